What follows belongs to an exercise in optimizing a design on an open flow for small area, a short achievable clock period and few clock cycles per item; a production flow would make more cautious choices. In this exercise RTL edits were held to simulation tests only and were not proved equivalent to the original. Order is by start time. A run may have started before the one above it ended, and the first run may already hold edits. Some runs may be left out. An edit can pass the tests and still lose a function that they never use.

==> flow/design.v <==
package sdida_pkg;
    localparam int NUM_SLOTS = 256;
    localparam int SLOT_W    = $clog2(NUM_SLOTS);
    localparam int CNT_W     = $clog2(NUM_SLOTS + 1);
    localparam int ID_W      = 8;
    localparam int OWNER_W   = 16;
    typedef enum logic {
        REQ_ALLOC   = 1'b0,
        REQ_RELEASE = 1'b1
    } req_type_t;
    typedef enum logic [1:0] {
        STAT_OK      = 2'd0,
        STAT_FULL    = 2'd1,
        STAT_INVALID = 2'd2
    } status_t;
    typedef enum logic [1:0] {
        ST_IDLE,
        ST_OWN,
        ST_FREE,
        ST_RESP
    } state_t;
endpackage
module sticky_device_id_allocator_unit (
    input  logic        clk,
    input  logic        rst_n,
    input  logic        s_tvalid,
    output logic        s_tready,
    input  logic [23:0] s_tdata,    
    input  logic        s_tuser,    
    output logic        m_tvalid,
    input  logic        m_tready,
    output logic [15:0] m_tdata     
);
    localparam int NS      = sdida_pkg::NUM_SLOTS;
    localparam int SLOT_W  = sdida_pkg::SLOT_W;
    localparam int CNT_W   = sdida_pkg::CNT_W;
    localparam int OWNER_W = sdida_pkg::OWNER_W;
    localparam int RES_W   = 11;    
    logic               req_v;
    logic               req_rel;
    logic [OWNER_W-1:0] req_data;    
    logic               proc;
    logic               ob_v0, ob_v1;
    logic [RES_W-1:0]   ob_d0, ob_d1;
    logic [RES_W-1:0]   res;
    assign proc     = req_v & ~(ob_v0 & ob_v1);
    assign s_tready = ~req_v | ~(ob_v0 & ob_v1);
    always_ff @(posedge clk or negedge rst_n)
    begin
        if (!rst_n)
        begin
            req_v <= 1'b0;
        end
        else if (s_tready)
        begin
            req_v <= s_tvalid;
        end
    end
    always_ff @(posedge clk)
    begin
        if (s_tready && s_tvalid)
        begin
            req_rel  <= s_tuser;
            req_data <= s_tuser ? {8'd0, s_tdata[23:16]}
                                : {s_tdata[7:0], s_tdata[12:8], s_tdata[15:13]};
        end
    end
    logic [OWNER_W-1:0] key [NS];
    logic [NS-1:0]      held;
    logic [CNT_W-1:0]   rec_cnt;
    logic [15:0] hi_lt, hi_eq, lo_lt;
    logic [NS-1:0] rec;
    always_comb
    begin
        for (int j = 0; j < 16; j++)
        begin
            hi_lt[j] = rec_cnt[8] | (4'(j) < rec_cnt[7:4]);
            hi_eq[j] = ~rec_cnt[8] & (4'(j) == rec_cnt[7:4]);
            lo_lt[j] = (4'(j) < rec_cnt[3:0]);
        end
    end
    for (genvar i = 0; i < NS; i++)
    begin : g_rec
        assign rec[i] = hi_lt[i/16] | (hi_eq[i/16] & lo_lt[i%16]);
    end
    logic [NS-1:0] match;
    for (genvar i = 0; i < NS; i++)
    begin : g_match
        assign match[i] = rec[i] & (key[i] == req_data);
    end
    logic             any_match;
    logic [SLOT_W-1:0] match_id;
    always_comb
    begin
        any_match = |match;
        match_id  = '0;
        for (int i = 0; i < NS; i++)
        begin
            if (match[i])
            begin
                match_id = match_id | SLOT_W'(i);
            end
        end
    end
    logic [15:0]       grp_free;
    logic [15:0]       grp_first;
    logic [NS-1:0]     loc_first;
    logic [NS-1:0]     first_free;
    logic              any_free;
    logic [3:0]        grp_id;
    logic [3:0]        loc_id [16];
    logic [SLOT_W-1:0] free_id;
    always_comb
    begin
        for (int g = 0; g < 16; g++)
        begin
            logic seen;
            grp_free[g] = ~&held[16*g +: 16];
            seen = 1'b0;
            loc_id[g] = '0;
            for (int j = 0; j < 16; j++)
            begin
                loc_first[16*g + j] = ~held[16*g + j] & ~seen;
                seen = seen | ~held[16*g + j];
            end
            for (int j = 0; j < 16; j++)
            begin
                if (loc_first[16*g + j])
                begin
                    loc_id[g] = loc_id[g] | 4'(j);
                end
            end
        end
        begin
            logic seen;
            seen   = 1'b0;
            grp_id = '0;
            for (int g = 0; g < 16; g++)
            begin
                grp_first[g] = grp_free[g] & ~seen;
                seen = seen | grp_free[g];
            end
            for (int g = 0; g < 16; g++)
            begin
                if (grp_first[g])
                begin
                    grp_id = grp_id | 4'(g);
                end
            end
        end
        any_free = |grp_free;
        for (int i = 0; i < NS; i++)
        begin
            first_free[i] = grp_first[i/16] & loc_first[i];
        end
        free_id = '0;
        for (int g = 0; g < 16; g++)
        begin
            if (grp_first[g])
            begin
                free_id = free_id | {4'(g), loc_id[g]};
            end
        end
    end
    logic          do_alloc, do_release, do_claim;
    logic [NS-1:0] rel_dec;
    assign do_alloc   = proc & ~req_rel;
    assign do_release = proc & req_rel;
    assign do_claim   = do_alloc & ~any_match;
    always_comb
    begin
        for (int i = 0; i < NS; i++)
        begin
            rel_dec[i] = (req_data[SLOT_W-1:0] == SLOT_W'(i));
        end
    end
    for (genvar i = 0; i < NS; i++)
    begin : g_slot
        logic wr;
        assign wr = do_claim & first_free[i];
        always_ff @(posedge clk)
        begin
            if (wr)
            begin
                key[i] <= req_data;
            end
        end
        always_ff @(posedge clk or negedge rst_n)
        begin
            if (!rst_n)
            begin
                held[i] <= 1'b0;
            end
            else
            begin
                held[i] <= (held[i] & ~(do_release & rel_dec[i])) | (do_alloc & match[i]) | wr;
            end
        end
    end
    always_ff @(posedge clk or negedge rst_n)
    begin
        if (!rst_n)
        begin
            rec_cnt <= '0;
        end
        else if (do_claim && any_free && !rec_cnt[8] && free_id == rec_cnt[7:0])
        begin
            rec_cnt <= rec_cnt + 1'b1;
        end
    end
    always_comb
    begin
        if (req_rel)
        begin
            res = {1'b0, sdida_pkg::STAT_OK, 8'd0};
        end
        else if (any_match)
        begin
            res = {1'b1, sdida_pkg::STAT_OK, match_id};
        end
        else if (any_free)
        begin
            res = {1'b0, sdida_pkg::STAT_OK, free_id};
        end
        else
        begin
            res = {1'b0, sdida_pkg::STAT_FULL, 8'd0};
        end
    end
    logic pop;
    assign pop = ob_v0 & m_tready;
    always_ff @(posedge clk or negedge rst_n)
    begin
        if (!rst_n)
        begin
            ob_v0 <= 1'b0;
            ob_v1 <= 1'b0;
        end
        else
        begin
            ob_v0 <= (ob_v0 & ~pop) | ob_v1 | proc;
            ob_v1 <= (ob_v1 & ~pop) | (proc & ob_v0 & ~(pop & ~ob_v1));
        end
    end
    always_ff @(posedge clk)
    begin
        if (!ob_v0 || pop)
        begin
            ob_d0 <= ob_v1 ? ob_d1 : res;
        end
        if (proc && ob_v0 && !(pop && !ob_v1))
        begin
            ob_d1 <= res;
        end
    end
    assign m_tvalid = ob_v0;
    assign m_tdata  = {5'd0, ob_d0};
endmodule
==> flow/run.sh <==
#!/bin/bash
# synth_recipe.tcl (not shown) runs the flow's synth.tcl, then flattens the netlist and writes it again
# the make line also repeats each setting of config.mk as NAME=value (left out here)
make -C /OpenROAD-flow-scripts/flow DESIGN_CONFIG=/design/flow/config.mk WORK_HOME=/design/flow/orfs CLKGATE_MAP_FILE= SYNTH_SCRIPT=/design/flow/synth_recipe.tcl finish
==> flow/config.mk <==
export PLATFORM = sky130hd
export DESIGN_NAME = sticky_device_id_allocator_unit
export DESIGN_NICKNAME = sticky_device_id_allocator_unit
export VERILOG_FILES = /design/flow/design.v
export SDC_FILE = /design/flow/constraint.sdc
export NUM_CORES = 4
export LEC_CHECK = 0
export CAP_MARGIN = 20
export CELL_PAD_IN_SITES_DETAIL_PLACEMENT = 1
export CELL_PAD_IN_SITES_GLOBAL_PLACEMENT = 2
export CORE_MARGIN = 2
export CORE_UTILIZATION = 30
export PLACE_DENSITY = 0.45
export SLEW_MARGIN = 20
export SYNTH_MEMORY_MAX_BITS = 8192
==> flow/constraint.sdc <==
create_clock -name core_clock -period 5.5 [get_ports {clk}]
set_input_delay 1.1000 -clock core_clock [delete_from_list [all_inputs] [get_ports {clk}]]
set_output_delay 1.1000 -clock core_clock [all_outputs]
set_load 0.01 [all_outputs]
==> impl_metrics.csv, run 1 <==
group,metric,value,unit
floorplanning,start_util,0.301,
routing,wl_met1,426000,um
cells_and_area,final_util,0.385,
synth,yosysWarnings,3,
floorplanning,die_w,813,um
placement,portBuffers,40,
timing,worstMarginPinSlew,1.35,ns
global_route,globalRoute.totalOverflow,0,
worst_setup_path,worst_setup_path_end_kind,"flop",
worst_hold_path,min-delay-path-class,"reg -> reg",
floorplanning,fp.dieArea,0.661,sq mm
routing,detail_route.wl_per_cell,37.3,um
timing,finalClockSkew,0.0576,ns
global_route,grt_use_total,0.266,
synth,yosys_most_used_dff,"sky130_fd_sc_hd__edfxtp_1",
global_route,number_of_global_route_vias_before_repair,130163,
placement,gpl.final_weighted_congestion,0.981,
synth,yosys-top-cells-area,"sky130_fd_sc_hd__edfxtp_1 (63%), sky130_fd_sc_hd__xor2_1 (15%), sky130_fd_sc_hd__dfrtp_1 (3.4%)",
timing,timing.max_slew.rel_slack,0.0975,
worst_setup_path,worstSetupPathType,"reg -> reg",
cts,h-tree-depth,6,
cts,clock_sinks,4401,
routing,detail_route.drc_violations,0,
worst_setup_path,worstPathBufferInverterCount,11,
timing,fmaxAchievable,0.176,GHz
worst_setup_path,timing.critical_path.required,6.34,ns
worst_setup_path,startpoint_type,"flop",
outcome,failed_layout_checks,"negative setup slack",
synth,synth-edff-count,4133,
job,max_cap_violations,0,
routing,met3WireLength,45200,um
placement,hpwlAfterDp,648000,um
cells_and_area,nets,15750,
synth,synth_top_area_cell,"sky130_fd_sc_hd__edfxtp_1",
global_route,grt_antenna_before_repair,108,
routing,vias,128570,
cells_and_area,layout.filler_cells,65578,
floorplanning,core.rowCount,297,
cts,clkSlewWorstSetupHoldPaths,0.05,ns
synth,synthTopCellsByCount,"sky130_fd_sc_hd__edfxtp_1 (4133), sky130_fd_sc_hd__xor2_1 (3350), sky130_fd_sc_hd__nor4_1 (1023)",
routing,top_layer_used,"met5",
global_route,wire_length_of_the_first_global_routing_pass,1200000,um
cells_and_area,area_growth_syn_to_layout,28.1,%
routing,drt_first_pass_iters,7,
routing,met2RoutedLength,421000,um
floorplanning,placeableCoreArea,0.653,sq mm
routing,post_drt_via_cell_ratio,5.17,
timing,final_setup_margin,-0.188,ns
worst_setup_path,worst_path_most_repeated_cell,"sky130_fd_sc_hd__buf_4",
routing,route.final.wire_length,928000,um
synth,synth_cell_types,90,
synth,mappedNetlistArea,0.196,sq mm
timing,min_period,5.69,ns
worst_setup_path,critical_path.cell_chain,"buf_4 > nand2b_1 > buf_4 > nor3_2 > buf_4 > a21oi_1 > buf_4 > o32ai_2 > nor4_1 > buf_4 > nand4_1 > buf_4 > nor4_4 > nand2_4 > nor2_4 > buf_12 > nand2_4 > buf_16 > buf_12 > buf_4 > nor3_4 > buf_12",
synth,synth_top_area_share,0.633,
synth,synth_async_sr_flop_share,0.0609,
routing,ant_nets,0,
cells_and_area,drive_above_1_share,0.220,
timing,maxSlewViolCount,0,
timing,finalHoldViolations,0,
outcome,status,"finished with violations",
timing,setup_repair_after_global_routing_missed_its_margin,"true",
worst_setup_path,worstPathArrival,6.53,ns
synth,syn-mean-instance-area,14.5,sq um
cts,cts_buf_count,550,
synth,post-synth-top-count-cell,"sky130_fd_sc_hd__edfxtp_1",
synth,synth_seq_area_share,0.667,
timing,post-route-period-util,1.03,
worst_setup_path,critPathMaxStageDelay,0.93,ns
worst_setup_path,critical_path_peak_fanout,16,
global_route,grt_max_degree,115,
worst_setup_path,timing.critical_path.max_delay_family,"buffers and inverters",
cts,tritoncts,"built",
routing,initialDrtViolationCount,11588,
worst_setup_path,slowest_stage,"sky130_fd_sc_hd__nor3_2",
floorplanning,design.portCount,47,
floorplanning,die_height,813,um
placement,post-place-ws,-1.29,ns
timing,finalSetupViolations,1486,
cts,clk_latency_worst_skew_pair,1.12,ns
synth,ys_ff_latch,4401,
cts,clock_tree.root_cell,"sky130_fd_sc_hd__clkbuf_16",
synth,synthesis.instances,13501,
cts,cts.path.max_buffers,4,
timing,finalSetupTns,-90.04,ns
[worst paths after layout]
kind / start / end / slack [ns] / cells after the start
max in group asynchronous: rst_n / held[107] / 3.49 / 3
setup reg to reg: rec_cnt[4] / key[158][0] / -0.19 / 22
hold / removal: held[5] / held[5] / 0.54 / 1
hold reg to reg: held[5] / held[5] / 0.54 / 1
min in group asynchronous: rst_n / held[143] / 0.60 / 2
setup / recovery: rec_cnt[4] / key[158][0] / -0.19 / 22
[layout by cell type (no fill, tap or decap), types with 31 or more instances in the layout]
cell type and n:
sky130_fd_sc_hd__a21oi_1 296, sky130_fd_sc_hd__a22oi_1 62, sky130_fd_sc_hd__a31oi_1 70, sky130_fd_sc_hd__and3_1 100, sky130_fd_sc_hd__buf_12 545, sky130_fd_sc_hd__buf_16 60
sky130_fd_sc_hd__buf_4 1561, sky130_fd_sc_hd__buf_6 56, sky130_fd_sc_hd__bufinv_16 36, sky130_fd_sc_hd__clkbuf_1 132, sky130_fd_sc_hd__clkbuf_16 613, sky130_fd_sc_hd__clkdlybuf4s50_1 39
sky130_fd_sc_hd__clkinv_1 114, sky130_fd_sc_hd__clkinv_2 75, sky130_fd_sc_hd__dfrtp_1 265, sky130_fd_sc_hd__diode_2 39, sky130_fd_sc_hd__edfxtp_1 4133, sky130_fd_sc_hd__inv_1 61
sky130_fd_sc_hd__nand2_1 409, sky130_fd_sc_hd__nand2b_1 86, sky130_fd_sc_hd__nand3_1 168, sky130_fd_sc_hd__nand4_1 450, sky130_fd_sc_hd__nor2_1 316, sky130_fd_sc_hd__nor2_2 70
sky130_fd_sc_hd__nor3_1 96, sky130_fd_sc_hd__nor3_4 110, sky130_fd_sc_hd__nor4_1 926, sky130_fd_sc_hd__nor4_2 49, sky130_fd_sc_hd__nor4_4 55, sky130_fd_sc_hd__o211ai_1 32
sky130_fd_sc_hd__o21a_1 63, sky130_fd_sc_hd__o21ai_0 177, sky130_fd_sc_hd__o22ai_1 45, sky130_fd_sc_hd__o31ai_1 96, sky130_fd_sc_hd__or2_2 31, sky130_fd_sc_hd__or4_1 36
sky130_fd_sc_hd__xnor2_1 761, sky130_fd_sc_hd__xor2_1 3328
[cells by family after synthesis]
group | share of synthesized area
buffers and inverters | 0.0248
AND/OR/NAND/NOR | 0.0899
multiplexers | 0.00111
other | 0.0000191
AO/OA/AOI/OAI | 0.0337
adder cells (fa/ha/maj) | 0.000191
flip-flops | 0.667
XOR/XNOR | 0.184
[registers in the layout, indices dropped and copies added (netlist names)]
signal / flops
held: 256
key: 4096
ob_d0: 10
ob_d1: 10
ob_v0: 1
ob_v1: 1
rec_cnt: 9
req_data: 16
req_rel: 1
req_v: 1
[layout make-up]
class,count,area [sq um],share of cell area
flip-flops and latches,4401,131000,0.521
multi-input cells,8349,64000,0.255
repair buffers,2354,27600,0.110
clock buffers,695,14500,0.0576
well taps,8671,10800,0.0432
clock inverters,283,3140,0.0125
inverters,62,236,0.000941
diodes,39,97.6,0.000388
[worst register-to-register path, cell delays in order, from the launching register on]
cell and delay, ns:
sky130_fd_sc_hd__dfrtp_2 0.41, sky130_fd_sc_hd__buf_4 0.23, sky130_fd_sc_hd__nand2b_1 0.24, sky130_fd_sc_hd__buf_4 0.17, sky130_fd_sc_hd__nor3_2 0.93, sky130_fd_sc_hd__buf_4 0.42, sky130_fd_sc_hd__a21oi_1 0.21, sky130_fd_sc_hd__buf_4 0.25
sky130_fd_sc_hd__o32ai_2 0.41, sky130_fd_sc_hd__nor4_1 0.13, sky130_fd_sc_hd__buf_4 0.20, sky130_fd_sc_hd__nand4_1 0.09, sky130_fd_sc_hd__buf_4 0.19, sky130_fd_sc_hd__nor4_4 0.07, sky130_fd_sc_hd__nand2_4 0.14, sky130_fd_sc_hd__nor2_4 0.07
sky130_fd_sc_hd__buf_12 0.14, sky130_fd_sc_hd__nand2_4 0.15, sky130_fd_sc_hd__buf_16 0.23, sky130_fd_sc_hd__buf_12 0.21, sky130_fd_sc_hd__buf_4 0.28, sky130_fd_sc_hd__nor3_4 0.06, sky130_fd_sc_hd__buf_12 0.17
[timing repair]
| action | in CTS | in global routing |
|---|---|---|
| setup endpoints to repair | 4365 | 3949 |
| endpoints found under the hold margin | 1 | 0 |
| gates cloned | 22 | 59 |
| gates resized for setup | 121 | 231 |
| setup buffers | 88 | 293 |
| pin swaps | 40 | 65 |
| hold buffers | 1 | 0 |
[layer usage]
layer	up-vias	global-route usage
met5	-	0
met4	8	0.0896
met3	1119	0.0361
met2	3597	0.418
met1	69226	0.377
li1	54620	-
[per-stage QoR]
| step | area (sq um) | instances | hold slack [ns] |
|---|---|---|---|
| floorplan | 199000 | 13506 | 0.494 |
| detailed placement | 226000 | 23383 | 0.527 |
| global placement | 226000 | 23376 | 0.522 |
| global route | 251000 | 24816 | 0.543 |
| finish | 251000 | 24854 | 0.543 |
| CTS | 246000 | 24472 | 0.461 |
Testbench counts, summed over its fixed seeds: cycles 9,616, items 9,600.
Power of run 1 is not shown: the default activity estimate is doubtful for this run.
==> inputs of run 2 (changes only) <==
==> flow/design.v (replaced) <==
package sdida_pkg;
    localparam int NUM_SLOTS = 256;
    localparam int SLOT_W    = $clog2(NUM_SLOTS);
    localparam int CNT_W     = $clog2(NUM_SLOTS + 1);
    localparam int ID_W      = 8;
    localparam int OWNER_W   = 16;
    typedef enum logic {
        REQ_ALLOC   = 1'b0,
        REQ_RELEASE = 1'b1
    } req_type_t;
    typedef enum logic [1:0] {
        STAT_OK      = 2'd0,
        STAT_FULL    = 2'd1,
        STAT_INVALID = 2'd2
    } status_t;
    typedef enum logic [1:0] {
        ST_IDLE,
        ST_OWN,
        ST_FREE,
        ST_RESP
    } state_t;
endpackage
module sticky_device_id_allocator_unit (
    input  logic        clk,
    input  logic        rst_n,
    input  logic        s_tvalid,
    output logic        s_tready,
    input  logic [23:0] s_tdata,    
    input  logic        s_tuser,    
    output logic        m_tvalid,
    input  logic        m_tready,
    output logic [15:0] m_tdata     
);
    localparam int NS      = sdida_pkg::NUM_SLOTS;
    localparam int NG      = NS / 16;
    localparam int SLOT_W  = sdida_pkg::SLOT_W;
    localparam int CNT_W   = sdida_pkg::CNT_W;
    localparam int OWNER_W = sdida_pkg::OWNER_W;
    localparam int RES_W   = 11;    
    localparam int QD      = 4;     
    logic               a_v, a_rel;
    logic [OWNER_W-1:0] a_data;      
    logic               b_v, b_rel;
    logic [OWNER_W-1:0] b_data;
    logic [NG-1:0]      b_grp_hit;   
    logic [NG-1:0][3:0] b_grp_loc;
    logic [NG-1:0]      b_grp_ff;    
    logic               b_feq;       
    logic               b_wh;        
    logic [SLOT_W-1:0]  b_wh_id;
    logic               w_v;
    logic [SLOT_W-1:0]  w_id;        
    logic [OWNER_W-1:0] w_key;
    logic               c_v, c_claim;
    logic [RES_W-1:0]   c_res;
    logic [RES_W-1:0]   q_data [QD];
    logic [1:0]         q_rd, q_wr;
    logic [2:0]         q_cnt;
    logic [OWNER_W-1:0] key [NS];
    logic [NS-1:0]      held;
    logic [CNT_W-1:0]   rec_cnt;
    logic a_go;
    assign a_go     = a_v & ((q_cnt + 3'(b_v) + 3'(c_v)) <= 3'(QD - 1));
    assign s_tready = ~a_v | a_go;
    logic [NG-1:0]     grp_free;
    logic [NG-1:0]     grp_first;
    logic [NS-1:0]     loc_first;
    logic [NS-1:0]     first_free;
    logic              any_free;
    logic [NG-1:0][3:0] loc_id;
    logic [SLOT_W-1:0] free_id;
    always_comb
    begin
        for (int g = 0; g < NG; g++)
        begin
            logic seen;
            grp_free[g] = ~&held[16*g +: 16];
            seen = 1'b0;
            loc_id[g] = '0;
            for (int j = 0; j < 16; j++)
            begin
                loc_first[16*g + j] = ~held[16*g + j] & ~seen;
                seen = seen | ~held[16*g + j];
            end
            for (int j = 0; j < 16; j++)
            begin
                if (loc_first[16*g + j])
                begin
                    loc_id[g] = loc_id[g] | 4'(j);
                end
            end
        end
        begin
            logic seen;
            seen = 1'b0;
            for (int g = 0; g < NG; g++)
            begin
                grp_first[g] = grp_free[g] & ~seen;
                seen = seen | grp_free[g];
            end
        end
        any_free = |grp_free;
        for (int i = 0; i < NS; i++)
        begin
            first_free[i] = grp_first[i/16] & loc_first[i];
        end
        free_id = '0;
        for (int g = 0; g < NG; g++)
        begin
            if (grp_first[g])
            begin
                free_id = free_id | {4'(g), loc_id[g]};
            end
        end
    end
    logic [15:0] hi_lt, hi_eq, lo_lt;
    logic [NS-1:0] rec;
    always_comb
    begin
        for (int j = 0; j < 16; j++)
        begin
            hi_lt[j] = rec_cnt[8] | (4'(j) < rec_cnt[7:4]);
            hi_eq[j] = ~rec_cnt[8] & (4'(j) == rec_cnt[7:4]);
            lo_lt[j] = (4'(j) < rec_cnt[3:0]);
        end
    end
    for (genvar i = 0; i < NS; i++)
    begin : g_rec
        assign rec[i] = hi_lt[i/16] | (hi_eq[i/16] & lo_lt[i%16]);
    end
    logic [NS-1:0] w_dec;
    always_comb
    begin
        for (int i = 0; i < NS; i++)
        begin
            w_dec[i] = w_v & (w_id == SLOT_W'(i));
        end
    end
    logic [NS-1:0] key_eq, match, match_ff;
    for (genvar i = 0; i < NS; i++)
    begin : g_match
        assign key_eq[i]   = rec[i] & (key[i] == a_data);
        assign match[i]    = key_eq[i] & ~w_dec[i] & ~first_free[i];
        assign match_ff[i] = key_eq[i] & first_free[i];
    end
    logic [NG-1:0]      grp_hit, grp_ff;
    logic [NG-1:0][3:0] grp_hit_loc;
    always_comb
    begin
        for (int g = 0; g < NG; g++)
        begin
            grp_hit[g]     = |match[16*g +: 16];
            grp_ff[g]      = |match_ff[16*g +: 16];
            grp_hit_loc[g] = '0;
            for (int j = 0; j < 16; j++)
            begin
                if (match[16*g + j])
                begin
                    grp_hit_loc[g] = grp_hit_loc[g] | 4'(j);
                end
            end
        end
    end
    logic              hit_w, hit_g, b_match;
    logic [SLOT_W-1:0] hit_g_id, b_match_id;
    always_comb
    begin
        hit_w    = w_v ? b_feq : |b_grp_ff;
        hit_g    = |b_grp_hit;
        hit_g_id = '0;
        for (int g = 0; g < NG; g++)
        begin
            if (b_grp_hit[g])
            begin
                hit_g_id[7:4] = hit_g_id[7:4] | 4'(g);
            end
            hit_g_id[3:0] = hit_g_id[3:0] | b_grp_loc[g];
        end
        b_match    = hit_g | b_wh | hit_w;
        b_match_id = hit_g_id | (b_wh ? b_wh_id : '0) | (hit_w ? w_id : '0);
    end
    logic b_alloc, b_release, b_claim;
    assign b_alloc   = b_v & ~b_rel;
    assign b_release = b_v & b_rel;
    assign b_claim   = b_alloc & ~b_match;
    logic [SLOT_W-1:0] tgt_id;
    logic [NS-1:0]     tgt_dec;
    logic              tgt_set;
    assign tgt_id  = b_rel ? b_data[SLOT_W-1:0] : b_match_id;
    assign tgt_set = b_alloc & b_match;
    always_comb
    begin
        for (int i = 0; i < NS; i++)
        begin
            tgt_dec[i] = (tgt_id == SLOT_W'(i));
        end
    end
    for (genvar i = 0; i < NS; i++)
    begin : g_slot
        always_ff @(posedge clk)
        begin
            if (w_dec[i])
            begin
                key[i] <= w_key;
            end
        end
        always_ff @(posedge clk or negedge rst_n)
        begin
            if (!rst_n)
            begin
                held[i] <= 1'b0;
            end
            else
            begin
                held[i] <= (held[i] & ~(b_release & tgt_dec[i])) | (tgt_set & tgt_dec[i])
                         | (b_claim & first_free[i]);
            end
        end
    end
    always_ff @(posedge clk or negedge rst_n)
    begin
        if (!rst_n)
        begin
            rec_cnt <= '0;
        end
        else if (w_v && !rec_cnt[8] && w_id == rec_cnt[7:0])
        begin
            rec_cnt <= rec_cnt + 1'b1;
        end
    end
    always_ff @(posedge clk or negedge rst_n)
    begin
        if (!rst_n)
        begin
            a_v <= 1'b0;
            b_v <= 1'b0;
            c_v <= 1'b0;
            w_v <= 1'b0;
        end
        else
        begin
            if (s_tready)
            begin
                a_v <= s_tvalid;
            end
            b_v <= a_go;
            c_v <= b_v;
            w_v <= b_claim & any_free;
        end
    end
    always_ff @(posedge clk)
    begin
        if (s_tready && s_tvalid)
        begin
            a_rel  <= s_tuser;
            a_data <= s_tuser ? {8'd0, s_tdata[23:16]}
                              : {s_tdata[7:0], s_tdata[12:8], s_tdata[15:13]};
        end
        b_rel     <= a_rel;
        b_data    <= a_data;
        b_grp_hit <= grp_hit;
        b_grp_loc <= grp_hit_loc;
        b_grp_ff  <= grp_ff;
        b_feq     <= (a_data == b_data);
        b_wh      <= w_v & (a_data == w_key);
        b_wh_id   <= w_id;
        w_id      <= free_id;
        w_key     <= b_data;
        c_claim   <= b_claim & any_free;
        if (b_rel)
        begin
            c_res <= {1'b0, sdida_pkg::STAT_OK, 8'd0};
        end
        else if (b_match)
        begin
            c_res <= {1'b1, sdida_pkg::STAT_OK, b_match_id};
        end
        else if (any_free)
        begin
            c_res <= {1'b0, sdida_pkg::STAT_OK, 8'd0};
        end
        else
        begin
            c_res <= {1'b0, sdida_pkg::STAT_FULL, 8'd0};
        end
    end
    logic [RES_W-1:0] res;
    logic             pop;
    assign res = c_claim ? {1'b0, sdida_pkg::STAT_OK, w_id} : c_res;
    assign pop = (q_cnt != 3'd0) & m_tready;
    always_ff @(posedge clk or negedge rst_n)
    begin
        if (!rst_n)
        begin
            q_rd  <= '0;
            q_wr  <= '0;
            q_cnt <= '0;
        end
        else
        begin
            if (pop)
            begin
                q_rd <= q_rd + 1'b1;
            end
            if (c_v)
            begin
                q_wr <= q_wr + 1'b1;
            end
            q_cnt <= q_cnt + 3'(c_v) - 3'(pop);
        end
    end
    always_ff @(posedge clk)
    begin
        for (int k = 0; k < QD; k++)
        begin
            if (c_v && q_wr == 2'(k))
            begin
                q_data[k] <= res;
            end
        end
    end
    assign m_tvalid = (q_cnt != 3'd0);
    assign m_tdata  = {5'd0, q_data[q_rd]};
endmodule
--- a/flow/config.mk
+++ b/flow/config.mk
@@ -10,6 +10,7 @@
 export CELL_PAD_IN_SITES_GLOBAL_PLACEMENT = 2
 export CORE_MARGIN = 2
-export CORE_UTILIZATION = 30
-export PLACE_DENSITY = 0.45
+export CORE_UTILIZATION = 40
+export PLACE_DENSITY = 0.55
+export SETUP_SLACK_MARGIN = 2.5
 export SLEW_MARGIN = 20
 export SYNTH_MEMORY_MAX_BITS = 8192
==> impl_metrics.csv, run 2 <==
group,metric,value,unit
worst_setup_path,worstPathArrival,4.77,ns
timing,post-route-period-util,0.700,
synth,largest_family_of_logic_cells_by_synthesized_area,"XOR/XNOR gates",
routing,detail_route.wl_per_cell,42.1,um
cts,clk_latency_worst_skew_pair,1.12,ns
global_route,globalRoute.totalOverflow,0,
worst_setup_path,r2r-start,"a_data[0]",
routing,drt_first_pass_iters,6,
worst_setup_path,startpoint_type,"flop",
cts,cts_buf_count,529,
cells_and_area,nets,16275,
global_route,grt_use_total,0.373,
cells_and_area,leading_registers_by_flop_count,"key (4096), held (256), b_grp_loc (64)",
cts,tritoncts,"built",
synth,yosysWarnings,3,
synth,synth_seq_area_share,0.662,
floorplanning,start_util,0.402,
synth,synth_compound_area_frac,0.0440,
worst_setup_path,worst_setup_path_end_kind,"flop",
placement,gpl.final_weighted_congestion,1.02,
placement,portBuffers,40,
worst_hold_path,min-delay-start,"b_data[14]",
synth,synth_simple_gate_area_frac,0.0947,
timing,finalHoldViolations,0,
timing,timing.max_slew.rel_slack,0.111,
cts,h-tree-depth,6,
synth,yosys_most_used_dff,"sky130_fd_sc_hd__edfxtp_1",
worst_setup_path,crit_path_start,"a_data[0]",
synth,synth_cell_types,100,
timing,maxSlewViolCount,0,
routing,initialDrtViolationCount,15666,
floorplanning,placeableCoreArea,0.506,sq mm
synth,mappedNetlistArea,0.204,sq mm
cells_and_area,most_frequent_standard_cell_in_the_layout_excluding_fill_and_tap_cells,"sky130_fd_sc_hd__edfxtp_1",
timing,finalSetupViolations,0,
cells_and_area,area_growth_syn_to_layout,25.6,%
outcome,status,"complete, no violations",
worst_setup_path,worstSetupPathType,"reg -> reg",
synth,synth_top_area_share,0.613,
global_route,wire_length_of_the_first_global_routing_pass,1300000,um
job,max_cap_violations,0,
synth,syn-mean-instance-area,14.1,sq um
routing,route.final.wire_length,985000,um
synth,synth_fa_ha_area_frac,0.000996,
global_route,grt_max_degree,91,
synth,post-synth-top-count-cell,"sky130_fd_sc_hd__edfxtp_1",
floorplanning,design.portCount,47,
cts,clock_tree.root_cell,"sky130_fd_sc_hd__clkbuf_16",
routing,post_drt_via_cell_ratio,6.14,
timing,finalClockSkew,0.0485,ns
global_route,number_of_global_route_vias_before_repair,144060,
cells_and_area,layout.filler_cells,48532,
synth,synth-edff-count,4153,
cts,cts.path.max_buffers,4,
cells_and_area,largest_register_ff_count,4096,
synth,yosys-top-cells-area,"sky130_fd_sc_hd__edfxtp_1 (61%), sky130_fd_sc_hd__xnor2_1 (9.5%), sky130_fd_sc_hd__xor2_1 (8.3%)",
timing,hold-worst-slack,0.355,ns
synth,synthesis.instances,14464,
timing,min_period,3.85,ns
cts,clock_sinks,4587,
floorplanning,die_w,717,um
cts,clkSlewWorstSetupHoldPaths,0.06,ns
worst_hold_path,min-delay-path-class,"reg -> reg",
cells_and_area,layout_common_cells,"sky130_fd_sc_hd__edfxtp_1 (4153), sky130_fd_sc_hd__xnor2_1 (2190), sky130_fd_sc_hd__xor2_1 (1921)",
floorplanning,core.rowCount,261,
synth,synth_xor_area_frac,0.179,
synth,ys_ff_latch,4587,
floorplanning,fp.dieArea,0.515,sq mm
timing,worstMarginPinSlew,1.33,ns
cells_and_area,final_util,0.505,
timing,fmaxAchievable,0.260,GHz
worst_setup_path,timing.critical_path.required,6.42,ns
synth,synth_top_area_cell,"sky130_fd_sc_hd__edfxtp_1",
synth,synth_async_sr_flop_share,0.0602,
placement,hpwlAfterDp,584000,um
worst_hold_path,hold_path_depth,0,
floorplanning,die_height,717,um
cells_and_area,drive_above_1_share,0.241,
worst_setup_path,critical_path_peak_fanout,20,
cells_and_area,registers.top_by_ff_count,"key",
routing,ant_nets,0,
global_route,grt_antenna_before_repair,85,
worst_setup_path,length_in_cells_of_the_worst_reg_to_reg_path,11,
synth,synth.area.mux_share,0.00138,
timing,setup_repair_after_global_routing_missed_its_margin,"true",
routing,vias,143645,
synth,synthTopCellsByCount,"sky130_fd_sc_hd__edfxtp_1 (4153), sky130_fd_sc_hd__xnor2_1 (2211), sky130_fd_sc_hd__xor2_1 (1937)",
routing,detail_route.drc_violations,0,
-- run 2: logic make-up (layout without fill, tap and decap cells) --
| family | count (synthesis) | after routing |
|---|---|---|
| multiplexers | 26 | 26 |
| AND/OR/NAND/NOR | 3494 | 3498 |
| other | 1 | 41 |
| adder cells (fa/ha/maj) | 15 | 15 |
| XOR/XNOR | 4148 | 4148 |
| AO/OA/AOI/OAI | 1319 | 1320 |
| flip-flops | 4587 | 4587 |
| buffers and inverters | 874 | 3039 |
-- run 2: metrics by stage --
stage	area, sq um	setup TNS [ns]	cells	setup WS (ns)
2_1_floorplan	204000	0	14469	2.17
3_3_place_gp	219000	-0.219	21417	-0.219
6_report	256000	0	23380	1.65
3_5_place_dp	219000	0	21419	0.599
4_1_cts	250000	0	23034	1.76
5_1_grt	256000	0	23348	1.73
-- run 2: routing by layer --
layer,up-vias,share of wire,global-route usage,routed length (um)
met5,-,0.00017,0,171
met4,28,0.062,0.179,61400
met3,1985,0.078,0.0718,76400
met2,6650,0.46,0.598,452000
met1,77496,0.40,0.488,395000
li1,57486,-,-,-
-- run 2: layout make-up --
cell class              count  area, sq um  share of cell area
flip-flops and latches   4587       135000               0.528
multi-input cells        9013        73000               0.285
repair buffers           1994        22300              0.0870
clock buffers             699        14200              0.0555
well taps                6706         8390              0.0328
clock inverters           240         2410             0.00941
inverters                 106          414             0.00162
diodes                     35         87.6            0.000343
-- run 2: worst paths after layout --
| kind | end | slack [ns] |
|---|---|---|
| setup / recovery | b_grp_ff[11] | 1.65 |
| hold / removal | w_key[14] | 0.36 |
| setup reg to reg | b_grp_ff[11] | 1.65 |
| hold reg to reg | w_key[14] | 0.36 |
| max in group asynchronous | held[29] | 3.64 |
| min in group asynchronous | q_rd[1] | 0.49 |
-- run 2: what timing repair did --
action	CTS	global route
pin swaps	384	390
setup buffers	602	293
setup endpoints to repair	2549	399
gates resized for setup	1562	665
gates cloned	73	18
hold endpoints to repair	10	0
hold buffers	1	0
-- run 2: critical path: stages (launching register included) --
cell and delay, ns:
sky130_fd_sc_hd__edfxtp_1 0.39, sky130_fd_sc_hd__buf_4 0.17, sky130_fd_sc_hd__buf_12 0.17, sky130_fd_sc_hd__buf_16 0.26
sky130_fd_sc_hd__xor2_1 0.23, sky130_fd_sc_hd__nor4_2 0.17, sky130_fd_sc_hd__nand4_1 0.60, sky130_fd_sc_hd__a21oi_2 0.37
sky130_fd_sc_hd__a31oi_1 0.20, sky130_fd_sc_hd__o2111ai_1 0.28, sky130_fd_sc_hd__a21oi_1 0.16, sky130_fd_sc_hd__o221ai_4 0.51
Testbench counts for the RTL of run 2, summed over its fixed seeds: cycles 9,632, items 9,600.
Power of run 2 is not shown: the default activity estimate is doubtful for this run.
==> inputs of run 3 (changes only) <==
--- a/flow/design.v
+++ b/flow/design.v
@@ -33,5 +33,8 @@
 );
     localparam int NS      = sdida_pkg::NUM_SLOTS;
-    localparam int NG      = NS / 16;
+    localparam int NG      = NS / 16;    
+    localparam int CS      = 8;          
+    localparam int NC      = NS / CS;
+    localparam int CL_W    = $clog2(CS);
     localparam int SLOT_W  = sdida_pkg::SLOT_W;
     localparam int CNT_W   = sdida_pkg::CNT_W;
@@ -43,6 +46,6 @@
     logic               b_v, b_rel;
     logic [OWNER_W-1:0] b_data;
-    logic [NG-1:0]      b_grp_hit;   
-    logic [NG-1:0][3:0] b_grp_loc;
+    logic [NC-1:0]      b_grp_hit;   
+    logic [NC-1:0][CL_W-1:0] b_grp_loc;
     logic [NG-1:0]      b_grp_ff;    
     logic               b_feq;       
@@ -55,12 +58,12 @@
     logic [RES_W-1:0]   c_res;
     logic [RES_W-1:0]   q_data [QD];
-    logic [1:0]         q_rd, q_wr;
-    logic [2:0]         q_cnt;
+    logic [QD-1:0]      q_v;
+    logic               rdy;         
     logic [OWNER_W-1:0] key [NS];
     logic [NS-1:0]      held;
     logic [CNT_W-1:0]   rec_cnt;
     logic a_go;
-    assign a_go     = a_v & ((q_cnt + 3'(b_v) + 3'(c_v)) <= 3'(QD - 1));
-    assign s_tready = ~a_v | a_go;
+    assign a_go     = a_v & rdy;
+    assign s_tready = rdy;
     logic [NG-1:0]     grp_free;
     logic [NG-1:0]     grp_first;
@@ -141,41 +144,49 @@
     begin : g_match
         assign key_eq[i]   = rec[i] & (key[i] == a_data);
-        assign match[i]    = key_eq[i] & ~w_dec[i] & ~first_free[i];
-        assign match_ff[i] = key_eq[i] & first_free[i];
+        assign match[i]    = key_eq[i] & ~w_dec[i];
+        assign match_ff[i] = key_eq[i] & loc_first[i];
     end
-    logic [NG-1:0]      grp_hit, grp_ff;
-    logic [NG-1:0][3:0] grp_hit_loc;
+    logic [NC-1:0]      grp_hit;
+    logic [NG-1:0]      grp_ff;
+    logic [NC-1:0][CL_W-1:0] grp_hit_loc;
     always_comb
     begin
-        for (int g = 0; g < NG; g++)
+        for (int g = 0; g < NC; g++)
         begin
-            grp_hit[g]     = |match[16*g +: 16];
-            grp_ff[g]      = |match_ff[16*g +: 16];
+            grp_hit[g]     = |match[CS*g +: CS];
             grp_hit_loc[g] = '0;
-            for (int j = 0; j < 16; j++)
+            for (int j = 0; j < CS; j++)
             begin
-                if (match[16*g + j])
+                if (match[CS*g + j])
                 begin
-                    grp_hit_loc[g] = grp_hit_loc[g] | 4'(j);
+                    grp_hit_loc[g] = grp_hit_loc[g] | CL_W'(j);
                 end
             end
         end
     end
-    logic              hit_w, hit_g, b_match;
+    always_comb
+    begin
+        for (int g = 0; g < NG; g++)
+        begin
+            grp_ff[g] = grp_first[g] & |match_ff[16*g +: 16];
+        end
+    end
+    logic              hit_w, hit_g, hit_ff, b_match;
     logic [SLOT_W-1:0] hit_g_id, b_match_id;
     always_comb
     begin
-        hit_w    = w_v ? b_feq : |b_grp_ff;
+        hit_w    = w_v & b_feq;
+        hit_ff   = |b_grp_ff;
         hit_g    = |b_grp_hit;
         hit_g_id = '0;
-        for (int g = 0; g < NG; g++)
+        for (int g = 0; g < NC; g++)
         begin
             if (b_grp_hit[g])
             begin
-                hit_g_id[7:4] = hit_g_id[7:4] | 4'(g);
+                hit_g_id[SLOT_W-1:CL_W] = hit_g_id[SLOT_W-1:CL_W] | (SLOT_W-CL_W)'(g);
             end
-            hit_g_id[3:0] = hit_g_id[3:0] | b_grp_loc[g];
+            hit_g_id[CL_W-1:0] = hit_g_id[CL_W-1:0] | b_grp_loc[g];
         end
-        b_match    = hit_g | b_wh | hit_w;
+        b_match    = (hit_g & ~(w_v & hit_ff)) | b_wh | hit_w;
         b_match_id = hit_g_id | (b_wh ? b_wh_id : '0) | (hit_w ? w_id : '0);
     end
@@ -287,25 +298,34 @@
     logic [RES_W-1:0] res;
     logic             pop;
+    logic [QD-1:0]    q_vp, q_vn;
     assign res = c_claim ? {1'b0, sdida_pkg::STAT_OK, w_id} : c_res;
-    assign pop = (q_cnt != 3'd0) & m_tready;
+    assign pop = q_v[0] & m_tready;
+    always_comb
+    begin
+        for (int k = 0; k < QD; k++)
+        begin
+            q_vp[k] = pop ? ((k == QD - 1) ? 1'b0 : q_v[(k + 1) % QD]) : q_v[k];
+        end
+        for (int k = 0; k < QD; k++)
+        begin
+            q_vn[k] = q_vp[k] | (c_v & ((k == 0) ? 1'b1 : q_vp[(k + QD - 1) % QD]));
+        end
+    end
+    logic       a_v_next, room_next;
+    assign a_v_next  = rdy ? s_tvalid : a_v;
+    assign room_next = (a_go & b_v)  ? ~q_vn[QD-3]
+                     : (a_go | b_v)  ? ~q_vn[QD-2]
+                     :                 ~q_vn[QD-1];
     always_ff @(posedge clk or negedge rst_n)
     begin
         if (!rst_n)
         begin
-            q_rd  <= '0;
-            q_wr  <= '0;
-            q_cnt <= '0;
+            q_v <= '0;
+            rdy <= 1'b1;
         end
         else
         begin
-            if (pop)
-            begin
-                q_rd <= q_rd + 1'b1;
-            end
-            if (c_v)
-            begin
-                q_wr <= q_wr + 1'b1;
-            end
-            q_cnt <= q_cnt + 3'(c_v) - 3'(pop);
+            q_v <= q_vn;
+            rdy <= ~a_v_next | room_next;
         end
     end
@@ -314,11 +334,15 @@
         for (int k = 0; k < QD; k++)
         begin
-            if (c_v && q_wr == 2'(k))
+            if (c_v && !q_vp[k] && (k == 0 || q_vp[(k + QD - 1) % QD]))
             begin
                 q_data[k] <= res;
             end
+            else if (pop)
+            begin
+                q_data[k] <= (k == QD - 1) ? q_data[k] : q_data[(k + 1) % QD];
+            end
         end
     end
-    assign m_tvalid = (q_cnt != 3'd0);
-    assign m_tdata  = {5'd0, q_data[q_rd]};
+    assign m_tvalid = q_v[0];
+    assign m_tdata  = {5'd0, q_data[0]};
 endmodule
--- a/flow/config.mk
+++ b/flow/config.mk
@@ -11,4 +11,6 @@
 export CORE_MARGIN = 2
 export CORE_UTILIZATION = 40
+export CTS_CLUSTER_DIAMETER = 80
+export CTS_CLUSTER_SIZE = 24
 export PLACE_DENSITY = 0.55
 export SETUP_SLACK_MARGIN = 2.5
==> impl_metrics.csv, run 3 <==
group,metric,value,unit
worst_setup_path,worstPathArrival,4.44,ns
outcome,status,"complete, no violations",
placement,portBuffers,40,
worst_setup_path,timing.critical_path.max_delay_family,"buffers and inverters",
synth,synth_cell_types,99,
routing,route.final.wire_length,933000,um
synth,synth-edff-count,4153,
cells_and_area,area_growth_syn_to_layout,21.6,%
cells_and_area,drive_above_1_share,0.222,
synth,syn-mean-instance-area,14.3,sq um
timing,hold-worst-slack,0.339,ns
cells_and_area,final_util,0.488,
cells_and_area,registers.top_by_ff_count,"key",
synth,synth_top_area_cell,"sky130_fd_sc_hd__edfxtp_1",
cts,cts.path.max_buffers,4,
floorplanning,placeableCoreArea,0.506,sq mm
floorplanning,design.portCount,47,
global_route,grt_max_degree,104,
global_route,number_of_global_route_vias_before_repair,135584,
worst_hold_path,min-delay-path-class,"reg -> reg",
cts,h-tree-depth,5,
worst_setup_path,startpoint_type,"flop",
placement,hpwlAfterDp,557000,um
floorplanning,fp.dieArea,0.513,sq mm
global_route,grt_use_total,0.351,
cells_and_area,multi_input_comb_area,0.0705,sq mm
synth,largest_family_of_logic_cells_by_synthesized_area,"XOR/XNOR gates",
worst_setup_path,timing.critical_path.required,6.32,ns
synth,ys_ff_latch,4633,
cts,clock_sinks,4633,
cells_and_area,nets,15683,
cells_and_area,leading_registers_by_flop_count,"key (4096), held (256), b_grp_loc (96)",
synth,synth_top_area_share,0.614,
global_route,globalRoute.totalOverflow,0,
routing,ant_nets,0,
worst_setup_path,critPathMaxStageDelay,0.51,ns
cts,clk_latency_worst_skew_pair,1.03,ns
synth,yosys_most_used_dff,"sky130_fd_sc_hd__edfxtp_1",
routing,detail_route.drc_violations,0,
cts,clock_tree.root_cell,"sky130_fd_sc_hd__clkbuf_16",
cells_and_area,layout_common_cells,"sky130_fd_sc_hd__edfxtp_1 (4153), sky130_fd_sc_hd__xnor2_1 (2636), sky130_fd_sc_hd__xor2_1 (1396)",
worst_setup_path,critical_path.cell_chain,"buf_12 > buf_16 > buf_16 > buf_12 > buf_6 > buf_8 > buf_16 > buf_6 > buf_12 > xnor2_4 > nand4_1 > nor4_4 > nand2_1 > o21a_1 > nand4_1",
synth,synth_seq_area_share,0.668,
floorplanning,die_height,717,um
timing,finalHoldViolations,0,
timing,finalClockSkew,0.0608,ns
routing,detail_route.wl_per_cell,41.3,um
worst_setup_path,worst_setup_path_end_kind,"flop",
synth,synth_fa_ha_area_frac,0.000123,
placement,gpl.final_weighted_congestion,1.03,
synth,synthTopCellsByCount,"sky130_fd_sc_hd__edfxtp_1 (4153), sky130_fd_sc_hd__xnor2_1 (2712), sky130_fd_sc_hd__xor2_1 (1431)",
global_route,wire_length_of_the_first_global_routing_pass,1230000,um
worst_setup_path,slowest_stage,"sky130_fd_sc_hd__nor4_4",
job,max_cap_violations,0,
synth,synth_compound_area_frac,0.0403,
synth,yosysWarnings,3,
routing,vias,137635,
worst_setup_path,worstSetupPathType,"reg -> reg",
synth,synthesis.instances,14200,
cts,tritoncts,"built",
worst_setup_path,critical_path_peak_fanout,8,
timing,min_period,3.63,ns
cts,cts_buf_count,289,
floorplanning,core.rowCount,261,
cells_and_area,seqCellArea,0.136,sq mm
synth,synth_simple_gate_area_frac,0.0925,
timing,post-route-period-util,0.660,
cells_and_area,most_frequent_standard_cell_in_the_layout_excluding_fill_and_tap_cells,"sky130_fd_sc_hd__edfxtp_1",
cells_and_area,largest_register_ff_count,4096,
synth,synth.area.mux_share,0.00105,
timing,setup_repair_after_global_routing_missed_its_margin,"true",
timing,worstMarginPinSlew,1.33,ns
synth,synth_async_sr_flop_share,0.0591,
placement,post-place-ws,0.485,ns
floorplanning,die_w,717,um
synth,mappedNetlistArea,0.203,sq mm
synth,yosys-top-cells-area,"sky130_fd_sc_hd__edfxtp_1 (61%), sky130_fd_sc_hd__xnor2_1 (12%), sky130_fd_sc_hd__xor2_1 (6.2%)",
routing,initialDrtViolationCount,16142,
synth,synth_xor_area_frac,0.179,
routing,post_drt_via_cell_ratio,6.09,
cts,clkSlewWorstSetupHoldPaths,0.09,ns
global_route,grt_antenna_before_repair,90,
synth,post-synth-top-count-cell,"sky130_fd_sc_hd__edfxtp_1",
floorplanning,start_util,0.402,
timing,final_setup_margin,1.87,ns
timing,finalSetupViolations,0,
routing,drt_first_pass_iters,5,
timing,finalSetupTns,0,ns
worst_setup_path,worstPathBufferInverterCount,9,
timing,fmaxAchievable,0.276,GHz
cells_and_area,layout.filler_cells,48755,
timing,timing.max_slew.rel_slack,0.112,
timing,maxSlewViolCount,0,
run 3: what timing repair did:
action	CTS	global route
setup endpoints to repair	3629	543
setup buffers	516	323
cloned	61	38
resized for setup	1118	782
pin swaps	331	462
hold buffers	1	0
endpoints found under the hold margin	7	0
run 3: worst paths after layout:
path	start	endpoint	slack, ns	cells past startpoint
worst max-delay path	a_data[11]	b_grp_hit[26]	1.87	15
worst min-delay path	b_data[8]	w_key[8]	0.34	0
worst max register to register	a_data[11]	b_grp_hit[26]	1.87	15
worst min register to register	b_data[8]	w_key[8]	0.34	0
max in group asynchronous	rst_n	held[172]	3.55	3
min in group asynchronous	rst_n	q_v[0]	0.66	2
run 3: cell families after synthesis:
group | Yosys count
simple gates | 3352
flops | 4633
fa+ha+maj | 2
compound gates | 1208
other cells | 1
buf+inv | 841
xor+xnor | 4143
mux | 20
run 3: stage by stage:
stage	cells	area [sq um]
final	22598	247000
after global routing	22563	247000
after CTS	22194	239000
after detailed placement	21128	218000
after global placement	21117	218000
after floorplan	14205	203000
run 3: final cells by class:
cell class / count / area share
well taps: 6706 / 0.0340
flip-flops and latches: 4633 / 0.550
repair buffers: 1902 / 0.0892
clock buffers: 316 / 0.0304
multi-input cells: 8733 / 0.286
clock inverters: 172 / 0.00839
diodes: 43 / 0.000436
inverters: 93 / 0.00159
run 3: layer usage:
metal / vias to the layer above / global-route usage / part of all wire
li1: 55492 / - / -
met1: 74678 / 0.483 / 0.42
met2: 5951 / 0.564 / 0.46
met3: 1478 / 0.0511 / 0.069
met4: 36 / 0.135 / 0.050
met5: - / 0 / 0.00027
run 3: worst register-to-register path: stages (launching register included):
cell and delay, ns:
sky130_fd_sc_hd__edfxtp_1 0.42, sky130_fd_sc_hd__buf_12 0.16, sky130_fd_sc_hd__buf_16 0.13, sky130_fd_sc_hd__buf_16 0.16, sky130_fd_sc_hd__buf_12 0.31, sky130_fd_sc_hd__buf_6 0.11
sky130_fd_sc_hd__buf_8 0.12, sky130_fd_sc_hd__buf_16 0.15, sky130_fd_sc_hd__buf_6 0.12, sky130_fd_sc_hd__buf_12 0.13, sky130_fd_sc_hd__xnor2_4 0.13, sky130_fd_sc_hd__nand4_1 0.15
sky130_fd_sc_hd__nor4_4 0.51, sky130_fd_sc_hd__nand2_1 0.17, sky130_fd_sc_hd__o21a_1 0.24, sky130_fd_sc_hd__nand4_1 0.44
Testbench counts for the RTL of run 3, summed over its fixed seeds: cycles 9,632, items 9,600.
Power of run 3 is not shown: the default activity estimate is doubtful for this run.
==> inputs of run 4 (changes only) <==
--- a/flow/design.v
+++ b/flow/design.v
@@ -44,4 +44,7 @@
     logic               a_v, a_rel;
     logic [OWNER_W-1:0] a_data;      
+    localparam int NQ = 4;
+    localparam logic [NQ*OWNER_W-1:0] CMP_MASK = 64'haaaa_5555_ffff_0000;
+    logic [NQ-1:0][OWNER_W-1:0] a_cmp;
     logic               b_v, b_rel;
     logic [OWNER_W-1:0] b_data;
@@ -54,4 +57,6 @@
     logic               w_v;
     logic [SLOT_W-1:0]  w_id;        
+    logic [NG-1:0]      w_goh;       
+    logic [15:0]        w_loh;
     logic [OWNER_W-1:0] w_key;
     logic               c_v, c_claim;
@@ -137,5 +142,5 @@
         for (int i = 0; i < NS; i++)
         begin
-            w_dec[i] = w_v & (w_id == SLOT_W'(i));
+            w_dec[i] = w_v & w_goh[i/16] & w_loh[i%16];
         end
     end
@@ -143,5 +148,5 @@
     for (genvar i = 0; i < NS; i++)
     begin : g_match
-        assign key_eq[i]   = rec[i] & (key[i] == a_data);
+        assign key_eq[i]   = rec[i] & ((key[i] ^ CMP_MASK[OWNER_W*(i/(NS/NQ)) +: OWNER_W]) == a_cmp[i/(NS/NQ)]);
         assign match[i]    = key_eq[i] & ~w_dec[i];
         assign match_ff[i] = key_eq[i] & loc_first[i];
@@ -267,4 +272,9 @@
             a_data <= s_tuser ? {8'd0, s_tdata[23:16]}
                               : {s_tdata[7:0], s_tdata[12:8], s_tdata[15:13]};
+            for (int k = 0; k < NQ; k++)
+            begin
+                a_cmp[k] <= CMP_MASK[OWNER_W*k +: OWNER_W] ^ (s_tuser ? {8'd0, s_tdata[23:16]}
+                                                   : {s_tdata[7:0], s_tdata[12:8], s_tdata[15:13]});
+            end
         end
         b_rel     <= a_rel;
@@ -277,4 +287,15 @@
         b_wh_id   <= w_id;
         w_id      <= free_id;
+        w_goh     <= grp_first;
+        for (int j = 0; j < 16; j++)
+        begin
+            logic any;
+            any = 1'b0;
+            for (int g = 0; g < NG; g++)
+            begin
+                any = any | first_free[16*g + j];
+            end
+            w_loh[j] <= any;
+        end
         w_key     <= b_data;
         c_claim   <= b_claim & any_free;
==> impl_metrics.csv, run 4 <==
group,metric,value,unit
synth,syn-mean-instance-area,14.1,sq um
synth,synthesis.instances,14595,
placement,portBuffers,40,
floorplanning,start_util,0.401,
timing,setup_repair_after_global_routing_missed_its_margin,"true",
worst_setup_path,worst_path_most_repeated_cell,"sky130_fd_sc_hd__buf_4",
cells_and_area,most_frequent_standard_cell_in_the_layout_excluding_fill_and_tap_cells,"sky130_fd_sc_hd__edfxtp_1",
job,max_cap_violations,0,
cts,clock_tree.root_cell,"sky130_fd_sc_hd__clkbuf_16",
routing,detail_route.wl_per_cell,44.2,um
worst_setup_path,worstSetupPathType,"reg -> reg",
cells_and_area,drive_above_1_share,0.224,
floorplanning,core.rowCount,263,
synth,largest_family_of_logic_cells_by_synthesized_area,"XOR/XNOR gates",
routing,detail_route.drc_violations,0,
cts,tritoncts,"built",
synth,synth_async_sr_flop_share,0.0585,
global_route,number_of_global_route_vias_before_repair,137049,
timing,fmaxAchievable,0.280,GHz
routing,drt_first_pass_iters,6,
worst_setup_path,startpoint_type,"flop",
synth,synth_top_area_share,0.608,
global_route,grt_max_degree,109,
synth,mappedNetlistArea,0.206,sq mm
synth,post-synth-top-count-cell,"sky130_fd_sc_hd__edfxtp_1",
timing,finalHoldViolations,0,
synth,synth_xor_area_frac,0.176,
timing,final_setup_margin,1.92,ns
cells_and_area,leading_registers_by_flop_count,"key (4096), held (256), b_grp_loc (96)",
worst_setup_path,r2r-end,"b_grp_ff[5]",
cells_and_area,registers.top_by_ff_count,"key",
timing,finalSetupViolations,0,
cts,h-tree-depth,5,
synth,synthTopCellsByCount,"sky130_fd_sc_hd__edfxtp_1 (4169), sky130_fd_sc_hd__xnor2_1 (2113), sky130_fd_sc_hd__xor2_1 (2030)",
worst_setup_path,worstPathBufferInverterCount,4,
placement,gpl.final_weighted_congestion,1.05,
worst_setup_path,critPathMaxStageDelay,0.82,ns
routing,post_drt_via_cell_ratio,6.25,
synth,yosys-top-cells-area,"sky130_fd_sc_hd__edfxtp_1 (61%), sky130_fd_sc_hd__xnor2_1 (9.0%), sky130_fd_sc_hd__xor2_1 (8.6%)",
floorplanning,fp.dieArea,0.521,sq mm
synth,ys_ff_latch,4681,
cts,clock_sinks,4681,
synth,synth-edff-count,4169,
worst_setup_path,rrSetupSlack,1.92,ns
routing,ant_nets,0,
floorplanning,design.portCount,47,
synth,synth_top_area_cell,"sky130_fd_sc_hd__edfxtp_1",
cells_and_area,largest_register_ff_count,4096,
worst_setup_path,crit_path_start,"a_cmp[32]",
synth,synth_fa_ha_area_frac,0.000122,
timing,maxSlewViolCount,0,
synth,synth.area.mux_share,0.00114,
floorplanning,die_height,721,um
timing,worstMarginPinSlew,1.32,ns
global_route,wire_length_of_the_first_global_routing_pass,1290000,um
routing,route.final.wire_length,1020000,um
placement,post-place-ws,-0.357,ns
cts,cts.path.max_buffers,4,
worst_hold_path,min-delay-path-class,"in -> async",
cts,cts_buf_count,285,
floorplanning,placeableCoreArea,0.513,sq mm
synth,synth_compound_area_frac,0.0445,
synth,yosys_most_used_dff,"sky130_fd_sc_hd__edfxtp_1",
worst_setup_path,length_in_cells_of_the_worst_reg_to_reg_path,11,
placement,hpwlAfterDp,624000,um
timing,timing.max_slew.rel_slack,0.117,
worst_setup_path,worstPathArrival,4.53,ns
floorplanning,die_w,721,um
worst_setup_path,r2r-start,"a_cmp[32]",
routing,initialDrtViolationCount,18183,
global_route,globalRoute.totalOverflow,0,
worst_setup_path,critical_path_peak_fanout,18,
worst_setup_path,critical_path.cell_chain,"buf_4 > buf_12 > xnor2_1 > nor4_1 > nand4_1 > a311oi_1 > buf_4 > a221o_1 > a2111oi_1 > buf_2 > a31oi_1",
timing,post-route-period-util,0.650,
global_route,grt_use_total,0.367,
cts,clkSlewWorstSetupHoldPaths,0.10,ns
worst_setup_path,worst_setup_path_end_kind,"flop",
worst_setup_path,timing.critical_path.required,6.45,ns
cells_and_area,area_growth_syn_to_layout,21.0,%
synth,synth_simple_gate_area_frac,0.0942,
synth,synth_cell_types,104,
cts,clk_latency_worst_skew_pair,1.07,ns
outcome,status,"complete, no violations",
timing,finalClockSkew,0.0574,ns
synth,yosysWarnings,3,
cells_and_area,nets,16000,
worst_setup_path,slowest_stage,"sky130_fd_sc_hd__nand4_1",
timing,min_period,3.58,ns
cells_and_area,layout.filler_cells,49574,
cells_and_area,layout_common_cells,"sky130_fd_sc_hd__edfxtp_1 (4169), sky130_fd_sc_hd__xnor2_1 (2091), sky130_fd_sc_hd__xor2_1 (2012)",
global_route,grt_antenna_before_repair,114,
worst_setup_path,timing.critical_path.max_delay_family,"simple AND/OR/NAND/NOR gates",
routing,vias,143646,
synth,synth_seq_area_share,0.664,
-- run 4: through the flow --
stage | hold slack [ns] | instances | utilization | TNS (ns) | cell area, sq um
2_1_floorplan | 0.323 | 14600 | - | 0 | 206000
3_3_place_gp | 0.343 | 21423 | 0.428 | -0.267 | 219000
5_1_grt | 0.0390 | 22915 | 0.485 | 0 | 249000
4_1_cts | 0.0302 | 22190 | 0.458 | 0 | 235000
6_report | 0.00631 | 22985 | 0.486 | 0 | 249000
3_5_place_dp | 0.329 | 21432 | 0.428 | -0.357 | 220000
-- run 4: logic make-up (layout without fill, tap and decap cells) --
logic type	Yosys count	in the layout
AOI/OAI and AO/OA	1372	1372
adders and majority gates	2	2
DFF	4681	4681
other	1	90
xor gates and xnor gates	4143	4143
muxes	23	23
and+or+nand+nor	3458	3460
buffers and inverters	915	2457
-- run 4: layout make-up --
class,count,area (sq um),share of cell area
Timing Repair Buffer,1844,21000,0.0842
Clock buffer,317,7370,0.0296
Multi-Input combinational cell,9006,72700,0.292
Antenna cell,84,210,0.000844
Inverter,151,598,0.00240
Sequential cell,4681,137000,0.550
Clock inverter,145,1740,0.00697
Tap cell,6757,8450,0.0339
-- run 4: worst reg2reg max path, delay by kind of cell, from the launching register on --
kind	cells	cell delay [ns]
AND/OR/NAND/NOR	2	1.09
AO/OA/AOI/OAI	4	1.00
buffers and inverters	4	0.78
flip-flops	1	0.42
XOR/XNOR	1	0.17
-- run 4: worst max-delay path by stage --
| stage | to | slack, ns | depth (start not counted) |
|---|---|---|---|
| 3_3_place_gp | b_grp_ff[8] | -0.27 | 10 |
| 5_1_grt | b_grp_ff[5] | 1.98 | 10 |
| 3_5_place_dp | b_grp_ff[8] | -0.36 | 11 |
| 6_report | b_grp_ff[5] | 1.92 | 11 |
| 2_1_floorplan | b_wh | 2.74 | 4 |
| 4_1_cts | b_grp_ff[5] | 2.09 | 12 |
-- run 4: what timing repair did --
item / 4_1_cts / 5_1_grt
setup buffers: 260 / 650
cloned: 36 / 58
hold buffers: 0 / 0
pin swaps: 139 / 491
resized for setup: 618 / 1511
endpoints found under the hold margin: 0 / 0
setup endpoints to repair: 479 / 467
-- run 4: metal layers --
metal  part of all wire  vias to the layer above  GRT usage
li1                   -                    56906          -
met2               0.45                     7464      0.571
met4              0.061                       32      0.176
met3              0.081                     1796     0.0554
met5            0.00024                        -          0
met1               0.41                    77448      0.504
Testbench counts for the RTL of run 4, summed over its fixed seeds: cycles 9,632, items 9,600.
Power of run 4 is not shown: the default activity estimate is doubtful for this run.
==> inputs of run 5 (changes only) <==
--- a/flow/design.v
+++ b/flow/design.v
@@ -200,14 +200,13 @@
     assign b_release = b_v & b_rel;
     assign b_claim   = b_alloc & ~b_match;
-    logic [SLOT_W-1:0] tgt_id;
-    logic [NS-1:0]     tgt_dec;
-    logic              tgt_set;
-    assign tgt_id  = b_rel ? b_data[SLOT_W-1:0] : b_match_id;
-    assign tgt_set = b_alloc & b_match;
+    logic [NS-1:0] rel_dec, hit_dec;
     always_comb
     begin
         for (int i = 0; i < NS; i++)
         begin
-            tgt_dec[i] = (tgt_id == SLOT_W'(i));
+            rel_dec[i] = (b_data[SLOT_W-1:0] == SLOT_W'(i));
+            hit_dec[i] = (b_grp_hit[i/CS] & (b_grp_loc[i/CS] == CL_W'(i%CS)))
+                       | (b_wh & (b_wh_id == SLOT_W'(i)))
+                       | (hit_w & w_goh[i/16] & w_loh[i%16]);
         end
     end
@@ -229,5 +228,5 @@
             else
             begin
-                held[i] <= (held[i] & ~(b_release & tgt_dec[i])) | (tgt_set & tgt_dec[i])
+                held[i] <= (held[i] & ~(b_release & rel_dec[i])) | (b_alloc & hit_dec[i])
                          | (b_claim & first_free[i]);
             end
==> impl_metrics.csv, run 5 <==
group,metric,value,unit
routing,drt_first_pass_iters,7,
timing,finalSetupTns,0,ns
worst_setup_path,startpoint_type,"flop",
routing,post_drt_via_cell_ratio,6.32,
placement,portBuffers,40,
cts,cts.path.max_buffers,4,
global_route,grt_max_degree,129,
routing,route.final.wire_length,1080000,um
cells_and_area,nets,16829,
synth,synth_cell_types,103,
worst_setup_path,timing.critical_path.required,6.31,ns
cells_and_area,largest_register_ff_count,4096,
cells_and_area,most_frequent_standard_cell_in_the_layout_excluding_fill_and_tap_cells,"sky130_fd_sc_hd__edfxtp_1",
timing,worstMarginPinSlew,1.33,ns
timing,timing.max_slew.rel_slack,0.106,
global_route,number_of_global_route_vias_before_repair,147723,
synth,ys_ff_latch,4681,
cts,clkSlewWorstSetupHoldPaths,0.09,ns
routing,vias,152055,
cells_and_area,layout_common_cells,"sky130_fd_sc_hd__edfxtp_1 (4169), sky130_fd_sc_hd__xnor2_1 (2127), sky130_fd_sc_hd__xor2_1 (1963)",
cells_and_area,area_growth_syn_to_layout,20.1,%
worst_setup_path,worstPathArrival,4.38,ns
routing,detail_route.drc_violations,0,
placement,gpl.final_weighted_congestion,1.06,
timing,finalClockSkew,0.0663,ns
cells_and_area,registers.top_by_ff_count,"key",
floorplanning,fp.dieArea,0.531,sq mm
placement,dpl_cell_area,0.224,sq mm
timing,finalSetupViolations,0,
synth,yosys_most_used_dff,"sky130_fd_sc_hd__edfxtp_1",
cts,clock_tree.root_cell,"sky130_fd_sc_hd__clkbuf_16",
worst_setup_path,worstSetupPathType,"reg -> reg",
routing,ant_nets,0,
synth,mappedNetlistArea,0.210,sq mm
worst_setup_path,r2r-start,"rec_cnt[8]",
timing,finalHoldViolations,0,
cts,h-tree-depth,5,
worst_setup_path,worst_setup_path_end_kind,"flop",
timing,min_period,3.57,ns
cells_and_area,final_util,0.482,
timing,maxSlewViolCount,0,
cts,ctsHoldBuffers,0,
cts,clk_latency_worst_skew_pair,1.06,ns
synth,synthesis.instances,15487,
global_route,groute.layer.met2.usage,0.611,
worst_setup_path,critical_path.cell_chain,"buf_4 > buf_4 > nor2_4 > and3_1 > buf_4 > nand2_1 > a21oi_2 > inv_1 > o21ai_2 > a222oi_1 > a41oi_4",
synth,synthTopCellsByCount,"sky130_fd_sc_hd__edfxtp_1 (4169), sky130_fd_sc_hd__xnor2_1 (2162), sky130_fd_sc_hd__xor2_1 (1981)",
job,max_cap_violations,0,
global_route,globalRoute.totalOverflow,0,
worst_setup_path,worst_path_most_repeated_cell,"sky130_fd_sc_hd__buf_4",
synth,synth_top_area_share,0.596,
cells_and_area,leading_registers_by_flop_count,"key (4096), held (256), b_grp_loc (96)",
worst_setup_path,critical_path_peak_fanout,13,
synth,yosys-top-cells-area,"sky130_fd_sc_hd__edfxtp_1 (60%), sky130_fd_sc_hd__xnor2_1 (9.0%), sky130_fd_sc_hd__xor2_1 (8.3%)",
global_route,grt_util_met1,0.512,
floorplanning,core.rowCount,266,
global_route,grt_antenna_before_repair,145,
synth,post-synth-top-count-cell,"sky130_fd_sc_hd__edfxtp_1",
synth,synth_async_sr_flop_share,0.0585,
global_route,grt_use_met3,0.0739,
synth,syn-mean-instance-area,13.6,sq um
synth,synth_top_area_cell,"sky130_fd_sc_hd__edfxtp_1",
global_route,wire_length_of_the_first_global_routing_pass,1390000,um
floorplanning,die_height,729,um
cts,cts_buf_count,291,
outcome,status,"complete, no violations",
floorplanning,design.portCount,47,
routing,detail_route.wl_per_cell,44.7,um
cells_and_area,final_cell_area,0.252,sq mm
synth,synth_seq_area_share,0.651,
cells_and_area,drive_above_1_share,0.206,
synth,synth-edff-count,4169,
floorplanning,die_w,729,um
worst_setup_path,crit_path_start,"rec_cnt[8]",
synth,yosysWarnings,3,
global_route,grt_use_total,0.390,
worst_setup_path,length_in_cells_of_the_worst_reg_to_reg_path,11,
worst_setup_path,slowest_stage,"sky130_fd_sc_hd__a222oi_1",
worst_hold_path,min-delay-path-class,"in -> async",
routing,initialDrtViolationCount,19998,
timing,fmaxAchievable,0.280,GHz
worst_setup_path,critPathMaxStageDelay,1.07,ns
timing,hold-worst-slack,0.0255,ns
floorplanning,placeableCoreArea,0.524,sq mm
placement,hpwlAfterDp,677000,um
global_route,grt.busiest_layer,"met2",
timing,post-route-period-util,0.649,
cts,tritoncts,"built",
cts,clock_sinks,4681,
floorplanning,start_util,0.401,
timing,setup_repair_after_global_routing_missed_its_margin,"true",
[run 5: changes by cell type after synthesis, sizes merged, moves of 46 or more]
cell    previous run  this run
xor2            2030      1981
nor2b             41       101
nor2             372       423
inv              148       195
a221oi           108        46
o21ai            367       720
a32oi              7       110
xnor2           2113      2162
clkbuf           268       315
a21oi            200       311
a31oi            154        41
a211oi            69        23
nand2            598       828
a22oi             52       177
[run 5: area by class of cell]
| class | instances | area (sq um) |
|---|---|---|
| fillers | 51440 | 272000 |
| clock buffers | 341 | 7680 |
| inverters | 198 | 926 |
| repair inverters | 1 | 11.3 |
| clock inverters | 133 | 1730 |
| flip-flops and latches | 4681 | 137000 |
| well taps | 6968 | 8720 |
| repair buffers | 1804 | 20200 |
| diodes | 130 | 325 |
| multi-input cells | 9821 | 75700 |
[run 5: routing by layer]
metal / routed length [um] / vias up
met4: 74400 / 56
met3: 89700 / 2107
met5: 676 / -
met2: 489000 / 8485
met1: 423000 / 81451
li1: - / 59956
[run 5: logic make-up (layout without fill, tap and decap cells)]
kind of cell    count (synthesis)  count (layout)  synth area share
flops                        4681            4681             0.651
xor+xnor                     4143            4143             0.173
simple gates                 3785            3786            0.0983
compound gates               1861            1861            0.0565
buf+inv                       991            2477            0.0200
mux                            23              23           0.00111
fa+ha+maj                       2               2          0.000119
other cells                     1             136         0.0000179
[run 5: critical path, delay by kind of cell (launching register included)]
kind                   cells  cell delay [ns]
AO/OA/AOI/OAI              4             1.61
AND/OR/NAND/NOR            3             0.48
buffers and inverters      4             0.67
flip-flops                 1             0.54
[run 5: worst paths after layout]
check,endpoint,slack (ns)
max,b_grp_ff[6],1.93
min,b_v,0.03
max reg2reg,b_grp_ff[6],1.93
min reg2reg,w_key[8],0.35
max in group asynchronous,held[103],4.04
min in group core_clock,w_key[8],0.35
[run 5: per-stage QoR]
step	instances	setup WS (ns)
2_1_floorplan	15492	2.68
3_3_place_gp	22473	0.881
3_5_place_dp	22485	0.869
4_1_cts	23536	2.29
5_1_grt	23972	2.17
6_report	24077	1.93
[run 5: repair_timing]
action | in CTS | in global routing
cloned | 53 | 25
gates resized for setup | 1284 | 715
setup endpoints to repair | 1805 | 329
setup buffers | 524 | 382
pin swaps | 280 | 319
Testbench counts for the RTL of run 5, summed over its fixed seeds: cycles 9,632, items 9,600.
Power of run 5 is not shown: the default activity estimate is doubtful for this run.
==> inputs of run 6 (changes only) <==
--- a/flow/config.mk
+++ b/flow/config.mk
@@ -14,5 +14,5 @@
 export CTS_CLUSTER_SIZE = 24
 export PLACE_DENSITY = 0.55
-export SETUP_SLACK_MARGIN = 2.5
+export SETUP_SLACK_MARGIN = 2.0
 export SLEW_MARGIN = 20
 export SYNTH_MEMORY_MAX_BITS = 8192
==> impl_metrics.csv, run 6 <==
group,metric,value,unit
global_route,grt_antenna_before_repair,158,
cts,cts_buf_count,291,
global_route,wire_length_of_the_first_global_routing_pass,1350000,um
synth,largest_family_of_logic_cells_by_synthesized_area,"XOR/XNOR gates",
worst_hold_path,min-delay-path-class,"in -> async",
synth,synth_seq_area_share,0.651,
synth,synth_fa_ha_area_frac,0.000119,
outcome,status,"finished with violations",
cells_and_area,drive_above_1_share,0.117,
worst_setup_path,critPathMaxStageDelay,0.74,ns
synth,synth_top_area_share,0.596,
timing,min_period,3.76,ns
floorplanning,fp.dieArea,0.531,sq mm
worst_setup_path,length_in_cells_of_the_worst_reg_to_reg_path,8,
floorplanning,placeableCoreArea,0.524,sq mm
cts,clk_latency_worst_skew_pair,1.04,ns
timing,worstMarginPinSlew,1.55,ns
synth,synth_top_area_cell,"sky130_fd_sc_hd__edfxtp_1",
routing,post_drt_via_cell_ratio,6.29,
floorplanning,start_util,0.401,
floorplanning,core.rowCount,266,
global_route,grt_use_total,0.374,
cts,clock_tree.root_cell,"sky130_fd_sc_hd__clkbuf_16",
cells_and_area,nets,15983,
cts,ctsHoldBuffers,0,
cells_and_area,registers.top_by_ff_count,"key",
worst_setup_path,worst_path_most_repeated_cell,"sky130_fd_sc_hd__buf_4",
timing,finalSetupViolations,0,
cts,clkSlewWorstSetupHoldPaths,0.09,ns
floorplanning,die_w,729,um
routing,initialDrtViolationCount,18810,
cells_and_area,layout.filler_cells,52221,
global_route,number_of_global_route_vias_before_repair,145099,
synth,synth_compound_area_frac,0.0565,
placement,gpl.final_weighted_congestion,1.06,
synth,yosys-top-cells-area,"sky130_fd_sc_hd__edfxtp_1 (60%), sky130_fd_sc_hd__xnor2_1 (9.0%), sky130_fd_sc_hd__xor2_1 (8.3%)",
synth,syn-mean-instance-area,13.6,sq um
cts,clock_sinks,4681,
outcome,failed_layout_checks,"antenna violations, max-slew violations",
routing,detail_route.drc_violations,0,
timing,setup_repair_after_global_routing_missed_its_margin,"true",
placement,hpwlAfterDp,677000,um
cells_and_area,multi_input_comb_area,0.0709,sq mm
cells_and_area,layout_common_cells,"sky130_fd_sc_hd__edfxtp_1 (4169), sky130_fd_sc_hd__xnor2_1 (2162), sky130_fd_sc_hd__xor2_1 (1981)",
floorplanning,die_height,729,um
timing,maxSlewViolCount,25,
routing,detail_route.wl_per_cell,43.8,um
routing,route.final.wire_length,1020000,um
routing,drt_first_pass_iters,9,
cts,tritoncts,"built",
global_route,globalRoute.totalOverflow,0,
cells_and_area,seqCellArea,0.137,sq mm
worst_setup_path,slowest_stage,"sky130_fd_sc_hd__a21oi_4",
synth,post-synth-top-count-cell,"sky130_fd_sc_hd__edfxtp_1",
synth,yosys_most_used_dff,"sky130_fd_sc_hd__edfxtp_1",
cells_and_area,leading_registers_by_flop_count,"key (4096), held (256), b_grp_loc (96)",
worst_setup_path,critical_path.cell_chain,"buf_4 > a21oi_4 > buf_4 > nor2_1 > o21ai_0 > o22ai_1 > nor4_2 > a21oi_1",
job,max_cap_violations,0,
worst_setup_path,worst_setup_path_end_kind,"flop",
synth,yosysWarnings,3,
worst_setup_path,worstSetupPathType,"reg -> reg",
timing,finalClockSkew,0.0770,ns
placement,portBuffers,40,
global_route,grt_max_degree,129,
synth,synth.area.mux_share,0.00111,
timing,fmaxAchievable,0.266,GHz
cells_and_area,area_growth_syn_to_layout,12.8,%
floorplanning,design.portCount,47,
routing,ant_nets,2,
cts,cts.path.max_buffers,4,
cells_and_area,most_frequent_standard_cell_in_the_layout_excluding_fill_and_tap_cells,"sky130_fd_sc_hd__edfxtp_1",
timing,finalSetupTns,0,ns
synth,synth_cell_types,103,
synth,synth-edff-count,4169,
cts,h-tree-depth,5,
timing,post-route-period-util,0.684,
routing,vias,146285,
timing,finalHoldViolations,0,
synth,synthesis.instances,15487,
synth,synth_simple_gate_area_frac,0.0983,
synth,mappedNetlistArea,0.210,sq mm
worst_setup_path,critical_path_peak_fanout,15,
synth,synth_async_sr_flop_share,0.0585,
synth,synth_xor_area_frac,0.173,
cells_and_area,largest_register_ff_count,4096,
synth,synthTopCellsByCount,"sky130_fd_sc_hd__edfxtp_1 (4169), sky130_fd_sc_hd__xnor2_1 (2162), sky130_fd_sc_hd__xor2_1 (1981)",
worst_setup_path,worstPathArrival,4.58,ns
worst_setup_path,startpoint_type,"flop",
worst_setup_path,timing.critical_path.required,6.32,ns
timing,timing.max_slew.rel_slack,-0.0352,
synth,ys_ff_latch,4681,
run 6: per-layer routing:
layer | global-route usage | vias to the layer above | part of all wire
met1 | 0.494 | 78447 | 0.40
met3 | 0.0651 | 1893 | 0.077
met5 | 0 | - | 0.00029
met4 | 0.187 | 42 | 0.058
li1 | - | 58244 | -
met2 | 0.597 | 7659 | 0.46
run 6: worst max-delay path: cells and delay by family (launching register included):
family	cells	cell delay [ns]
AO/OA/AOI/OAI	4	1.44
buffers and inverters	2	0.77
AND/OR/NAND/NOR	2	0.74
flip-flops	1	0.59
run 6: cell type report:
| cell class | instances | area share |
|---|---|---|
| sequential | 4681 | 0.578 |
| multi-input combinational | 9820 | 0.299 |
| timing repair buffer | 960 | 0.0414 |
| tap | 6968 | 0.0368 |
| clock buffer | 341 | 0.0324 |
| clock inverter | 133 | 0.00728 |
| inverter | 198 | 0.00342 |
| antenna | 155 | 0.00164 |
run 6: timing repair:
action                     4_1_cts  5_1_grt
setup buffers                   77       50
pin swaps                       34       35
setup endpoints to repair      369      158
gates cloned                     4        7
resized for setup              262      147
run 6: logic make-up (layout without fill, tap and decap cells):
logic type	Yosys count	count (layout)
flip-flops	4681	4681
other	1	161
buffers and inverters	991	1632
AND/OR/NAND/NOR	3785	3785
AO/OA/AOI/OAI	1861	1861
adder cells (fa/ha/maj)	2	2
multiplexers	23	23
XOR/XNOR	4143	4143
run 6: stage by stage:
stage                     instance area, sq um  instances  utilization  worst slack (ns)  hold slack [ns]
after floorplan                         210000      15492            -              2.68            0.323
after global placement                  224000      22473        0.427             0.881            0.343
after detailed placement                224000      22485        0.428             0.869            0.346
after CTS                               235000      23040        0.449              1.83           0.0254
after global routing                    237000      23118        0.452              1.83           0.0480
final                                   237000      23256        0.452              1.74           0.0483
run 6: final timing paths:
kind                            start            to  slack [ns]
max                        rec_cnt[2]  b_grp_ff[14]        1.74
min                             rst_n           b_v        0.05
max reg2reg                rec_cnt[2]  b_grp_ff[14]        1.74
min reg2reg                 b_data[8]      w_key[8]        0.35
max in group asynchronous       rst_n      held[98]        4.06
min in group core_clock     b_data[8]      w_key[8]        0.35
Power of run 6 is not shown: the default activity estimate is doubtful for this run.
==> inputs of run 7 (changes only) <==
--- a/flow/config.mk
+++ b/flow/config.mk
@@ -10,9 +10,9 @@
 export CELL_PAD_IN_SITES_GLOBAL_PLACEMENT = 2
 export CORE_MARGIN = 2
-export CORE_UTILIZATION = 40
+export CORE_UTILIZATION = 46
 export CTS_CLUSTER_DIAMETER = 80
 export CTS_CLUSTER_SIZE = 24
-export PLACE_DENSITY = 0.55
-export SETUP_SLACK_MARGIN = 2.0
+export PLACE_DENSITY = 0.62
+export SETUP_SLACK_MARGIN = 2.3
 export SLEW_MARGIN = 20
 export SYNTH_MEMORY_MAX_BITS = 8192
==> impl_metrics.csv, run 7 <==
group,metric,value,unit
cts,cts.path.max_buffers,4,
routing,post_drt_via_cell_ratio,6.68,
cells_and_area,layout_common_cells,"sky130_fd_sc_hd__edfxtp_1 (4169), sky130_fd_sc_hd__xnor2_1 (2159), sky130_fd_sc_hd__xor2_1 (1979)",
timing,finalHoldViolations,0,
worst_setup_path,timing.critical_path.required,6.42,ns
floorplanning,design.portCount,47,
routing,route.final.wire_length,1000000,um
cells_and_area,area_growth_syn_to_layout,14.0,%
global_route,grt_antenna_before_repair,130,
cts,clock_tree.root_cell,"sky130_fd_sc_hd__clkbuf_16",
timing,fmaxAchievable,0.290,GHz
outcome,status,"complete, no violations",
timing,maxSlewViolCount,0,
routing,drt_first_pass_iters,7,
synth,yosysWarnings,3,
routing,ant_nets,0,
cts,ctsHoldBuffers,0,
synth,post-synth-top-count-cell,"sky130_fd_sc_hd__edfxtp_1",
worst_hold_path,min-delay-path-class,"in -> async",
synth,synth-edff-count,4169,
placement,portBuffers,40,
worst_setup_path,length_in_cells_of_the_worst_reg_to_reg_path,7,
synth,yosys-top-cells-area,"sky130_fd_sc_hd__edfxtp_1 (60%), sky130_fd_sc_hd__xnor2_1 (9.0%), sky130_fd_sc_hd__xor2_1 (8.3%)",
floorplanning,start_util,0.461,
cts,clock_sinks,4681,
synth,yosys_most_used_dff,"sky130_fd_sc_hd__edfxtp_1",
floorplanning,die_height,680,um
worst_setup_path,critical_path_peak_fanout,17,
worst_setup_path,r2r-end,"held[25]",
synth,synthesis.instances,15487,
routing,initialDrtViolationCount,21050,
timing,worstMarginPinSlew,1.36,ns
synth,synth_seq_area_share,0.651,
global_route,grt_use_total,0.417,
cts,clkSlewWorstSetupHoldPaths,0.09,ns
worst_setup_path,crit_path_start,"w_loh[9]",
synth,ys_ff_latch,4681,
timing,setup_repair_after_global_routing_missed_its_margin,"true",
cells_and_area,nets,16238,
global_route,wire_length_of_the_first_global_routing_pass,1310000,um
floorplanning,die_w,680,um
placement,gpl.final_weighted_congestion,1.08,
timing,finalClockSkew,0.0826,ns
cells_and_area,drive_above_1_share,0.143,
timing,post-route-period-util,0.627,
synth,synth_async_sr_flop_share,0.0585,
floorplanning,fp.dieArea,0.462,sq mm
timing,finalSetupViolations,0,
global_route,globalRoute.totalOverflow,0,
cells_and_area,most_frequent_standard_cell_in_the_layout_excluding_fill_and_tap_cells,"sky130_fd_sc_hd__edfxtp_1",
timing,min_period,3.45,ns
cells_and_area,layout.filler_cells,43922,
routing,vias,150205,
floorplanning,core.rowCount,248,
timing,finalSetupTns,0,ns
global_route,grt_max_degree,146,
worst_setup_path,r2r-start,"w_loh[9]",
cts,h-tree-depth,5,
cts,cts_buf_count,269,
worst_setup_path,worst_setup_path_end_kind,"flop",
synth,mappedNetlistArea,0.210,sq mm
placement,hpwlAfterDp,642000,um
cells_and_area,largest_register_ff_count,4096,
floorplanning,placeableCoreArea,0.456,sq mm
worst_setup_path,rrSetupSlack,2.05,ns
synth,synthTopCellsByCount,"sky130_fd_sc_hd__edfxtp_1 (4169), sky130_fd_sc_hd__xnor2_1 (2162), sky130_fd_sc_hd__xor2_1 (1981)",
job,max_cap_violations,0,
synth,synth_top_area_share,0.596,
synth,syn-mean-instance-area,13.6,sq um
routing,detail_route.wl_per_cell,44.7,um
synth,synth_cell_types,103,
timing,timing.max_slew.rel_slack,0.0963,
worst_setup_path,worstPathArrival,4.37,ns
worst_setup_path,startpoint_type,"flop",
worst_setup_path,worstSetupPathType,"reg -> reg",
synth,synth_top_area_cell,"sky130_fd_sc_hd__edfxtp_1",
global_route,number_of_global_route_vias_before_repair,146292,
cells_and_area,registers.top_by_ff_count,"key",
routing,detail_route.drc_violations,0,
cells_and_area,leading_registers_by_flop_count,"key (4096), held (256), b_grp_loc (96)",
cts,clk_latency_worst_skew_pair,1.03,ns
cts,tritoncts,"built",
==> run 7: cell counts after synthesis <==
No cell type changed its count.
==> run 7: per-stage QoR <==
stage	worst slack [ns]	hold slack, ns	cell area [sq um]	util	cells
finish	2.05	0.0153	240000	0.526	22481
global route	2.10	0.0288	239000	0.525	22377
CTS	2.19	0.0373	235000	0.516	22056
detailed placement	0.881	0.349	222000	0.488	21458
global placement	0.800	0.344	222000	0.487	21452
floorplan	2.68	0.323	210000	-	15492
==> run 7: repair_timing <==
| action | 4_1_cts | 5_1_grt |
|---|---|---|
| setup buffers | 161 | 263 |
| endpoints found under the setup margin | 929 | 233 |
| gates cloned | 22 | 29 |
| resized for setup | 527 | 375 |
| pin swaps | 80 | 120 |
==> run 7: final cells by class <==
type,count,area [sq um],area share
clock inverter,80,1070,0.00446
multi-input combinational,9821,72300,0.302
inverter,198,876,0.00366
tap,6000,7510,0.0313
clock buffer,335,7200,0.0301
antenna,130,325,0.00136
timing repair buffer,1235,13200,0.0551
timing repair inverter,1,8.76,0.0000366
sequential,4681,137000,0.572
==> run 7: kinds of logic after synthesis <==
group / after synthesis / synth area share
AOI/OAI and AO/OA: 1861 / 0.0565
muxes: 23 / 0.00111
xor gates and xnor gates: 4143 / 0.173
other: 1 / 0.0000179
adders and majority gates: 2 / 0.000119
DFF: 4681 / 0.651
buffers and inverters: 991 / 0.0200
and+or+nand+nor: 3785 / 0.0983
==> run 7: layer usage <==
metal | GRT usage | up-vias | routed length, um
li1 | - | 58678 | -
met1 | 0.548 | 79660 | 383000
met2 | 0.646 | 9489 | 453000
met3 | 0.0762 | 2326 | 94500
met4 | 0.250 | 52 | 73700
met5 | 0 | - | 357
==> run 7: critical path: stages, from the launching register on <==
cell and delay, ns:
sky130_fd_sc_hd__dfxtp_2 1.20, sky130_fd_sc_hd__buf_4 0.46, sky130_fd_sc_hd__nand3_1 0.16, sky130_fd_sc_hd__inv_1 0.69, sky130_fd_sc_hd__a22oi_1 0.37, sky130_fd_sc_hd__o21ai_0 0.16
sky130_fd_sc_hd__a31oi_1 0.12, sky130_fd_sc_hd__o21ai_0 0.18
==> run 7: worst max path at each step <==
stage / to / cells after the start
detailed placement: w_loh[10] / 10
global route: b_grp_ff[9] / 9
CTS: held[154] / 7
floorplan: w_loh[8] / 14
global placement: b_grp_hit[11] / 9
finish: held[25] / 7
Power of run 7 is not shown: the default activity estimate is doubtful for this run.
==> inputs of run 8 (changes only) <==
==> flow/design.v: back to that of run 3 <==
==> impl_metrics.csv, run 8 <==
group,metric,value,unit
outcome,status,"complete, no violations",
timing,setup_repair_after_global_routing_missed_its_margin,"true",
cts,clkSlewWorstSetupHoldPaths,0.10,ns
routing,detail_route.wl_per_cell,41.2,um
timing,finalSetupViolations,0,
global_route,grt_max_degree,109,
cts,tritoncts,"built",
synth,synth-edff-count,4153,
worst_setup_path,r2r-start,"a_data[8]",
routing,ant_nets,0,
synth,yosysWarnings,3,
worst_setup_path,worstPathBufferInverterCount,4,
cells_and_area,multi_input_comb_area,0.0674,sq mm
floorplanning,start_util,0.461,
timing,finalSetupTns,0,ns
timing,hold-worst-slack,0.0652,ns
worst_setup_path,r2r-end,"b_grp_ff[6]",
worst_setup_path,worstPathArrival,4.36,ns
floorplanning,fp.dieArea,0.447,sq mm
cts,cts.path.max_buffers,4,
worst_setup_path,slowest_stage,"sky130_fd_sc_hd__nand4_1",
floorplanning,die_w,668,um
worst_setup_path,worst-path-stages,11,
synth,synth_top_area_share,0.614,
timing,min_period,3.48,ns
floorplanning,placeableCoreArea,0.441,sq mm
worst_setup_path,rrSetupSlack,2.02,ns
worst_setup_path,length_in_cells_of_the_worst_reg_to_reg_path,11,
timing,post-route-period-util,0.632,
worst_setup_path,critical_path.cell_chain,"buf_4 > buf_12 > buf_16 > buf_6 > xor2_1 > nor4_2 > nand4_1 > a21oi_2 > a21oi_1 > o311a_1 > a41oi_4",
cells_and_area,layout.filler_cells,41768,
timing,finalHoldViolations,0,
job,max_cap_violations,0,
cells_and_area,area_growth_syn_to_layout,15.3,%
cts,h-tree-depth,4,
timing,timing.max_slew.rel_slack,0.0683,
cells_and_area,registers.top_by_ff_count,"key",
global_route,wire_length_of_the_first_global_routing_pass,1160000,um
timing,finalClockSkew,0.0530,ns
synth,ys_ff_latch,4633,
routing,drt_first_pass_iters,6,
synth,yosys-top-cells-area,"sky130_fd_sc_hd__edfxtp_1 (61%), sky130_fd_sc_hd__xnor2_1 (12%), sky130_fd_sc_hd__xor2_1 (6.2%)",
cts,clock_tree.root_cell,"sky130_fd_sc_hd__clkbuf_16",
synth,synthTopCellsByCount,"sky130_fd_sc_hd__edfxtp_1 (4153), sky130_fd_sc_hd__xnor2_1 (2712), sky130_fd_sc_hd__xor2_1 (1431)",
synth,post-synth-top-count-cell,"sky130_fd_sc_hd__edfxtp_1",
floorplanning,design.portCount,47,
synth,synth_seq_area_share,0.668,
worst_setup_path,timing.critical_path.max_delay_family,"compound AO/OA/AOI/OAI gates",
routing,route.final.wire_length,873000,um
worst_setup_path,timing.critical_path.required,6.38,ns
synth,synth_cell_types,99,
global_route,globalRoute.totalOverflow,0,
cts,cts_buf_count,239,
global_route,grt_use_total,0.380,
cells_and_area,seqCellArea,0.136,sq mm
synth,synthesis.instances,14200,
cts,clock_sinks,4633,
routing,initialDrtViolationCount,17120,
cells_and_area,layout_common_cells,"sky130_fd_sc_hd__edfxtp_1 (4153), sky130_fd_sc_hd__xnor2_1 (2704), sky130_fd_sc_hd__xor2_1 (1419)",
routing,detail_route.drc_violations,0,
routing,post_drt_via_cell_ratio,6.40,
global_route,number_of_global_route_vias_before_repair,134323,
cells_and_area,nets,15163,
cells_and_area,largest_register_ff_count,4096,
synth,syn-mean-instance-area,14.3,sq um
synth,synth_top_area_cell,"sky130_fd_sc_hd__edfxtp_1",
placement,gpl.final_weighted_congestion,1.02,
synth,mappedNetlistArea,0.203,sq mm
worst_setup_path,startpoint_type,"flop",
cts,clk_latency_worst_skew_pair,1.05,ns
synth,synth_async_sr_flop_share,0.0591,
cells_and_area,drive_above_1_share,0.158,
placement,hpwlAfterDp,526000,um
timing,fmaxAchievable,0.288,GHz
cells_and_area,most_frequent_standard_cell_in_the_layout_excluding_fill_and_tap_cells,"sky130_fd_sc_hd__edfxtp_1",
worst_hold_path,min-delay-path-class,"in -> async",
routing,vias,135751,
worst_setup_path,critical_path_peak_fanout,18,
floorplanning,core.rowCount,244,
timing,maxSlewViolCount,0,
synth,yosys_most_used_dff,"sky130_fd_sc_hd__edfxtp_1",
worst_setup_path,critPathMaxStageDelay,0.48,ns
placement,portBuffers,40,
cts,ctsHoldBuffers,0,
cells_and_area,leading_registers_by_flop_count,"key (4096), held (256), b_grp_loc (96)",
floorplanning,die_height,668,um
timing,worstMarginPinSlew,1.40,ns
worst_setup_path,worstSetupPathType,"reg -> reg",
global_route,grt_antenna_before_repair,92,
worst_setup_path,worst_setup_path_end_kind,"flop",
[run 8: changes by cell type in the layout (fill, tap and decap cells not counted), sizes merged, moves of 196 or more]
cell | previous run | this run
nand2 | 829 | 573
xor2 | 1981 | 1431
a21oi | 311 | 115
xnor2 | 2162 | 2712
o21ai | 720 | 369
and3 | 231 | 28
[run 8: layer usage]
| metal | vias up | wire length (um) | track usage | share of wire |
|---|---|---|---|---|
| met4 | 38 | 46000 | 0.166 | 0.053 |
| met2 | 6761 | 406000 | 0.606 | 0.47 |
| met3 | 1564 | 71500 | 0.0590 | 0.082 |
| met1 | 73088 | 349000 | 0.517 | 0.40 |
| met5 | - | 275 | 0 | 0.00031 |
| li1 | 54300 | - | - | - |
[run 8: through the flow]
stage	setup WS, ns	cells	util	area, sq um
after global placement	0.637	20224	0.489	216000
after detailed placement	0.795	20229	0.490	216000
after floorplan	2.31	14205	-	203000
after global routing	2.03	21178	0.532	234000
final	2.02	21218	0.532	234000
after CTS	2.07	20880	0.521	229000
[run 8: layout make-up]
class / instances / share of cell area
clock inverter: 64 / 0.00379
timing repair buffer: 1433 / 0.0683
antenna: 56 / 0.000598
inverter: 93 / 0.00155
tap: 5904 / 0.0315
clock buffer: 303 / 0.0267
sequential: 4633 / 0.580
multi-input combinational: 8732 / 0.288
[run 8: worst reg2reg max path, cell delays in order (launching register included)]
cell                       delay [ns]
sky130_fd_sc_hd__edfxtp_1        0.45
sky130_fd_sc_hd__buf_4           0.18
sky130_fd_sc_hd__buf_12          0.17
sky130_fd_sc_hd__buf_16          0.34
sky130_fd_sc_hd__buf_6           0.17
sky130_fd_sc_hd__xor2_1          0.19
sky130_fd_sc_hd__nor4_2          0.28
sky130_fd_sc_hd__nand4_1         0.48
sky130_fd_sc_hd__a21oi_2         0.33
sky130_fd_sc_hd__a21oi_1         0.12
sky130_fd_sc_hd__o311a_1         0.17
sky130_fd_sc_hd__a41oi_4         0.48
[run 8: cells by family (layout without fill, tap and decap cells)]
| group | count (synthesis) | in the layout | synth area share |
|---|---|---|---|
| buffers and inverters | 841 | 1893 | 0.0193 |
| flip-flops | 4633 | 4633 | 0.668 |
| AND/OR/NAND/NOR | 3352 | 3353 | 0.0925 |
| adder cells (fa/ha/maj) | 2 | 2 | 0.000123 |
| XOR/XNOR | 4143 | 4143 | 0.179 |
| AO/OA/AOI/OAI | 1208 | 1208 | 0.0403 |
| multiplexers | 20 | 20 | 0.00105 |
| other | 1 | 62 | 0.0000185 |
[run 8: what timing repair did]
action                                  in CTS  in global routing
pin swaps                                  136                167
setup buffers                              239                262
endpoints found under the setup margin    1769                410
cloned                                      45                 19
gates resized for setup                    566                427
[run 8: worst max path at each step]
| stage | from | slack [ns] | end |
|---|---|---|---|
| after floorplan | w_id[6] | 2.31 | b_grp_hit[31] |
| after global placement | rec_cnt[2] | 0.64 | b_grp_ff[8] |
| after detailed placement | rec_cnt[1] | 0.80 | b_grp_ff[8] |
| after CTS | w_id[6] | 2.07 | b_grp_hit[16] |
| after global routing | a_data[8] | 2.03 | b_grp_ff[6] |
| final | a_data[8] | 2.02 | b_grp_ff[6] |
Testbench counts for the RTL of run 8, summed over its fixed seeds: cycles 9,632, items 9,600.
Power of run 8 is not shown: the default activity estimate is doubtful for this run.
==> inputs of run 9 (changes only) <==
==> flow/design.v: back to that of run 5 <==
--- a/flow/config.mk
+++ b/flow/config.mk
@@ -10,8 +10,8 @@
 export CELL_PAD_IN_SITES_GLOBAL_PLACEMENT = 2
 export CORE_MARGIN = 2
-export CORE_UTILIZATION = 46
+export CORE_UTILIZATION = 49
 export CTS_CLUSTER_DIAMETER = 80
 export CTS_CLUSTER_SIZE = 24
-export PLACE_DENSITY = 0.62
+export PLACE_DENSITY = 0.65
 export SETUP_SLACK_MARGIN = 2.3
 export SLEW_MARGIN = 20
==> impl_metrics.csv, run 9 <==
group,metric,value,unit
outcome,status,"complete, no violations",
routing,post_drt_via_cell_ratio,6.78,
global_route,globalRoute.totalOverflow,0,
cts,clock_tree.root_cell,"sky130_fd_sc_hd__clkbuf_16",
worst_hold_path,hold_path_end,"w_key[10]",
worst_setup_path,timing.critical_path.required,6.43,ns
synth,post-synth-top-count-cell,"sky130_fd_sc_hd__edfxtp_1",
timing,timing.max_slew.rel_slack,0.132,
floorplanning,design.portCount,47,
cells_and_area,largest_register_ff_count,4096,
worst_setup_path,r2r-start,"a_cmp[59]",
synth,synth-edff-count,4169,
timing,min_period,3.39,ns
global_route,grt_use_total,0.427,
worst_setup_path,worstPathBufferInverterCount,2,
placement,gpl.final_weighted_congestion,1.13,
cts,clock_sinks,4681,
synth,synth_async_sr_flop_share,0.0585,
global_route,number_of_global_route_vias_before_repair,145528,
cts,cts.path.max_buffers,4,
cts,h-tree-depth,4,
cells_and_area,finalNonFillerCells,21998,
global_route,wire_length_of_the_first_global_routing_pass,1270000,um
cts,clk_latency_worst_skew_pair,1.07,ns
timing,finalClockSkew,0.0641,ns
synth,ys_ff_latch,4681,
worst_setup_path,startpoint_type,"flop",
floorplanning,fp.dieArea,0.434,sq mm
floorplanning,core.rowCount,240,
routing,initialDrtViolationCount,22338,
cells_and_area,most_frequent_standard_cell_in_the_layout_excluding_fill_and_tap_cells,"sky130_fd_sc_hd__edfxtp_1",
cts,clkSlewWorstSetupHoldPaths,0.10,ns
synth,yosys-top-cells-area,"sky130_fd_sc_hd__edfxtp_1 (60%), sky130_fd_sc_hd__xnor2_1 (9.0%), sky130_fd_sc_hd__xor2_1 (8.3%)",
worst_hold_path,min-delay-start,"b_data[10]",
worst_setup_path,worstPathArrival,4.32,ns
timing,maxSlewViolCount,0,
routing,vias,149217,
timing,post-route-period-util,0.617,
worst_setup_path,length_in_cells_of_the_worst_reg_to_reg_path,10,
synth,mappedNetlistArea,0.210,sq mm
cells_and_area,drive_above_1_share,0.132,
worst_setup_path,r2r-end,"b_grp_ff[6]",
placement,hpwlAfterDp,607000,um
cts,tritoncts,"built",
global_route,grt_antenna_before_repair,109,
worst_setup_path,critPathMaxStageDelay,0.45,ns
worst_setup_path,rrSetupSlack,2.11,ns
floorplanning,die_w,659,um
floorplanning,placeableCoreArea,0.427,sq mm
synth,yosysWarnings,3,
job,max_cap_violations,0,
cells_and_area,final_cell_area,0.238,sq mm
synth,synth_cell_types,103,
synth,syn-mean-instance-area,13.6,sq um
worst_setup_path,slowest_stage,"sky130_fd_sc_hd__edfxtp_1",
timing,finalSetupTns,0,ns
cells_and_area,leading_registers_by_flop_count,"key (4096), held (256), b_grp_loc (96)",
synth,synthesis.instances,15487,
cells_and_area,layout_common_cells,"sky130_fd_sc_hd__edfxtp_1 (4169), sky130_fd_sc_hd__xnor2_1 (2156), sky130_fd_sc_hd__xor2_1 (1975)",
placement,dpl_cell_area,0.221,sq mm
worst_setup_path,critical_path.cell_chain,"clkbuf_16 > buf_12 > xnor2_1 > nor4_1 > nand4_1 > a21oi_2 > nand3b_1 > o21ai_1 > a222oi_1 > a41oi_2",
routing,detail_route.drc_violations,0,
routing,drt_first_pass_iters,8,
placement,cells_after_dpl,21040,
timing,fmaxAchievable,0.295,GHz
timing,finalSetupViolations,0,
worst_hold_path,min-delay-path-class,"reg -> reg",
cells_and_area,area_growth_syn_to_layout,13.1,%
placement,portBuffers,40,
routing,ant_nets,0,
global_route,grt_max_degree,158,
floorplanning,die_height,659,um
synth,synth_top_area_cell,"sky130_fd_sc_hd__edfxtp_1",
worst_setup_path,critical_path_peak_fanout,21,
worst_setup_path,worst_setup_path_end_kind,"flop",
timing,setup_repair_after_global_routing_missed_its_margin,"true",
cells_and_area,nets,16071,
floorplanning,start_util,0.492,
cells_and_area,registers.top_by_ff_count,"key",
synth,synthTopCellsByCount,"sky130_fd_sc_hd__edfxtp_1 (4169), sky130_fd_sc_hd__xnor2_1 (2162), sky130_fd_sc_hd__xor2_1 (1981)",
worst_hold_path,hold_path_depth,0,
synth,synth_top_area_share,0.596,
cells_and_area,final_util,0.557,
cts,cts_buf_count,245,
worst_setup_path,timing.critical_path.max_delay_family,"compound AO/OA/AOI/OAI gates",
synth,synth_seq_area_share,0.651,
worst_setup_path,worstSetupPathType,"reg -> reg",
synth,yosys_most_used_dff,"sky130_fd_sc_hd__edfxtp_1",
routing,route.final.wire_length,964000,um
timing,worstMarginPinSlew,1.30,ns
timing,finalHoldViolations,0,
routing,detail_route.wl_per_cell,43.8,um
run 9: cell count changes after synthesis, sizes merged, moves of 108 or more:
cell | previous run | this run
xnor2 | 2712 | 2162
xor2 | 1431 | 1981
o21ai | 369 | 720
nand2 | 573 | 828
and3 | 28 | 231
a21oi | 115 | 311
clkbuf | 193 | 315
nand4 | 853 | 736
a31oi | 150 | 41
a22oi | 69 | 177
run 9: how the worst max path moves through the flow:
stage                          start  slack (ns)       endpoint  depth (start not counted)
final                      a_cmp[59]        2.11    b_grp_ff[6]                         10
after CTS                  a_cmp[53]        2.10    b_grp_ff[6]                          9
after global routing       a_cmp[33]        2.16  b_grp_hit[22]                         11
after floorplan              held[0]        2.68       w_loh[8]                         14
after global placement    rec_cnt[3]        0.53    b_grp_ff[2]                          8
after detailed placement  rec_cnt[1]        0.73   b_grp_ff[15]                         11
run 9: worst reg2reg max path, stage by stage, from the launching register on:
cell and delay [ns]:
sky130_fd_sc_hd__edfxtp_1 0.45, sky130_fd_sc_hd__clkbuf_16 0.25, sky130_fd_sc_hd__buf_12 0.47, sky130_fd_sc_hd__xnor2_1 0.22
sky130_fd_sc_hd__nor4_1 0.40, sky130_fd_sc_hd__nand4_1 0.38, sky130_fd_sc_hd__a21oi_2 0.34, sky130_fd_sc_hd__nand3b_1 0.11
sky130_fd_sc_hd__o21ai_1 0.12, sky130_fd_sc_hd__a222oi_1 0.16, sky130_fd_sc_hd__a41oi_2 0.38
run 9: repair_timing:
action,CTS,global route
setup buffers,170,214
endpoints found under the setup margin,452,242
gates cloned,17,35
pin swaps,92,133
resized for setup,505,505
hold buffers,1,0
endpoints found under the hold margin,8,0
run 9: through the flow:
step                hold WS, ns  worst slack, ns
floorplan                 0.323             2.68
global placement          0.345            0.526
detailed placement        0.347            0.734
CTS                       0.358             2.10
global route              0.364             2.16
finish                    0.355             2.11
run 9: area by class of cell:
class                   instances  area (sq um)
diodes                        122           305
well taps                    5687          7120
repair buffers               1094         12300
flip-flops and latches       4681        137000
clock buffers                 332          6540
fillers                     40783        189000
multi-input cells            9820         72600
inverters                     198           845
clock inverters                64           921
run 9: metal layers:
metal  GRT usage  vias up  routed length (um)
li1            -    58330                   -
met1       0.558    78269              359000
met2       0.651    10057              429000
met3      0.0973     2482              103000
met4       0.257       79               71300
met5           0        -                 754
run 9: cell families (layout without fill, tap and decap cells):
logic type,after synthesis,count (layout),share of synthesized area
simple gates,3785,3785,0.0983
buf+inv,991,1688,0.0200
mux,23,23,0.00111
fa+ha+maj,2,2,0.000119
other cells,1,128,0.0000179
flops,4681,4681,0.651
compound gates,1861,1861,0.0565
xor+xnor,4143,4143,0.173
Testbench counts for the RTL of run 9, summed over its fixed seeds: cycles 9,632, items 9,600.
Power of run 9 is not shown: the default activity estimate is doubtful for this run.
==> inputs of run 10 (changes only) <==
==> flow/design.v: back to that of run 3 <==
==> impl_metrics.csv, run 10 <==
group,metric,value,unit
timing,finalClockSkew,0.0643,ns
cts,h-tree-depth,4,
worst_setup_path,critical_path_peak_fanout,51,
worst_setup_path,worst_setup_path_end_kind,"flop",
synth,yosys_most_used_dff,"sky130_fd_sc_hd__edfxtp_1",
cells_and_area,area_growth_syn_to_layout,13.7,%
cts,clk_latency_worst_skew_pair,1.08,ns
routing,detail_route.drc_violations,0,
floorplanning,design.portCount,47,
cts,cts_buf_count,237,
routing,vias,135366,
global_route,globalRoute.totalOverflow,0,
worst_setup_path,worstSetupPathType,"reg -> reg",
synth,synth_simple_gate_area_frac,0.0925,
synth,synth_top_area_cell,"sky130_fd_sc_hd__edfxtp_1",
cts,tritoncts,"built",
global_route,grt_antenna_before_repair,88,
cells_and_area,multi_input_comb_area,0.0670,sq mm
cells_and_area,layout.filler_cells,38644,
floorplanning,start_util,0.492,
floorplanning,fp.dieArea,0.420,sq mm
cts,cts.path.max_buffers,4,
timing,fmaxAchievable,0.289,GHz
timing,finalHoldViolations,0,
synth,synth_async_sr_flop_share,0.0591,
timing,finalSetupTns,0,ns
placement,gpl.final_weighted_congestion,1.05,
routing,initialDrtViolationCount,18403,
global_route,grt_max_degree,120,
timing,post-route-period-util,0.629,
floorplanning,die_height,648,um
cts,clkSlewWorstSetupHoldPaths,0.10,ns
job,max_cap_violations,0,
cells_and_area,layout_common_cells,"sky130_fd_sc_hd__edfxtp_1 (4153), sky130_fd_sc_hd__xnor2_1 (2703), sky130_fd_sc_hd__xor2_1 (1422)",
routing,detail_route.wl_per_cell,41.2,um
placement,portBuffers,40,
floorplanning,die_w,648,um
placement,hpwlAfterDp,527000,um
synth,synth_xor_area_frac,0.179,
synth,largest_family_of_logic_cells_by_synthesized_area,"XOR/XNOR gates",
synth,synth_cell_types,99,
synth,synthesis.instances,14200,
cells_and_area,leading_registers_by_flop_count,"key (4096), held (256), b_grp_loc (96)",
routing,route.final.wire_length,848000,um
outcome,status,"complete, no violations",
worst_setup_path,timing.critical_path.required,6.39,ns
timing,setup_repair_after_global_routing_missed_its_margin,"true",
synth,mappedNetlistArea,0.203,sq mm
cts,clock_sinks,4633,
cells_and_area,seqCellArea,0.136,sq mm
worst_setup_path,worstPathArrival,4.36,ns
cells_and_area,nets,14968,
routing,post_drt_via_cell_ratio,6.58,
cells_and_area,drive_above_1_share,0.145,
routing,ant_nets,0,
synth,syn-mean-instance-area,14.3,sq um
cts,clock_tree.root_cell,"sky130_fd_sc_hd__clkbuf_16",
synth,yosys-top-cells-area,"sky130_fd_sc_hd__edfxtp_1 (61%), sky130_fd_sc_hd__xnor2_1 (12%), sky130_fd_sc_hd__xor2_1 (6.2%)",
global_route,wire_length_of_the_first_global_routing_pass,1140000,um
timing,maxSlewViolCount,0,
floorplanning,placeableCoreArea,0.413,sq mm
synth,yosysWarnings,3,
worst_hold_path,min-delay-path-class,"reg -> reg",
cells_and_area,registers.top_by_ff_count,"key",
synth,post-synth-top-count-cell,"sky130_fd_sc_hd__edfxtp_1",
timing,timing.max_slew.rel_slack,0.0809,
synth,synth.area.mux_share,0.00105,
cells_and_area,most_frequent_standard_cell_in_the_layout_excluding_fill_and_tap_cells,"sky130_fd_sc_hd__edfxtp_1",
timing,finalSetupViolations,0,
global_route,grt_use_total,0.396,
synth,synth_fa_ha_area_frac,0.000123,
routing,drt_first_pass_iters,6,
synth,synth-edff-count,4153,
timing,worstMarginPinSlew,1.38,ns
synth,synthTopCellsByCount,"sky130_fd_sc_hd__edfxtp_1 (4153), sky130_fd_sc_hd__xnor2_1 (2712), sky130_fd_sc_hd__xor2_1 (1431)",
global_route,number_of_global_route_vias_before_repair,134295,
synth,synth_seq_area_share,0.668,
worst_setup_path,startpoint_type,"flop",
synth,ys_ff_latch,4633,
synth,synth_compound_area_frac,0.0403,
cells_and_area,largest_register_ff_count,4096,
timing,min_period,3.46,ns
synth,synth_top_area_share,0.614,
floorplanning,core.rowCount,236,
[run 10: changes by cell type after synthesis, moves of 123 or more]
cell                      previous run  this run
sky130_fd_sc_hd__nand2_1           823       571
sky130_fd_sc_hd__buf_2             333       499
sky130_fd_sc_hd__xnor2_1          2162      2712
sky130_fd_sc_hd__a21oi_1           311       115
sky130_fd_sc_hd__and3_1            231        28
sky130_fd_sc_hd__xor2_1           1981      1431
sky130_fd_sc_hd__nand4_1           727       850
sky130_fd_sc_hd__o21ai_0           711       363
[run 10: worst paths after layout]
kind,from,to,slack (ns),cells past startpoint
min in group asynchronous,rst_n,q_v[0],0.60,2
worst max-delay path,a_data[4],b_grp_hit[26],2.04,8
worst max register to register,a_data[4],b_grp_hit[26],2.04,8
max in group asynchronous,rst_n,held[187],3.71,3
worst min-delay path,b_data[15],w_key[15],0.36,0
worst min register to register,b_data[15],w_key[15],0.36,0
[run 10: final cells by class]
class,instances,share of cell area
timing repair buffer,1241,0.0591
clock buffer,276,0.0266
sequential,4633,0.588
multi-input combinational,8731,0.290
tap,5474,0.0297
clock inverter,69,0.00383
antenna,50,0.000542
inverter,93,0.00158
[run 10: cells by family (layout without fill, tap and decap cells)]
logic type | after synthesis | count (layout)
flip-flops | 4633 | 4633
XOR/XNOR | 4143 | 4143
AND/OR/NAND/NOR | 3352 | 3352
AO/OA/AOI/OAI | 1208 | 1208
buffers and inverters | 841 | 1679
multiplexers | 20 | 20
adder cells (fa/ha/maj) | 2 | 2
other | 1 | 56
[run 10: worst max-delay path, cell delays in order (launching register included)]
cell	delay (ns)
sky130_fd_sc_hd__edfxtp_1	0.42
sky130_fd_sc_hd__buf_12	0.18
sky130_fd_sc_hd__buf_16	0.18
sky130_fd_sc_hd__xnor2_4	0.39
sky130_fd_sc_hd__nand4_1	0.22
sky130_fd_sc_hd__nor4_4	0.66
sky130_fd_sc_hd__nand2_1	0.17
sky130_fd_sc_hd__o21a_1	0.21
sky130_fd_sc_hd__nand4_1	0.44
[run 10: per-stage QoR]
step	instances	setup WS, ns	util	instance area, sq um	hold slack, ns
4_1_cts	20378	2.18	0.552	228000	0.362
3_5_place_dp	19823	1.06	0.523	216000	0.348
6_report	20567	2.04	0.559	231000	0.361
3_3_place_gp	19818	0.918	0.522	216000	0.344
2_1_floorplan	14205	2.31	-	203000	0.323
5_1_grt	20526	2.09	0.559	231000	0.373
[run 10: timing repair]
| item | in CTS | in global routing |
|---|---|---|
| endpoints found under the hold margin | 16 | 0 |
| setup buffers | 176 | 126 |
| endpoints found under the setup margin | 1461 | 266 |
| resized for setup | 442 | 331 |
| hold buffers | 1 | 0 |
| pin swaps | 125 | 146 |
| gates cloned | 33 | 13 |
[run 10: routing by layer]
layer / global-route usage / wire length (um)
met1: 0.542 / 337000
met2: 0.621 / 386000
met3: 0.0683 / 78700
met4: 0.177 / 45900
met5: 0 / 331
Testbench counts for the RTL of run 10, summed over its fixed seeds: cycles 9,632, items 9,600.
Power of run 10 is not shown: the default activity estimate is doubtful for this run.

[what the ideal ports hide]
No port has a modelled driver above. Below, the same layouts with a new extraction and two added sets of constraints.
Step 1 sets driving cells, clkbuf_16 on the clock port and buf_2 on the other inputs (assumed; they add their load-dependent delay and slew).
Step 2 times the ports against the registers' clock, not the clock port: input delays grow and output delays shrink by t, the midpoint of the rising clock arrivals with the driver on.
Slacks: no drivers / after step 1 / after step 2; pairs: no drivers / after step 1.
run	shift t [ns]	setup WS [ns]	hold slack, ns	worst setup path at the end
run 1	1.232	-0.188 / -0.188 / -0.188	0.543 / 0.484 / 0.543	register to register
run 2	1.243	1.649 / 1.649 / 1.649	0.355 / 0.355 / 0.355	register to register
run 3	1.127	1.870 / 1.870 / 1.870	0.339 / 0.339 / 0.339	register to register
run 4	1.143	1.925 / 1.925 / 1.925	0.006 / -0.042 / 0.353	register to register
run 5	1.155	1.932 / 1.932 / 1.785	0.026 / -0.054 / 0.355	input to register
run 6	1.128	1.737 / 1.737 / 1.737	0.048 / -0.028 / 0.352	register to register
run 7	1.126	2.052 / 2.052 / 1.881	0.015 / -0.070 / 0.365	input to register
run 8	1.146	2.025 / 2.025 / 2.025	0.065 / 0.004 / 0.353	register to register
run 9	1.184	2.109 / 2.109 / 1.840	0.355 / 0.355 / 0.355	input to register
run 10	1.167	2.040 / 2.040 / 1.936	0.361 / 0.361 / 0.361	input to register
For run 9, which loses most, drivers alone change the setup slack by 0.000 ns; drivers and shift together by -0.269 ns.
